What follows belongs to an exercise in optimizing a design on an open flow for small area; a production flow would make more cautious choices.
In this exercise RTL edits were held to simulation tests only and were not proved equivalent to the original.
The runs stand in the order in which they began. Some may have run side by side, so a run need not build on the results above it, and the first need not be the original design.
Not every run is shown, and edits may drop behaviour that the tests do not exercise.
Power is estimated from default activity; no workload was simulated.

## flow/config.mk

```make
export PLATFORM = sky130hd
export DESIGN_NAME = bp_gshare_predictor
export DESIGN_NICKNAME = bp_gshare_predictor
export VERILOG_FILES = /design/flow/design.v
export SDC_FILE = /design/flow/constraint.sdc
export NUM_CORES = 4
export LEC_CHECK = 0
export CAP_MARGIN = 20
export CORE_MARGIN = 2
export CORE_UTILIZATION = 30
export SLEW_MARGIN = 20
```

## flow/constraint.sdc

```tcl
create_clock -name core_clock -period 8.0 [get_ports {clk}]
set_input_delay 1.6000 -clock core_clock [delete_from_list [all_inputs] [get_ports {clk}]]
set_output_delay 1.6000 -clock core_clock [all_outputs]
set_load 0.01 [all_outputs]
```

## flow/design.v

```verilog
module bp_counter_table
#(
    parameter int NUM_ENTRIES = 1024,
    parameter int CTR_BITS    = 2,
    parameter int IDX_BITS    = $clog2(NUM_ENTRIES)
) (
    input  logic                clk,
    input  logic                rst_b,
    input  logic [IDX_BITS-1:0] i_rd_idx,
    output logic [CTR_BITS-1:0] o_rd_ctr,
    input  logic                i_wr_en,
    input  logic [IDX_BITS-1:0] i_wr_idx,
    input  logic                i_wr_taken
);
    localparam logic [CTR_BITS-1:0] CTR_RST = {1'b0, {(CTR_BITS-1){1'b1}}};
    localparam logic [CTR_BITS-1:0] CTR_MAX = {CTR_BITS{1'b1}};
    localparam logic [CTR_BITS-1:0] CTR_MIN = {CTR_BITS{1'b0}};
    localparam logic [CTR_BITS-1:0] CTR_ONE = {{(CTR_BITS-1){1'b0}}, 1'b1};
    logic [CTR_BITS-1:0] r_mem [NUM_ENTRIES];
    logic [CTR_BITS-1:0] w_wr_cur;
    logic [CTR_BITS-1:0] w_wr_next;
    logic                w_bypass;
    assign w_wr_cur  = r_mem[i_wr_idx];
    assign w_wr_next = i_wr_taken ? ((w_wr_cur == CTR_MAX) ? CTR_MAX : w_wr_cur + CTR_ONE)
                                  : ((w_wr_cur == CTR_MIN) ? CTR_MIN : w_wr_cur - CTR_ONE);
    assign w_bypass = i_wr_en && (i_wr_idx == i_rd_idx);
    assign o_rd_ctr = w_bypass ? w_wr_next : r_mem[i_rd_idx];
    always_ff @(posedge clk or negedge rst_b) begin
        if (!rst_b) begin
            for (int i = 0; i < NUM_ENTRIES; i++) begin
                r_mem[i] <= CTR_RST;
            end
        end else if (i_wr_en) begin
            r_mem[i_wr_idx] <= w_wr_next;
        end
    end
endmodule
module bp_gshare_predictor
#(
    parameter  int NUM_ENTRIES   = 256,
    parameter  int CTR_BITS      = 2,
    parameter  int GHR_BITS      = 8,
    parameter  int GSHARE        = 1,
    parameter  int MISS_CNT_BITS = 16,
    localparam int IDX_BITS      = $clog2(NUM_ENTRIES)
) (
    input  logic                     clk,
    input  logic                     rst_b,
    input  logic                     pred_valid,
    input  logic [IDX_BITS+1:2]      pred_addr,
    output logic                     pred_resp_valid,
    output logic                     pred_taken,
    output logic [IDX_BITS-1:0]      pred_index,
    input  logic                     upd_valid,
    input  logic [IDX_BITS-1:0]      upd_index,
    input  logic                     upd_taken,
    input  logic                     upd_pred,
    output logic [GHR_BITS-1:0]      ghr,
    output logic [MISS_CNT_BITS-1:0] miss_count
);
    logic [GHR_BITS-1:0]      r_ghr;
    logic [MISS_CNT_BITS-1:0] r_miss;
    logic                     r_resp_valid;
    logic                     r_taken;
    logic [IDX_BITS-1:0]      r_index;
    logic [IDX_BITS-1:0]      w_pred_idx;
    logic [CTR_BITS-1:0]      w_pred_ctr;
    logic                     w_mispredict;
    logic [31:0]              w_addr_ext;
    logic [31:0]              w_hist_ext;
    logic [31:0]              w_hash;
    assign w_addr_ext = pred_addr;
    assign w_hist_ext = (GSHARE != 0) ? r_ghr : '0;
    assign w_hash     = w_addr_ext ^ w_hist_ext;
    assign w_pred_idx = w_hash[IDX_BITS-1:0];
    bp_counter_table #(
        .NUM_ENTRIES (NUM_ENTRIES),
        .CTR_BITS    (CTR_BITS),
        .IDX_BITS    (IDX_BITS)
    ) u_table (
        .clk        (clk),
        .rst_b      (rst_b),
        .i_rd_idx   (w_pred_idx),
        .o_rd_ctr   (w_pred_ctr),
        .i_wr_en    (upd_valid),
        .i_wr_idx   (upd_index),
        .i_wr_taken (upd_taken)
    );
    assign w_mispredict = upd_valid && (upd_taken != upd_pred);
    always_ff @(posedge clk or negedge rst_b) begin
        if (!rst_b) begin
            r_resp_valid <= 1'b0;
            r_taken      <= 1'b0;
            r_index      <= '0;
        end else begin
            r_resp_valid <= pred_valid;
            if (pred_valid) begin
                r_taken <= w_pred_ctr[CTR_BITS-1];
                r_index <= w_pred_idx;
            end
        end
    end
    always_ff @(posedge clk or negedge rst_b) begin
        if (!rst_b) begin
            r_ghr <= '0;
        end else if (upd_valid) begin
            r_ghr <= GHR_BITS'({r_ghr, upd_taken});
        end
    end
    always_ff @(posedge clk or negedge rst_b) begin
        if (!rst_b) begin
            r_miss <= '0;
        end else if (w_mispredict && (r_miss != '1)) begin
            r_miss <= r_miss + MISS_CNT_BITS'(1);
        end
    end
    assign pred_resp_valid = r_resp_valid;
    assign pred_taken      = r_taken;
    assign pred_index      = r_index;
    assign ghr             = r_ghr;
    assign miss_count      = r_miss;
endmodule
```

## flow/run.sh

```bash
#!/bin/bash
# synth_recipe.tcl (not shown) runs the flow's synth.tcl, then flattens the netlist and writes it again
# the make line also repeats each setting of config.mk as NAME=value (left out here)
make -C /OpenROAD-flow-scripts/flow DESIGN_CONFIG=/design/flow/config.mk WORK_HOME=/design/flow/orfs CLKGATE_MAP_FILE= SYNTH_SCRIPT=/design/flow/synth_recipe.tcl finish
```

==> results of run 1 <==
-- worst max-delay path: stages --
cell and delay [ns]:
buf_2 0.65, buf_4 0.42, buf_4 0.29, nor4bb_4 0.07, buf_4 0.31, a22oi_1 0.24
o22ai_1 0.44, nor4_1 0.48, buf_4 0.24, nand4_1 0.16, nor4_1 0.33, buf_4 0.16
nand3_1 0.08, o21a_1 0.14, maj3_4 0.40, buf_12 0.20, mux2_2 0.42
-- registers in the layout, summed over array words and instances, names as in the netlist --
signal / cells
u_table.r_mem: 512
r_miss: 16
r_ghr: 8
r_taken: 1
r_resp_valid: 1
r_index: 8
-- per-layer routing --
metal | vias to the layer above | track usage [%]
met4 | 24 | 23.6
met5 | - | 0
met2 | 2233 | 51.9
li1 | 11200 | -
met1 | 15300 | 47.9
met3 | 615 | 11.3
-- power groups by stage --
stage	clock (mW)	combinational (mW)	sequential (mW)
after floorplan	0	0.845	3.10
after global placement	0	1.80	3.18
after detailed placement	0	1.80	3.19
after CTS	3.08	1.80	3.14
after global routing	3.20	1.92	3.16
final	3.05	1.90	3.16
-- area by class of cell --
| cell class | instances | area (um2) | area share, % |
|---|---|---|---|
| repair buffers | 241 | 2150 | 5.97 |
| well taps | 1368 | 1710 | 4.74 |
| clock inverters | 19 | 183 | 0.506 |
| clock buffers | 102 | 1960 | 5.43 |
| multi-input cells | 2123 | 16100 | 44.5 |
| inverters | 6 | 22.5 | 0.0624 |
| flip-flops and latches | 546 | 14000 | 38.7 |
| diodes | 8 | 20.0 | 0.0554 |
-- worst min-delay path by stage --
stage,depth (start not counted),start,slack [ns],endpoint
2_1_floorplan,1,u_table.r_mem[68][1]$_DFFE_PN0P_,0.49,u_table.r_mem[68][1]$_DFFE_PN0P_
6_report,1,r_miss[12]$_DFFE_PN0P_,0.50,r_miss[12]$_DFFE_PN0P_
5_1_grt,1,r_miss[9]$_DFFE_PN0P_,0.51,r_miss[9]$_DFFE_PN0P_
4_1_cts,1,r_miss[12]$_DFFE_PN0P_,0.50,r_miss[12]$_DFFE_PN0P_
3_3_place_gp,1,r_miss[9]$_DFFE_PN0P_,0.48,r_miss[9]$_DFFE_PN0P_
3_5_place_dp,1,r_miss[12]$_DFFE_PN0P_,0.49,r_miss[12]$_DFFE_PN0P_
-- placed cells by master, fill, tap and decap left out, types with 13 or more instances in the layout --
| cell type | count |
|---|---|
| mux2_2 | 534 |
| nand2_1 | 369 |
| dfrtp_1 | 290 |
| dfstp_2 | 256 |
| nand3_1 | 211 |
| buf_4 | 165 |
| a22oi_1 | 149 |
| a21oi_1 | 81 |
| nand4_1 | 74 |
| nor2_1 | 72 |
| o22ai_1 | 70 |
| clkbuf_16 | 68 |
| o21ai_0 | 53 |
| clkdlybuf4s50_1 | 45 |
| nor3_1 | 36 |
| a31oi_1 | 34 |
| nor4_1 | 34 |
| a22o_1 | 27 |
| nor4_2 | 25 |
| and2_1 | 24 |
| a32oi_1 | 24 |
| mux2i_1 | 22 |
| o211ai_1 | 21 |
| a222oi_1 | 21 |
| clkbuf_1 | 21 |
| buf_12 | 20 |
| xnor2_1 | 17 |
| nor2b_1 | 16 |
| or4_1 | 13 |
| a211oi_1 | 13 |
| and3_1 | 13 |
| a221oi_1 | 13 |
| clkbuf_8 | 13 |
-- cells by family (layout without fill, tap and decap cells) --
group           after synthesis  after routing  synth area share (%)
xor+xnor                     40             40                  1.14
compound gates              567            567                  13.0
other cells                   0              8                     0
buf+inv                     302            368                  4.12
simple gates                957            957                  15.6
flops                       546            546                  45.6
fa+ha+maj                     3              3                 0.114
mux                         556            556                  20.3
-- metrics by stage --
| stage | std cells | total power, mW | util (%) | hold slack, ns | area, um2 |
|---|---|---|---|---|---|
| after floorplan | 2971 | 3.95 | - | 0.492 | 30700 |
| after global placement | 4283 | 4.98 | 33.4 | 0.482 | 33900 |
| after detailed placement | 4283 | 4.99 | 33.4 | 0.492 | 33900 |
| after CTS | 4404 | 8.03 | 35.5 | 0.500 | 36100 |
| after global routing | 4405 | 8.28 | 35.5 | 0.513 | 36100 |
| final | 4413 | 8.11 | 35.5 | 0.502 | 36100 |
==> summary.txt, run 1 <==
reg2reg path depth=11; pre-CTS setup slack=1.42 ns; Final ANT Viol Nets=0; Slew Limit Fails=0; TNS Setup=0 ns; Fill cells=10300; DIE AREA=0.105 mm2; switch share=35.6%; worst setup path end=u_table.r_mem[211][1]$_DFFE_PN0P_; Std-Cell Rows=117; initial cell density of the core=30.2%; leakage power=14.3 nW; top sig layer=met5; cts repair resizes=0; hold_buf cts=0; Synth Flop Type=dfrtp_1; flop-to-flop setup slack=3.43 ns; WL per Instance=43.9 um; RR Startpoint=u_table.r_mem[35][1]$_DFFE_PN0P_; most frequent cell after synthesis=mux2_2; Crit Path Class=in -> reg; final period utilization=79.3%; dpl hpwl=143000 um; outcome=timing/DRC/antenna clean; FMAX=158 MHz; Seq/Total Area, Yosys=45.6%; Clock Power Share=37.6%; Tmin final=6.34 ns; Logic pwr share=23.5%; maximum VDD drop=184 uV; top-level I/O count=56; largest net degree at the start of global routing=149; synthesized flop and latch total=546; final hold vios=0; die height=324 um; worst reg2reg endpoint=u_table.r_mem[211][1]$_DFFE_PN0P_; Met1 Wirelength=77500 um; first-pass GRT wire length=259000 um; critical path launch point type=input port; Vias per Instance=6.66; worst rel slew slack=12.0%; Initial DRT Pass Iterations=6; Seq pwr share=38.9%; Synth Cell Area=0.0307 mm2; clk_skew=0.0322 ns; Warnings, synthesis=3; Syn Inst Count=2971; share of Yosys cell area claimed by the top area cell type=23.7%; Layout area overhead=17.8%; P_int=5.23 mW; Final #Nets=3008; CTS tree=done; gr usage total=36.6%; Switch Pwr=2.88 mW; hold crit path type=reg -> reg; H-Tree Depth=3; Setup Buffers After CTS=0; routed wl met3=21600 um; Worst-Margin Slew=1.32 ns; max cap viols=0; Clk pin slew, worst setup/hold paths=0.06 ns; Post-synth EDFFs=0; most instantiated cells after synthesis=mux2_2, nand2_1, dfrtp_1; unrepaired setup endpoints after global routing=false; clock buffer depth=3; met2 WL=78800 um; Core Area=0.102 mm2; initial antenna violation count=23; required time worst endpoint=8.53 ns; total number of vias=29400; mean post-synth cell area=10.3 um2; Clock Tree Root=clkbuf_16; FFs w/ async S/R, synth=100%; CP Capture Type=flip-flop; Pwr Density=225 mW/mm2; Netlist cell types=76; top post-synthesis cells by area=dfrtp_1, dfstp_2, mux2_2; GP Congestion=1.08; chip width=324 um; Max FO, Critical Path=98; clock tree sinks=546; 1st-iter DRT viols=5116; clock buffer count from CTS=67; Setup crit start=upd_index[6]; layout cell share with drive strength beyond 1=38.3%; vias in the first global route=27900; clock latency on the worst-skew pair=0.67 ns; aggregate global routing overflow=0; DRC errors left=0; net count after synthesis=2994; Yosys top cell by area=dfrtp_1; fin worst setup slack=1.66 ns; final setup violation count=0; final wirelength=194000 um; arrival time worst endpoint=6.87 ns; port buffer count=55
==> run 2: changes to the inputs <==
==> flow/design.v (replaced) <==
module bp_counter_table (
    input  logic       clk,
    input  logic       rst_b,
    input  logic [7:0] i_rd_idx,
    output logic       o_rd_taken,
    input  logic       i_wr_en,
    input  logic [7:0] i_wr_idx,
    input  logic       i_wr_taken
);
    logic r_clr;
    always_ff @(posedge clk or negedge rst_b) begin
        if (!rst_b) r_clr <= 1'b1;
        else        r_clr <= 1'b0;
    end
    logic [15:0] w_row_n;
    logic [15:0] w_col_n;
    always_comb begin
        for (int r = 0; r < 16; r++) w_row_n[r] = ~(i_wr_en && (i_wr_idx[7:4] == r[3:0]));
        for (int c = 0; c < 16; c++) w_col_n[c] = ~(i_wr_idx[3:0] == c[3:0]);
    end
    logic [255:0] w_sel;     
    logic [255:0] w_h;       
    logic [255:0] w_ln;      
    logic [255:0] w_h_d;     
    logic         w_new_h, w_new_ln;
    for (genvar i = 0; i < 256; i++) begin : g_ent
        bp_ctr_entry u_ent (
            .clk     (clk),
            .i_row_n (w_row_n[i / 16]),
            .i_col_n (w_col_n[i % 16]),
            .i_clr   (r_clr),
            .i_h     (w_new_h),
            .i_ln    (w_new_ln),
            .o_sel   (w_sel[i]),
            .o_h     (w_h[i]),
            .o_ln    (w_ln[i]),
            .o_h_d   (w_h_d[i])
        );
    end
    logic w_cur_h, w_cur_ln;
    bp_ctr_rd256 u_rd_h  (.i_sel(w_sel), .i_dat(w_h),  .o_or(w_cur_h));
    bp_ctr_rd256 u_rd_ln (.i_sel(w_sel), .i_dat(w_ln), .o_or(w_cur_ln));
    logic w_h_c, w_ln_c;
    assign w_h_c    = w_cur_h  & ~r_clr;
    assign w_ln_c   = w_cur_ln & ~r_clr;
    assign w_new_h  = (w_h_c & ~w_ln_c) | (w_h_c & i_wr_taken) | (~w_ln_c & i_wr_taken);
    assign w_new_ln = ~((w_h_c & w_ln_c) | (w_h_c & i_wr_taken) | (w_ln_c & i_wr_taken));
    logic [15:0] w_rd_col;
    logic [15:0] w_grp_n;
    always_comb begin
        for (int c = 0; c < 16; c++) w_rd_col[c] = (i_rd_idx[3:0] == c[3:0]);
    end
    for (genvar g = 0; g < 16; g++) begin : g_rd
        bp_ctr_rd16 u_rd (.i_sel(w_rd_col), .i_dat(w_h_d[g*16 +: 16]), .o_or_n(w_grp_n[g]));
    end
    assign o_rd_taken = ~w_grp_n[i_rd_idx[7:4]];
endmodule
module bp_ctr_entry (
    input  logic clk,
    input  logic i_row_n,
    input  logic i_col_n,
    input  logic i_clr,
    input  logic i_h,
    input  logic i_ln,
    output logic o_sel,
    output logic o_h,
    output logic o_ln,
    output logic o_h_d
);
    logic r_h, r_ln;
    logic w_keep, w_ln_d;
    assign o_sel  = ~(i_row_n | i_col_n);
    assign w_keep = ~(o_sel | i_clr);
    assign o_h_d  = (o_sel & i_h)  | (w_keep & r_h);
    assign w_ln_d = (o_sel & i_ln) | (w_keep & r_ln);
    always_ff @(posedge clk) begin
        r_h  <= o_h_d;
        r_ln <= w_ln_d;
    end
    assign o_h  = r_h;
    assign o_ln = r_ln;
endmodule
module bp_ctr_aoi3 (
    input  logic [2:0] i_sel,
    input  logic [2:0] i_dat,
    output logic       o_n
);
    assign o_n = ~((i_sel[0] & i_dat[0]) | (i_sel[1] & i_dat[1]) | (i_sel[2] & i_dat[2]));
endmodule
module bp_ctr_rd9 (
    input  logic [8:0] i_sel,
    input  logic [8:0] i_dat,
    output logic       o_or
);
    logic [2:0] w_n;
    for (genvar k = 0; k < 3; k++) begin : g_k
        bp_ctr_aoi3 u_aoi (.i_sel(i_sel[k*3 +: 3]), .i_dat(i_dat[k*3 +: 3]), .o_n(w_n[k]));
    end
    assign o_or = ~&w_n;
endmodule
module bp_ctr_rd16 (
    input  logic [15:0] i_sel,
    input  logic [15:0] i_dat,
    output logic        o_or_n
);
    logic [5:0] w_n;
    for (genvar k = 0; k < 5; k++) begin : g_k
        bp_ctr_aoi3 u_aoi (.i_sel(i_sel[k*3 +: 3]), .i_dat(i_dat[k*3 +: 3]), .o_n(w_n[k]));
    end
    assign w_n[5] = ~(i_sel[15] & i_dat[15]);
    assign o_or_n = &w_n;
endmodule
module bp_ctr_rd256 (
    input  logic [255:0] i_sel,
    input  logic [255:0] i_dat,
    output logic         o_or
);
    logic [28:0] w_g;
    for (genvar g = 0; g < 28; g++) begin : g_g
        bp_ctr_rd9 u_rd (.i_sel(i_sel[g*9 +: 9]), .i_dat(i_dat[g*9 +: 9]), .o_or(w_g[g]));
    end
    assign w_g[28] = |(i_sel[255:252] & i_dat[255:252]);
    assign o_or = |w_g;
endmodule
module bp_gshare_predictor (
    input  logic       clk,
    input  logic       rst_b,
    input  logic       pred_valid,
    input  logic [9:2] pred_addr,
    output logic       pred_resp_valid,
    output logic       pred_taken,
    output logic [7:0] pred_index,
    input  logic       upd_valid,
    input  logic [7:0] upd_index,
    input  logic       upd_taken,
    input  logic       upd_pred,
    output logic [7:0] ghr,
    output logic [15:0] miss_count
);
    logic [7:0]  r_ghr;
    logic [15:0] r_miss;
    logic        r_resp_valid;
    logic        r_taken;
    logic [7:0]  r_index;
    logic [7:0]  w_pred_idx;
    logic        w_pred_taken;
    assign w_pred_idx = pred_addr ^ r_ghr;
    bp_counter_table u_table (
        .clk        (clk),
        .rst_b      (rst_b),
        .i_rd_idx   (w_pred_idx),
        .o_rd_taken (w_pred_taken),
        .i_wr_en    (upd_valid),
        .i_wr_idx   (upd_index),
        .i_wr_taken (upd_taken)
    );
    always_ff @(posedge clk or negedge rst_b) begin
        if (!rst_b) begin
            r_resp_valid <= 1'b0;
            r_taken      <= 1'b0;
            r_index      <= '0;
        end else begin
            r_resp_valid <= pred_valid;
            if (pred_valid) begin
                r_taken <= w_pred_taken;
                r_index <= w_pred_idx;
            end
        end
    end
    always_ff @(posedge clk or negedge rst_b) begin
        if (!rst_b) begin
            r_ghr <= '0;
        end else if (upd_valid) begin
            r_ghr <= {r_ghr[6:0], upd_taken};
        end
    end
    always_ff @(posedge clk or negedge rst_b) begin
        if (!rst_b) begin
            r_miss <= '0;
        end else if (upd_valid && (upd_taken != upd_pred) && (r_miss != 16'hffff)) begin
            r_miss <= r_miss + 16'd1;
        end
    end
    assign pred_resp_valid = r_resp_valid;
    assign pred_taken      = r_taken;
    assign pred_index      = r_index;
    assign ghr             = r_ghr;
    assign miss_count      = r_miss;
endmodule
==> flow/flow/run.sh (new file) <==
#!/bin/bash
# Own layout flow: the standard synthesis script, except that ABC maps the
# combinational logic with an area-oriented script (flow/area.abc) instead of
# ORFS's delay-oriented one. Registers, their names and cell types are those
# of the standard synthesis (flip-flops are mapped before ABC runs, and ABC
# does not touch them). Then the standard layout from floorplan to finish,
# with a leaner clock tree (no dummy loads) and small port buffers.
# Every tool writes its full output to a log file in the work folder.
set -euo pipefail
W=$PWD
export MY_ABC_SCRIPT=$W/flow/area.abc
cat > $W/flow_synth.tcl <<'EOT'
proc abc {args} {
  set i [lsearch -exact $args -script]
  if {$i >= 0} { set args [lreplace $args $i [expr {$i+1}] -script $::env(MY_ABC_SCRIPT)] }
  yosys abc {*}$args
}
EOT
echo "source $W/synth_recipe.tcl" >> $W/flow_synth.tcl
source $W/flow/knobs.sh
bash standard.sh SYNTH_SCRIPT=$W/flow_synth.tcl synth > $W/flow_1_synth.log 2>&1
bash standard.sh SYNTH_SCRIPT=$W/flow_synth.tcl "${KNOBS[@]}" finish > $W/flow_2_layout.log 2>&1
==> flow/flow/area.abc (new file) <==
&get -n
&st
&dch
&nf -R 1000
&put
==> flow/flow/knobs.sh (new file) <==
KNOBS=(
  "CTS_ARGS=-sink_clustering_enable -repair_clock_nets -dont_use_dummy_load -sink_clustering_size 16 -sink_clustering_max_diameter 80 -buf_list sky130_fd_sc_hd__clkbuf_8"
  "BUFFER_PORTS_ARGS=-buffer_cell sky130_fd_sc_hd__buf_1"
)
==> flow/standard.sh (new file) <==
#!/bin/bash
# synth_recipe.tcl (not shown) runs the flow's synth.tcl, then flattens the netlist and writes it again
# the make line also repeats each setting of config.mk as NAME=value (left out here)
make -C /OpenROAD-flow-scripts/flow DESIGN_CONFIG=/design/flow/config.mk WORK_HOME=/design/flow/orfs CLKGATE_MAP_FILE= SYNTH_SCRIPT=/design/flow/synth_recipe.tcl "${@:-finish}"
--- a/flow/config.mk
+++ b/flow/config.mk
@@ -5,7 +5,8 @@
 export SDC_FILE = /design/flow/constraint.sdc
 export NUM_CORES = 4
 export LEC_CHECK = 0
-export CAP_MARGIN = 20
+export CAP_MARGIN = 0
 export CORE_MARGIN = 2
-export CORE_UTILIZATION = 30
-export SLEW_MARGIN = 20
+export CORE_UTILIZATION = 50
+export SLEW_MARGIN = 0
+export SYNTH_HIERARCHICAL = 1
removed: flow/run.sh
==> summary.txt, run 2 <==
outcome=timing/DRC/antenna clean; RR Startpoint=u_table.g_ent[135].u_ent.r_h$_DFF_P_; top-level I/O count=56; final period utilization=91.3%; fin worst setup slack=0.700 ns; net count after synthesis=2150; P_int=3.36 mW; mean post-synth cell area=10.3 um2; required time worst endpoint=8.52 ns; most frequent cells in the layout=nor2_1, a22o_1, dfxtp_1, a222oi_1, nand3_1; layout cell share with drive strength beyond 1=6.38%; CP Capture Type=flip-flop; aggregate global routing overflow=0; design area=0.0242 mm2; initial antenna violation count=0; FMAX=137 MHz; WL per Instance=27.3 um; total number of vias=20300; GP Congestion=0.892; WHS Path Cells=1; 1st-iter DRT viols=2934; clock tree sinks=547; most instantiated cells after synthesis=nor2_1, a22o_1, dfxtp_1; most frequent cell after synthesis=nor2_1; Vias per Instance=7.03; Warnings, synthesis=9; hold crit path type=reg -> reg; dpl hpwl=49300 um; hold_buf cts=0; Core Area=0.0431 mm2; Regs by FF count=u_table.g_ent.u_ent.r_h (256), u_table.g_ent.u_ent.r_ln (256), r_miss (16); first-pass GRT wire length=116000 um; maximum VDD drop=203 uV; Tmin final=7.30 ns; Clk pin slew, worst setup/hold paths=0.11 ns; Switch Pwr=1.33 mW; Yosys top cell by area=dfxtp_1; placed cell area=0.0237 mm2; Syn Inst Count=2127; cts repair resizes=0; top post-synthesis cells by area=dfxtp_1, a22o_1, a222oi_1; TNS Setup=0 ns; reg2reg path depth=17; largest net degree at the start of global routing=160; flop-to-flop setup slack=2.66 ns; initial cell density of the core=50.7%; DIE AREA=0.0453 mm2; port buffer count=55; final wirelength=79100 um; Max FO, Critical Path=49; Pwr Density=194 mW/mm2; leakage power=8.73 nW; pre-CTS setup slack=0.257 ns; FFs w/ async S/R, synth=6.40%; Slew Limit Fails=0; Setup Buffers After CTS=0; H-Tree Depth=2; synthesized flop and latch total=547; Seq/Total Area, Yosys=51.0%; commonest non-fill, non-tap cell in the layout=nor2_1; clock latency on the worst-skew pair=0.66 ns; worst reg2reg endpoint=r_taken$_DFFE_PN0P_; die height=213 um; Worst Hold Launch=u_table.g_ent[172].u_ent.r_ln$_DFF_P_; critical path launch point type=input port; unrepaired setup endpoints after global routing=false; Final ANT Viol Nets=0; worst rel slew slack=20.0%; Initial DRT Pass Iterations=9; chip width=213 um; Final #Nets=2330; clock buffer depth=3; Std-Cell Rows=76; CTS tree=done; Worst-Margin Slew=1.20 ns; Post-synth EDFFs=0; final hold vios=0; Seq pwr share=60.4%; Synth Flop Type=dfxtp_1; DRC errors left=0; share of Yosys cell area claimed by the top area cell type=47.0%; gr usage total=34.1%; max cap viols=0; arrival time worst endpoint=7.82 ns; Clock Power Share=28.6%; Logic pwr share=11.0%; clk_skew=0.0486 ns; switch share=28.4%; Netlist cell types=30; Synth Cell Area=0.0218 mm2; vias in the first global route=18800; Layout area overhead=10.9%; Crit Path Class=in -> reg; Hold Path End=u_table.g_ent[172].u_ent.r_ln$_DFF_P_; final setup violation count=0; Clock Tree Root=clkbuf_8; clock buffer count from CTS=40
[run 2: layout make-up]
type	instances	area (um2)
flip-flops and latches	547	11100
well taps	585	732
repair buffers	138	968
fillers	3859	18900
multi-input cells	1579	10800
inverters	1	3.75
clock buffers	40	551
diodes	1	2.50
[run 2: per-stage QoR]
| step | std cells | util [%] | hold WS (ns) | power, mW |
|---|---|---|---|---|
| floorplan | 2127 | - | 0.441 | 3.12 |
| global placement | 2850 | 54.9 | 0.454 | 3.40 |
| detailed placement | 2850 | 54.9 | 0.454 | 3.40 |
| CTS | 2890 | 56.2 | 0.480 | 4.71 |
| global route | 2890 | 56.2 | 0.488 | 4.85 |
| finish | 2891 | 56.2 | 0.477 | 4.69 |
[run 2: worst max-delay path by stage]
| stage | from | to | slack (ns) | cells after the start |
|---|---|---|---|---|
| 4_1_cts | upd_valid | r_taken$_DFFE_PN0P_ | 0.93 | 21 |
| 2_1_floorplan | upd_index[6] | r_taken$_DFFE_PN0P_ | 0.67 | 19 |
| 3_3_place_gp | upd_valid | r_taken$_DFFE_PN0P_ | 0.26 | 21 |
| 5_1_grt | upd_index[5] | r_taken$_DFFE_PN0P_ | 0.53 | 21 |
| 3_5_place_dp | upd_valid | r_taken$_DFFE_PN0P_ | 0.26 | 21 |
| 6_report | upd_valid | r_taken$_DFFE_PN0P_ | 0.70 | 21 |
[run 2: kinds of logic (layout without fill, tap and decap cells)]
| family | Yosys count | after routing | synth area share, % |
|---|---|---|---|
| AO/OA/AOI/OAI | 767 | 767 | 32.1 |
| AND/OR/NAND/NOR | 763 | 763 | 14.4 |
| flip-flops | 547 | 547 | 51.0 |
| XOR/XNOR | 24 | 24 | 0.963 |
| multiplexers | 22 | 22 | 1.34 |
| adder cells (fa/ha/maj) | 2 | 2 | 0.103 |
| other | 1 | 2 | 0.0172 |
| buffers and inverters | 1 | 179 | 0.0172 |
[run 2: routing by layer]
metal  up-vias  track usage [%]  wire length [um]
li1       9105                -                 -
met1      9918             46.3             32900
met2      1098             52.7             34900
met3       192             6.19              7580
met4         0             16.0              3660
met5         -                0                 0
[run 2: power by group through the flow]
stage	Sequential, mW	Clock (mW)	Combinational (mW)
floorplan	2.91	0	0.209
global route	2.85	1.47	0.539
detailed placement	2.90	0	0.505
CTS	2.84	1.37	0.505
global placement	2.90	0	0.501
finish	2.84	1.34	0.516
[run 2: modules after synthesis (local to each module, per instance)]
module               cells inside  flops+latches
bp_ctr_entry                    6              2
bp_ctr_aoi3                     1              0
bp_ctr_rd256                   13              0
bp_gshare_predictor           112             34
bp_ctr_rd9                      1              0
bp_ctr_rd16                     4              0
bp_counter_table               85              1
[run 2: critical path, cell delays in order]
cell and delay, ns:
buf_1 0.31, and3_1 0.32, nand2_1 0.52, nor2_1 0.21
a222oi_1 0.41, nand3_1 0.12, nor4_1 0.58, nand4_1 0.18
nor2_1 0.12, nand4_1 0.09, nor2b_1 0.18, maj3_4 0.40
buf_4 0.31, a22o_1 0.31, a222oi_1 0.54, nand3_1 0.18
nor2_1 0.42, mux4_2 0.32, nand2_1 0.06, a32o_1 0.28
mux2_1 0.29
==> run 3: changes to the inputs <==
==> flow/design.v (replaced) <==
module bp_counter_table (
    input  logic       clk,
    input  logic       rst_b,
    input  logic [7:0] i_rd_idx,
    output logic       o_rd_taken,
    input  logic       i_wr_en,
    input  logic [7:0] i_wr_idx,
    input  logic       i_wr_taken
);
    logic         r_clr;
    logic [255:0] w_h;
    logic [255:0] w_ln;
    logic [255:0] w_h_d;
    always_ff @(posedge clk or negedge rst_b) begin
        if (!rst_b) r_clr <= 1'b1;
        else        r_clr <= 1'b0;
    end
    logic [15:0]  w_row;
    logic [15:0]  w_col;
    logic [255:0] w_sel;
    logic [255:0] w_keep;
    always_comb begin
        for (int r = 0; r < 16; r++) w_row[r] = i_wr_en && (i_wr_idx[7:4] == r[3:0]);
        for (int c = 0; c < 16; c++) w_col[c] = (i_wr_idx[3:0] == c[3:0]);
        for (int i = 0; i < 256; i++) begin
            w_sel[i]  = w_row[i/16] & w_col[i%16];
            w_keep[i] = ~w_sel[i] & ~r_clr;
        end
    end
    logic [31:0] w_gh, w_gln;
    logic w_cur_h, w_cur_ln;
    for (genvar g = 0; g < 32; g++) begin : g_wr
        bp_ctr_aor8 u_h  (.i_sel(w_sel[g*8 +: 8]), .i_dat(w_h[g*8 +: 8]),  .o_or(w_gh[g]));
        bp_ctr_aor8 u_ln (.i_sel(w_sel[g*8 +: 8]), .i_dat(w_ln[g*8 +: 8]), .o_or(w_gln[g]));
    end
    assign w_cur_h  = (|w_gh)  & ~r_clr;
    assign w_cur_ln = (|w_gln) & ~r_clr;
    logic w_new_h, w_new_ln;
    assign w_new_h  = (w_cur_h & ~w_cur_ln) | (w_cur_h & i_wr_taken) | (~w_cur_ln & i_wr_taken);
    assign w_new_ln = ~((w_cur_h & w_cur_ln) | (w_cur_h & i_wr_taken) | (w_cur_ln & i_wr_taken));
    for (genvar i = 0; i < 256; i++) begin : g_ent
        bp_ctr_entry u_ent (
            .clk    (clk),
            .i_sel  (w_sel[i]),
            .i_keep (w_keep[i]),
            .i_h    (w_new_h),
            .i_ln   (w_new_ln),
            .o_h    (w_h[i]),
            .o_ln   (w_ln[i]),
            .o_h_d  (w_h_d[i])
        );
    end
    logic [7:0]  w_rd_lo;
    logic [31:0] w_grp;
    always_comb begin
        for (int k = 0; k < 8; k++) w_rd_lo[k] = (i_rd_idx[2:0] == k[2:0]);
    end
    for (genvar g = 0; g < 32; g++) begin : g_rd
        bp_ctr_aor8 u_rd (.i_sel(w_rd_lo), .i_dat(w_h_d[g*8 +: 8]), .o_or(w_grp[g]));
    end
    assign o_rd_taken = w_grp[i_rd_idx[7:3]];
endmodule
module bp_ctr_entry (
    input  logic clk,
    input  logic i_sel,
    input  logic i_keep,
    input  logic i_h,
    input  logic i_ln,
    output logic o_h,
    output logic o_ln,
    output logic o_h_d
);
    logic r_h, r_ln;
    logic w_ln_d;
    assign o_h_d  = (i_sel & i_h)  | (i_keep & r_h);
    assign w_ln_d = (i_sel & i_ln) | (i_keep & r_ln);
    always_ff @(posedge clk) begin
        r_h  <= o_h_d;
        r_ln <= w_ln_d;
    end
    assign o_h  = r_h;
    assign o_ln = r_ln;
endmodule
module bp_ctr_aor8 (
    input  logic [7:0] i_sel,
    input  logic [7:0] i_dat,
    output logic       o_or
);
    assign o_or = |(i_sel & i_dat);
endmodule
module bp_gshare_predictor (
    input  logic       clk,
    input  logic       rst_b,
    input  logic       pred_valid,
    input  logic [9:2] pred_addr,
    output logic       pred_resp_valid,
    output logic       pred_taken,
    output logic [7:0] pred_index,
    input  logic       upd_valid,
    input  logic [7:0] upd_index,
    input  logic       upd_taken,
    input  logic       upd_pred,
    output logic [7:0] ghr,
    output logic [15:0] miss_count
);
    logic [7:0]  r_ghr;
    logic [15:0] r_miss;
    logic        r_resp_valid;
    logic        r_taken;
    logic [7:0]  r_index;
    logic [7:0]  w_pred_idx;
    logic        w_pred_taken;
    assign w_pred_idx = pred_addr ^ r_ghr;
    bp_counter_table u_table (
        .clk        (clk),
        .rst_b      (rst_b),
        .i_rd_idx   (w_pred_idx),
        .o_rd_taken (w_pred_taken),
        .i_wr_en    (upd_valid),
        .i_wr_idx   (upd_index),
        .i_wr_taken (upd_taken)
    );
    always_ff @(posedge clk or negedge rst_b) begin
        if (!rst_b) begin
            r_resp_valid <= 1'b0;
            r_taken      <= 1'b0;
            r_index      <= '0;
        end else begin
            r_resp_valid <= pred_valid;
            if (pred_valid) begin
                r_taken <= w_pred_taken;
                r_index <= w_pred_idx;
            end
        end
    end
    always_ff @(posedge clk or negedge rst_b) begin
        if (!rst_b) begin
            r_ghr <= '0;
        end else if (upd_valid) begin
            r_ghr <= {r_ghr[6:0], upd_taken};
        end
    end
    always_ff @(posedge clk or negedge rst_b) begin
        if (!rst_b) begin
            r_miss <= '0;
        end else if (upd_valid && (upd_taken != upd_pred) && (r_miss != 16'hffff)) begin
            r_miss <= r_miss + 16'd1;
        end
    end
    assign pred_resp_valid = r_resp_valid;
    assign pred_taken      = r_taken;
    assign pred_index      = r_index;
    assign ghr             = r_ghr;
    assign miss_count      = r_miss;
endmodule
==> flow/run.sh (new file) <==
#!/bin/bash
# synth_recipe.tcl (not shown) runs the flow's synth.tcl, then flattens the netlist and writes it again
# the make line also repeats each setting of config.mk as NAME=value (left out here)
make -C /OpenROAD-flow-scripts/flow DESIGN_CONFIG=/design/flow/config.mk WORK_HOME=/design/flow/orfs CLKGATE_MAP_FILE= SYNTH_SCRIPT=/design/flow/synth_recipe.tcl finish
--- a/flow/config.mk
+++ b/flow/config.mk
@@ -5,8 +5,11 @@
 export SDC_FILE = /design/flow/constraint.sdc
 export NUM_CORES = 4
 export LEC_CHECK = 0
+export ABC_AREA = 1
 export CAP_MARGIN = 0
 export CORE_MARGIN = 2
 export CORE_UTILIZATION = 50
+export CTS_BUF_LIST = sky130_fd_sc_hd__clkbuf_8
+export CTS_CLUSTER_DIAMETER = 80
+export CTS_CLUSTER_SIZE = 16
 export SLEW_MARGIN = 0
-export SYNTH_HIERARCHICAL = 1
removed: flow/flow/run.sh
removed: flow/flow/area.abc
removed: flow/flow/knobs.sh
removed: flow/standard.sh
==> summary.txt, run 3 <==
compound-cell area share of the yosys netlist=9.32%; final wirelength=119000 um; most instantiated cells after synthesis=nand3_1, nand2_1, dfxtp_1; Layout area overhead=7.98%; cts repair resizes=0; Regs by FF count=u_table.g_ent.u_ent.r_h (256), u_table.g_ent.u_ent.r_ln (256), r_miss (16); share of Yosys cell area claimed by the top area cell type=38.9%; layout cell share with drive strength beyond 1=5.05%; WL per Instance=26.0 um; Synth Cell Area=0.0264 mm2; clk_skew=0.0531 ns; PnR Total Power=4.91 mW; clock buffer depth=3; Max FO, Critical Path=36; Syn Inst Count=3943; Crit Path Class=in -> reg; Min Hold Slack=0.496 ns; dpl hpwl=78300 um; unrepaired setup endpoints after global routing=false; Vias per Instance=6.37; FMAX=146 MHz; Post-synth EDFFs=0; XOR/XNOR Fraction of Synth Area=0.797%; mux cell area share after synthesis=0.0427%; final hold vios=0; die height=234 um; Clock Tree Root=clkbuf_8; arrival time worst endpoint=7.47 ns; RR Startpoint=r_ghr[2]$_DFFE_PN0P_; hold_buf cts=0; initial cell density of the core=50.4%; clock buffer count from CTS=40; worst reg2reg endpoint=r_taken$_DFFE_PN0P_; net count after synthesis=3966; CTS tree=done; Seq/Total Area, Yosys=42.2%; DIE AREA=0.0546 mm2; Slew Limit Fails=0; Yosys top cell by area=dfxtp_1; final period utilization=85.5%; critical path launch point type=input port; largest net degree at the start of global routing=165; Synth Flop Type=dfxtp_1; mean post-synth cell area=6.69 um2; worst rel slew slack=14.2%; pre-CTS setup slack=0.827 ns; gr usage total=42.6%; fin worst setup slack=1.16 ns; hold crit path type=reg -> reg; maximum VDD drop=182 uV; Fill cells=5278; final setup violation count=0; Setup Buffers After CTS=0; Final ANT Viol Nets=0; first-pass GRT wire length=171000 um; 1st-iter DRT viols=4845; required time worst endpoint=8.63 ns; worst setup path end=r_taken$_DFFE_PN0P_; max cap viols=0; Clk pin slew, worst setup/hold paths=0.12 ns; most frequent cells in the layout=nand3_1, nand2_1, dfxtp_1, o21ai_0, nor2_1; adder-cell share of the synthesized area=0.0474%; register area=0.0111 mm2; Multi-input gate area=0.0138 mm2; simple-gate share of the synthesized area=40.8%; vias in the first global route=26100; commonest non-fill, non-tap cell in the layout=nand3_1; GP Congestion=1.05; Setup crit start=upd_valid; TNS Setup=0 ns; flop-to-flop setup slack=3.76 ns; FFs w/ async S/R, synth=6.40%; H-Tree Depth=2; Tmin final=6.84 ns; Warnings, synthesis=3; leakage power=11.7 nW; Core Area=0.0523 mm2; Pwr Density=172 mW/mm2; clock tree sinks=547; main combinational cell family by area after synthesis=simple AND/OR/NAND/NOR gates; Final #Nets=3876; port buffer count=55; most frequent cell after synthesis=nand3_1; total number of vias=29000; synthesized flop and latch total=547; top post-synthesis cells by area=dfxtp_1, nand3_1, nand2_1; chip width=234 um; outcome=timing/DRC/antenna clean; Initial DRT Pass Iterations=14; top-level I/O count=56; Netlist cell types=30; DRC errors left=0; Worst-Margin Slew=1.28 ns; CP Capture Type=flip-flop; Std-Cell Rows=84; clock latency on the worst-skew pair=0.69 ns; aggregate global routing overflow=0; initial antenna violation count=4; reg2reg path depth=14
## run 3: cell count changes after synthesis, sizes merged, moves of 91 or more
cell | before | now
nor2 | 548 | 298
nand2 | 45 | 936
nand3 | 107 | 1100
a222oi | 248 | 0
inv | 0 | 176
clkbuf | 0 | 186
buf | 0 | 91
a22o | 512 | 0
o21ai | 0 | 427
## run 3: report_power, final
group	internal [mW]	leakage (nW)	switching [mW]	total, mW
clock	0.483	0.343	0.979	1.46
sequential	2.76	4.56	0.0432	2.81
combinational	0.157	6.77	0.485	0.642
total	3.40	11.7	1.51	4.91
## run 3: critical path: stages
cell,delay (ns)
clkdlybuf4s50_1,0.84
nand3_1,0.51
nor2_4,0.65
buf_4,0.33
nand3_1,0.12
nand4_1,0.12
nor2_1,0.09
nand2_1,0.31
nor2_1,0.07
nand2_1,0.07
nor2_1,0.04
nand2_1,0.11
nand3_1,0.18
nand2_4,0.21
nand2_8,0.21
inv_2,0.41
nand3_1,0.17
a21oi_1,0.41
nor2_1,0.10
nand3_1,0.09
nand3_1,0.09
nand3_1,0.16
nand3_1,0.21
nand3_1,0.18
nand3_1,0.09
nand2_1,0.07
## run 3: cells by family after synthesis
group,after synthesis
adder cells (fa/ha/maj),1
AND/OR/NAND/NOR,2424
other,1
multiplexers,1
flip-flops,547
buffers and inverters,454
XOR/XNOR,24
AO/OA/AOI/OAI,491
## run 3: how the worst min path moves through the flow
stage          cells past startpoint  slack [ns]                                  start                               endpoint
6_report                           2        0.50   u_table.g_ent[25].u_ent.r_ln$_DFF_P_   u_table.g_ent[25].u_ent.r_ln$_DFF_P_
5_1_grt                            2        0.51   u_table.g_ent[25].u_ent.r_ln$_DFF_P_   u_table.g_ent[25].u_ent.r_ln$_DFF_P_
4_1_cts                            2        0.50  u_table.g_ent[239].u_ent.r_ln$_DFF_P_  u_table.g_ent[239].u_ent.r_ln$_DFF_P_
3_5_place_dp                       2        0.47  u_table.g_ent[110].u_ent.r_ln$_DFF_P_  u_table.g_ent[110].u_ent.r_ln$_DFF_P_
3_3_place_gp                       2        0.47  u_table.g_ent[129].u_ent.r_ln$_DFF_P_  u_table.g_ent[129].u_ent.r_ln$_DFF_P_
2_1_floorplan                      2        0.46  u_table.g_ent[195].u_ent.r_ln$_DFF_P_  u_table.g_ent[195].u_ent.r_ln$_DFF_P_
## run 3: layout make-up
cell class	count	area share, %
multi-input cells	2942	48.3
flip-flops and latches	547	39.1
repair buffers	145	5.05
well taps	688	3.02
inverters	177	2.36
clock buffers	42	2.03
clock inverters	10	0.180
diodes	3	0.0264
## run 3: per-stage QoR
step | instance area (um2) | instances | utilization [%]
finish | 28500 | 4554 | 54.4
detailed placement | 27900 | 4499 | 53.2
floorplan | 26400 | 3943 | -
global route | 28500 | 4552 | 54.4
CTS | 28500 | 4551 | 54.4
global placement | 27900 | 4499 | 53.2
## run 3: per-layer routing
layer | up-vias | track usage, % | part of all wire (%)
li1 | 13100 | - | -
met1 | 13500 | 58.5 | 39
met2 | 2054 | 60.4 | 41
met3 | 400 | 11.5 | 14
met4 | 4 | 23.0 | 6.1
met5 | - | 0 | 0.020
==> run 4: changes to the inputs <==
--- a/flow/design.v
+++ b/flow/design.v
@@ -7,73 +7,81 @@
     input  logic [7:0] i_wr_idx,
     input  logic       i_wr_taken
 );
-    logic         r_clr;
-    logic [255:0] w_h;
-    logic [255:0] w_ln;
-    logic [255:0] w_h_d;
+    logic r_clr;
     always_ff @(posedge clk or negedge rst_b) begin
         if (!rst_b) r_clr <= 1'b1;
         else        r_clr <= 1'b0;
     end
-    logic [15:0]  w_row;
-    logic [15:0]  w_col;
-    logic [255:0] w_sel;
-    logic [255:0] w_keep;
+    logic [15:0] w_row;
+    logic [15:0] w_col;
     always_comb begin
         for (int r = 0; r < 16; r++) w_row[r] = i_wr_en && (i_wr_idx[7:4] == r[3:0]);
         for (int c = 0; c < 16; c++) w_col[c] = (i_wr_idx[3:0] == c[3:0]);
-        for (int i = 0; i < 256; i++) begin
-            w_sel[i]  = w_row[i/16] & w_col[i%16];
-            w_keep[i] = ~w_sel[i] & ~r_clr;
-        end
     end
-    logic [31:0] w_gh, w_gln;
-    logic w_cur_h, w_cur_ln;
-    for (genvar g = 0; g < 32; g++) begin : g_wr
-        bp_ctr_aor8 u_h  (.i_sel(w_sel[g*8 +: 8]), .i_dat(w_h[g*8 +: 8]),  .o_or(w_gh[g]));
-        bp_ctr_aor8 u_ln (.i_sel(w_sel[g*8 +: 8]), .i_dat(w_ln[g*8 +: 8]), .o_or(w_gln[g]));
-    end
-    assign w_cur_h  = (|w_gh)  & ~r_clr;
-    assign w_cur_ln = (|w_gln) & ~r_clr;
-    logic w_new_h, w_new_ln;
-    assign w_new_h  = (w_cur_h & ~w_cur_ln) | (w_cur_h & i_wr_taken) | (~w_cur_ln & i_wr_taken);
-    assign w_new_ln = ~((w_cur_h & w_cur_ln) | (w_cur_h & i_wr_taken) | (w_cur_ln & i_wr_taken));
+    logic [255:0] w_h;       
+    logic [255:0] w_ln;      
+    logic [255:0] w_h_d;     
+    logic         w_new_h, w_new_ln;
+    logic [15:0]  w_row_h;   
+    logic [15:0]  w_row_ln;  
+    logic [15:0]  w_row_k;   
+    logic [15:0]  w_col_k;   
+    assign w_row_h  = w_row & {16{w_new_h}};
+    assign w_row_ln = w_row & {16{w_new_ln}};
+    assign w_row_k  = w_row | {16{r_clr}};
+    assign w_col_k  = w_col | {16{r_clr}};
     for (genvar i = 0; i < 256; i++) begin : g_ent
         bp_ctr_entry u_ent (
-            .clk    (clk),
-            .i_sel  (w_sel[i]),
-            .i_keep (w_keep[i]),
-            .i_h    (w_new_h),
-            .i_ln   (w_new_ln),
-            .o_h    (w_h[i]),
-            .o_ln   (w_ln[i]),
-            .o_h_d  (w_h_d[i])
+            .clk      (clk),
+            .i_col    (w_col[i % 16]),
+            .i_row_k  (w_row_k[i / 16]),
+            .i_col_k  (w_col_k[i % 16]),
+            .i_row_h  (w_row_h[i / 16]),
+            .i_row_ln (w_row_ln[i / 16]),
+            .o_h      (w_h[i]),
+            .o_ln     (w_ln[i]),
+            .o_h_d    (w_h_d[i])
         );
     end
-    logic [7:0]  w_rd_lo;
-    logic [31:0] w_grp;
+    logic [15:0] w_rh_n, w_rln_n;
+    for (genvar r = 0; r < 16; r++) begin : g_wr
+        bp_ctr_rd16 u_rd_h  (.i_sel(w_col), .i_dat(w_h[r*16 +: 16]),  .o_or_n(w_rh_n[r]));
+        bp_ctr_rd16 u_rd_ln (.i_sel(w_col), .i_dat(w_ln[r*16 +: 16]), .o_or_n(w_rln_n[r]));
+    end
+    logic w_cur_h, w_cur_ln;
+    assign w_cur_h  = |(w_row & ~w_rh_n);
+    assign w_cur_ln = |(w_row & ~w_rln_n);
+    logic w_h_c, w_ln_c;
+    assign w_h_c    = w_cur_h  & ~r_clr;
+    assign w_ln_c   = w_cur_ln & ~r_clr;
+    assign w_new_h  = (w_h_c & ~w_ln_c) | (w_h_c & i_wr_taken) | (~w_ln_c & i_wr_taken);
+    assign w_new_ln = ~((w_h_c & w_ln_c) | (w_h_c & i_wr_taken) | (w_ln_c & i_wr_taken));
+    logic [15:0] w_rd_col;
+    logic [15:0] w_grp_n;
     always_comb begin
-        for (int k = 0; k < 8; k++) w_rd_lo[k] = (i_rd_idx[2:0] == k[2:0]);
+        for (int c = 0; c < 16; c++) w_rd_col[c] = (i_rd_idx[3:0] == c[3:0]);
     end
-    for (genvar g = 0; g < 32; g++) begin : g_rd
-        bp_ctr_aor8 u_rd (.i_sel(w_rd_lo), .i_dat(w_h_d[g*8 +: 8]), .o_or(w_grp[g]));
+    for (genvar g = 0; g < 16; g++) begin : g_rd
+        bp_ctr_rd16 u_rd (.i_sel(w_rd_col), .i_dat(w_h_d[g*16 +: 16]), .o_or_n(w_grp_n[g]));
     end
-    assign o_rd_taken = w_grp[i_rd_idx[7:3]];
+    assign o_rd_taken = ~w_grp_n[i_rd_idx[7:4]];
 endmodule
 module bp_ctr_entry (
     input  logic clk,
-    input  logic i_sel,
-    input  logic i_keep,
-    input  logic i_h,
-    input  logic i_ln,
+    input  logic i_row_k,
+    input  logic i_col,
+    input  logic i_col_k,
+    input  logic i_row_h,
+    input  logic i_row_ln,
     output logic o_h,
     output logic o_ln,
     output logic o_h_d
 );
     logic r_h, r_ln;
-    logic w_ln_d;
-    assign o_h_d  = (i_sel & i_h)  | (i_keep & r_h);
-    assign w_ln_d = (i_sel & i_ln) | (i_keep & r_ln);
+    logic w_keep, w_ln_d;
+    assign w_keep = ~(i_row_k & i_col_k);
+    assign o_h_d  = (i_col & i_row_h)  | (w_keep & r_h);
+    assign w_ln_d = (i_col & i_row_ln) | (w_keep & r_ln);
     always_ff @(posedge clk) begin
         r_h  <= o_h_d;
         r_ln <= w_ln_d;
@@ -81,12 +89,24 @@
     assign o_h  = r_h;
     assign o_ln = r_ln;
 endmodule
-module bp_ctr_aor8 (
-    input  logic [7:0] i_sel,
-    input  logic [7:0] i_dat,
-    output logic       o_or
+module bp_ctr_aoi3 (
+    input  logic [2:0] i_sel,
+    input  logic [2:0] i_dat,
+    output logic       o_n
 );
-    assign o_or = |(i_sel & i_dat);
+    assign o_n = ~((i_sel[0] & i_dat[0]) | (i_sel[1] & i_dat[1]) | (i_sel[2] & i_dat[2]));
+endmodule
+module bp_ctr_rd16 (
+    input  logic [15:0] i_sel,
+    input  logic [15:0] i_dat,
+    output logic        o_or_n
+);
+    logic [5:0] w_n;
+    for (genvar k = 0; k < 5; k++) begin : g_k
+        bp_ctr_aoi3 u_aoi (.i_sel(i_sel[k*3 +: 3]), .i_dat(i_dat[k*3 +: 3]), .o_n(w_n[k]));
+    end
+    assign w_n[5] = ~(i_sel[15] & i_dat[15]);
+    assign o_or_n = &w_n;
 endmodule
 module bp_gshare_predictor (
     input  logic       clk,
==> flow/flow/run.sh (new file) <==
#!/bin/bash
# Own layout flow: the standard synthesis script, except that ABC maps the
# combinational logic with an area-oriented script (flow/area.abc) instead of
# ORFS's delay-oriented one. Registers, their names and cell types are those
# of the standard synthesis (flip-flops are mapped before ABC runs, and ABC
# does not touch them). Then the standard layout from floorplan to finish,
# with a leaner clock tree (no dummy loads) and small port buffers.
# Every tool writes its full output to a log file in the work folder.
set -euo pipefail
W=$PWD
export MY_ABC_SCRIPT=$W/flow/area.abc
cat > $W/flow_synth.tcl <<'EOT'
proc abc {args} {
  set i [lsearch -exact $args -script]
  if {$i >= 0} { set args [lreplace $args $i [expr {$i+1}] -script $::env(MY_ABC_SCRIPT)] }
  yosys abc {*}$args
}
EOT
echo "source $W/synth_recipe.tcl" >> $W/flow_synth.tcl
source $W/flow/knobs.sh
bash standard.sh SYNTH_SCRIPT=$W/flow_synth.tcl synth > $W/flow_1_synth.log 2>&1
bash standard.sh SYNTH_SCRIPT=$W/flow_synth.tcl "${KNOBS[@]}" finish > $W/flow_2_layout.log 2>&1
==> flow/flow/area.abc (new file) <==
&get -n
&st
&dch
&nf -R 1000
&put
==> flow/flow/knobs.sh (new file) <==
KNOBS=(
  "CTS_ARGS=-sink_clustering_enable -repair_clock_nets -dont_use_dummy_load -sink_clustering_size 16 -sink_clustering_max_diameter 80 -buf_list sky130_fd_sc_hd__clkbuf_8"
  "BUFFER_PORTS_ARGS=-buffer_cell sky130_fd_sc_hd__buf_1"
)
==> flow/standard.sh (new file) <==
#!/bin/bash
# synth_recipe.tcl (not shown) runs the flow's synth.tcl, then flattens the netlist and writes it again
# the make line also repeats each setting of config.mk as NAME=value (left out here)
make -C /OpenROAD-flow-scripts/flow DESIGN_CONFIG=/design/flow/config.mk WORK_HOME=/design/flow/orfs CLKGATE_MAP_FILE= SYNTH_SCRIPT=/design/flow/synth_recipe.tcl "${@:-finish}"
==> flow/config.mk (replaced) <==
export PLATFORM = sky130hd
export DESIGN_NAME = bp_gshare_predictor
export DESIGN_NICKNAME = bp_gshare_predictor
export VERILOG_FILES = /design/flow/design.v
export SDC_FILE = /design/flow/constraint.sdc
export NUM_CORES = 4
export LEC_CHECK = 0
export CAP_MARGIN = 0
export CORE_MARGIN = 2
export CORE_UTILIZATION = 50
export SLEW_MARGIN = 0
export SYNTH_HIERARCHICAL = 1
removed: flow/run.sh
==> summary.txt, run 4 <==
outcome=timing/DRC/antenna clean; first-pass GRT wire length=119000 um; Multi-input gate area=0.0105 mm2; hold crit path type=reg -> reg; cts repair resizes=0; final wirelength=81200 um; Clk pin slew, worst setup/hold paths=0.10 ns; vias in the first global route=18900; Initial DRT Pass Iterations=7; register area=0.0111 mm2; 1st-iter DRT viols=3192; clock buffer depth=3; Regs by FF count=u_table.g_ent.u_ent.r_h (256), u_table.g_ent.u_ent.r_ln (256), r_miss (16); net count after synthesis=2018; clock tree sinks=547; initial antenna violation count=2; final hold vios=0; Final #Nets=2205; Synth Flop Type=dfxtp_1; Pwr Density=200 mW/mm2; Crit Path Class=in -> reg; Synth Cell Area=0.0214 mm2; synthesized flop and latch total=547; Fill cells=3763; required time worst endpoint=8.57 ns; critical path launch point type=input port; Yosys top cell by area=dfxtp_1; clock buffer count from CTS=40; top post-synthesis cells by area=dfxtp_1, a22o_1, a222oi_1; final period utilization=85.8%; Setup crit start=upd_index[0]; Tmin final=6.86 ns; Setup Buffers After CTS=0; die height=211 um; Seq/Total Area, Yosys=52.1%; Clock Tree Root=clkbuf_8; share of Yosys cell area claimed by the top area cell type=48.0%; leakage power=9.03 nW; dpl hpwl=49800 um; Slew Limit Fails=0; gr usage total=35.6%; WL per Instance=29.8 um; GP Congestion=0.925; mean post-synth cell area=10.7 um2; worst rel slew slack=10.5%; Core Util, Final=56.8%; clk_skew=0.0660 ns; RR Startpoint=u_table.g_ent[89].u_ent.r_h$_DFF_P_; clock latency on the worst-skew pair=0.66 ns; Netlist cell types=33; Worst Hold Launch=u_table.g_ent[11].u_ent.r_ln$_DFF_P_; TNS Setup=0 ns; Worst-Margin Slew=1.34 ns; Syn Inst Count=1995; Layout area overhead=11.8%; most frequent cells in the layout=a22o_1, dfxtp_1, nand2_1, a222oi_1, nand3_1; Final ANT Viol Nets=0; Max FO, Critical Path=42; FMAX=146 MHz; Std-Cell Rows=75; most instantiated cells after synthesis=a22o_1, dfxtp_1, nand2_1; initial cell density of the core=50.8%; final setup violation count=0; Vias per Instance=7.32; layout cell share with drive strength beyond 1=7.94%; maximum VDD drop=185 uV; FFs w/ async S/R, synth=6.40%; CTS tree=done; chip width=211 um; largest net degree at the start of global routing=66; top-level I/O count=56; port buffer count=55; aggregate global routing overflow=0; DIE AREA=0.0444 mm2; arrival time worst endpoint=7.43 ns; Post-synth EDFFs=0; hold_buf cts=0; unrepaired setup endpoints after global routing=false; Core Area=0.0420 mm2; DRC errors left=0; Warnings, synthesis=9; total number of vias=19900; CP Capture Type=flip-flop; H-Tree Depth=2; max cap viols=0
-- run 4: cell types whose count changed after synthesis, sizes merged, moves of 17 or more --
| cell | previous run | this run |
|---|---|---|
| inv | 176 | 0 |
| buf | 91 | 0 |
| a222oi | 0 | 240 |
| mux2 | 1 | 18 |
| o21ai | 427 | 1 |
| nor2 | 298 | 106 |
| nand2 | 936 | 329 |
| a21oi | 63 | 2 |
| nand2b | 0 | 24 |
| nand3 | 1100 | 108 |
| clkbuf | 186 | 0 |
| nand4 | 63 | 6 |
| nand3b | 22 | 0 |
| a22o | 0 | 512 |
-- run 4: final timing paths --
check,cells after the start,slack [ns],to
worst max-delay path,22,1.14,r_taken$_DFFE_PN0P_
worst min-delay path,1,0.48,u_table.g_ent[11].u_ent.r_ln$_DFF_P_
worst max register to register,18,3.20,r_taken$_DFFE_PN0P_
worst min register to register,1,0.48,u_table.g_ent[11].u_ent.r_ln$_DFF_P_
max in group asynchronous,1,6.34,r_index[6]$_DFFE_PN0P_
min in group asynchronous,1,1.09,r_miss[1]$_DFFE_PN0P_
-- run 4: worst max-delay path, stage by stage --
cell and delay [ns]:
buf_1 0.31, nand2b_1 0.33, nor2_4 1.02, buf_4 0.39, a222oi_1 0.12, nand3_1 0.09, nor2_1 0.05, o22ai_1 0.24
nor4_1 0.10, a21oi_1 0.23, nand2_1 0.10, a21o_1 0.20, buf_4 0.16, nor2_1 0.85, a22o_1 0.30, a222oi_1 0.12
nand3_1 0.19, nor2_1 0.13, mux4_2 0.49, nand2_1 0.09, a32o_1 0.16, mux2_1 0.12
-- run 4: kinds of logic (layout without fill, tap and decap cells) --
logic type	count (synthesis)	count (layout)	share of synthesized area [%]
AOI/OAI and AO/OA	774	774	32.9
and+or+nand+nor	625	625	12.5
DFF	547	547	52.1
xor gates and xnor gates	24	24	0.985
muxes	22	22	1.37
adders and majority gates	1	1	0.0586
other	1	3	0.0176
buffers and inverters	1	186	0.0176
-- run 4: final cells by class --
type,count,area share (%)
diodes,2,0.0210
flip-flops and latches,547,46.6
well taps,539,2.83
repair buffers,145,4.38
inverters,1,0.0157
clock buffers,40,2.31
multi-input cells,1447,43.8
-- run 4: through the flow --
| stage | hold slack (ns) | setup WS [ns] | total power, mW | area [um2] | std cells |
|---|---|---|---|---|---|
| finish | 0.476 | 1.14 | 4.77 | 23900 | 2721 |
| global route | 0.493 | 0.822 | 4.93 | 23900 | 2720 |
| CTS | 0.472 | 1.37 | 4.78 | 23900 | 2719 |
| detailed placement | 0.451 | 0.730 | 3.48 | 23300 | 2679 |
| global placement | 0.451 | 0.751 | 3.47 | 23300 | 2679 |
| floorplan | 0.438 | 0.242 | 3.16 | 21400 | 1995 |
-- run 4: Yosys stat by module (local to each module, per instance) --
| module | area [um2] | flip-flops and latches |
|---|---|---|
| bp_ctr_aoi3 | 10.0 | 0 |
| bp_ctr_rd16 | 17.5 | 0 |
| bp_ctr_entry | 61.3 | 2 |
| bp_counter_table | 955 | 1 |
| bp_gshare_predictor | 1460 | 34 |
-- run 4: layer usage --
layer	track usage, %	routed length, um	vias up
met5	0	0	-
met4	15.9	3670	0
met3	7.49	9120	198
met2	54.8	35600	1226
met1	48.4	32900	9788
li1	-	-	8708
-- run 4: power breakdown --
part	switching [mW]	internal, mW
registers	0.0547	2.78
logic	0.458	0.143
clock network	0.883	0.451
==> run 5: changes to the inputs <==
--- a/flow/design.v
+++ b/flow/design.v
@@ -20,7 +20,6 @@
     end
     logic [255:0] w_h;       
     logic [255:0] w_ln;      
-    logic [255:0] w_h_d;     
     logic         w_new_h, w_new_ln;
     logic [15:0]  w_row_h;   
     logic [15:0]  w_row_ln;  
@@ -39,8 +38,7 @@
             .i_row_h  (w_row_h[i / 16]),
             .i_row_ln (w_row_ln[i / 16]),
             .o_h      (w_h[i]),
-            .o_ln     (w_ln[i]),
-            .o_h_d    (w_h_d[i])
+            .o_ln     (w_ln[i])
         );
     end
     logic [15:0] w_rh_n, w_rln_n;
@@ -58,13 +56,16 @@
     assign w_new_ln = ~((w_h_c & w_ln_c) | (w_h_c & i_wr_taken) | (w_ln_c & i_wr_taken));
     logic [15:0] w_rd_col;
     logic [15:0] w_grp_n;
+    logic        w_rd_h, w_byp;
     always_comb begin
         for (int c = 0; c < 16; c++) w_rd_col[c] = (i_rd_idx[3:0] == c[3:0]);
     end
     for (genvar g = 0; g < 16; g++) begin : g_rd
-        bp_ctr_rd16 u_rd (.i_sel(w_rd_col), .i_dat(w_h_d[g*16 +: 16]), .o_or_n(w_grp_n[g]));
+        bp_ctr_rd16 u_rd (.i_sel(w_rd_col), .i_dat(w_h[g*16 +: 16]), .o_or_n(w_grp_n[g]));
     end
-    assign o_rd_taken = ~w_grp_n[i_rd_idx[7:4]];
+    assign w_rd_h     = ~w_grp_n[i_rd_idx[7:4]] & ~r_clr;
+    assign w_byp      = i_wr_en && (i_wr_idx == i_rd_idx);
+    assign o_rd_taken = w_byp ? w_new_h : w_rd_h;
 endmodule
 module bp_ctr_entry (
     input  logic clk,
@@ -74,16 +75,15 @@
     input  logic i_row_h,
     input  logic i_row_ln,
     output logic o_h,
-    output logic o_ln,
-    output logic o_h_d
+    output logic o_ln
 );
     logic r_h, r_ln;
-    logic w_keep, w_ln_d;
+    logic w_keep, w_h_d, w_ln_d;
     assign w_keep = ~(i_row_k & i_col_k);
-    assign o_h_d  = (i_col & i_row_h)  | (w_keep & r_h);
+    assign w_h_d  = (i_col & i_row_h)  | (w_keep & r_h);
     assign w_ln_d = (i_col & i_row_ln) | (w_keep & r_ln);
     always_ff @(posedge clk) begin
-        r_h  <= o_h_d;
+        r_h  <= w_h_d;
         r_ln <= w_ln_d;
     end
     assign o_h  = r_h;
--- a/flow/config.mk
+++ b/flow/config.mk
@@ -7,6 +7,6 @@
 export LEC_CHECK = 0
 export CAP_MARGIN = 0
 export CORE_MARGIN = 2
-export CORE_UTILIZATION = 50
+export CORE_UTILIZATION = 72
 export SLEW_MARGIN = 0
 export SYNTH_HIERARCHICAL = 1
==> summary.txt, run 5 <==
maximum VDD drop=202 uV; Most Frequent Cell on Critical Path=nor2_1; unrepaired setup endpoints after global routing=false; final wirelength=75700 um; critical path launch point type=input port; TNS Setup=0 ns; Tmin final=6.48 ns; Yosys top cell by area=dfxtp_1; Synth Flop Type=dfxtp_1; Std-Cell Rows=63; Max FO, Critical Path=37; dpl hpwl=46600 um; Seq/Total Area, Yosys=51.9%; H-Tree Depth=2; cts repair resizes=0; Crit Path Class=in -> reg; final hold vios=0; clock buffer count from CTS=40; Initial DRT Pass Iterations=14; Slew Limit Fails=0; adder-cell share of the synthesized area=0.0583%; Regs by FF count=u_table.g_ent.u_ent.r_h (256), u_table.g_ent.u_ent.r_ln (256), r_miss (16); Syn Inst Count=2010; DRC errors left=0; mean post-synth cell area=10.7 um2; die height=177 um; mux cell area share after synthesis=1.37%; Worst path top cell family by delay=simple AND/OR/NAND/NOR gates; WL per Instance=29.6 um; XOR/XNOR Fraction of Synth Area=1.31%; CP Capture Type=flip-flop; switch share=28.9%; Core Area=0.0295 mm2; Synth Cell Area=0.0214 mm2; Vias per Instance=8.17; leakage power=8.86 nW; synthesized flop and latch total=547; P_int=3.38 mW; main combinational cell family by area after synthesis=compound AO/OA/AOI/OAI gates; Post-synth EDFFs=0; flop-to-flop setup slack=3.28 ns; gr usage total=46.9%; Clock Power Share=27.6%; hold crit path type=reg -> reg; port buffer count=55; outcome=timing/DRC/antenna clean; Netlist cell types=33; clock buffer depth=3; layout cell share with drive strength beyond 1=6.45%; Final #Nets=2195; CTS tree=done; required time worst endpoint=8.50 ns; Cells after DPL=2520; final setup violation count=0; net count after synthesis=2033; most instantiated cells after synthesis=a22o_1, dfxtp_1, nand2_1; top post-synthesis cells by area=dfxtp_1, a22o_1, a222oi_1; 1st-iter DRT viols=4626; initial antenna violation count=1; max cap viols=0; compound-cell area share of the yosys netlist=32.8%; share of Yosys cell area claimed by the top area cell type=47.8%; Seq pwr share=59.8%; CP Buf/Inv Count=2; FMAX=154 MHz; CP Cell Sequence=buf_1, nand2b_1, nor2_4, buf_4, a222oi_1, nand3_1, nor2_1, o22ai_1, nor4_1, a21oi_1, o21ai_0, nand2_1, nor2_1, a22o_1; Switch Pwr=1.37 mW; clock latency on the worst-skew pair=0.60 ns; Final ANT Viol Nets=0; DIE AREA=0.0312 mm2; arrival time worst endpoint=6.99 ns; worst rel slew slack=10.2%; Warnings, synthesis=9; Non-Filler Instances=2562; final period utilization=81.1%; top-level I/O count=56; Clock Tree Root=clkbuf_8; simple-gate share of the synthesized area=12.6%; Clk pin slew, worst setup/hold paths=0.10 ns; max incr delay on CP=1.14 ns; chip width=177 um; clk_skew=0.0613 ns; clock tree sinks=547; Setup Buffers After CTS=0; first-pass GRT wire length=113000 um; Layout area overhead=8.99%; Worst-Margin Slew=1.35 ns; aggregate global routing overflow=0; GP Congestion=0.962; most frequent cells in the layout=a22o_1, dfxtp_1, nand2_1, a222oi_1, nand3_1; initial cell density of the core=72.7%; hold_buf cts=0; FFs w/ async S/R, synth=6.40%; vias in the first global route=19600; total number of vias=20900; Critical-path top delay cell=nor2_1; largest net degree at the start of global routing=66; Pwr Density=203 mW/mm2; Logic pwr share=12.7%
==> run 5: changes by cell type in the layout (fill, tap and decap cells not counted), moves of 6 or more <==
cell,previous run,this run
buf_12,13,2
or2_0,0,16
nor2_4,16,9
nor3_2,6,12
xor2_1,17,25
nor2_1,88,97
buf_4,77,63
or2_1,11,0
nor3_4,6,0
==> run 5: kinds of logic after synthesis <==
logic type,after synthesis
adder cells (fa/ha/maj),1
AO/OA/AOI/OAI,775
XOR/XNOR,32
flip-flops,547
AND/OR/NAND/NOR,631
multiplexers,22
buffers and inverters,1
other,1
==> run 5: routing by layer <==
layer	vias to the layer above	wire length, um	global-route usage (%)
met5	-	0	0
met4	0	5650	30.4
met3	438	11800	13.4
li1	8653	-	-
met1	9888	27200	62.5
met2	1944	31000	66.7
==> run 5: layout make-up <==
class	count	area, um2
tap	390	488
sequential	547	11100
timing repair buffer	120	721
clock buffer	40	551
fill	1994	6110
inverter	1	3.75
multi-input combinational	1462	10500
antenna	2	5.00
==> run 5: path summary, 6_finish.rpt <==
| check | cells after the start | from | to |
|---|---|---|---|
| max | 14 | upd_index[0] | u_table.g_ent[96].u_ent.r_ln$_DFF_P_ |
| max reg2reg | 14 | r_ghr[2]$_DFFE_PN0P_ | r_taken$_DFFE_PN0P_ |
| min reg2reg | 1 | u_table.g_ent[51].u_ent.r_ln$_DFF_P_ | u_table.g_ent[51].u_ent.r_ln$_DFF_P_ |
| min in group asynchronous | 1 | rst_b | r_resp_valid$_DFF_PN0_ |
| max in group asynchronous | 1 | rst_b | r_miss[12]$_DFFE_PN0P_ |
| min | 1 | u_table.g_ent[51].u_ent.r_ln$_DFF_P_ | u_table.g_ent[51].u_ent.r_ln$_DFF_P_ |
==> run 5: through the flow <==
stage               area (um2)  utilization, %  total power [mW]  worst slack, ns  hold WS [ns]
global placement         22800            77.4              3.44             1.37         0.451
finish                   23400            79.3              4.75             1.52         0.480
global route             23400            79.3              4.84             1.40         0.491
detailed placement       22800            77.4              3.46             1.27         0.451
CTS                      23400            79.3              4.69             1.86         0.480
floorplan                21500               -              3.17            0.672         0.438
==> run 5: power groups by stage <==
stage               Sequential [mW]  Clock, mW  Combinational [mW]
floorplan                      2.91          0               0.265
CTS                            2.84       1.29               0.565
finish                         2.84       1.31               0.602
global placement               2.89          0               0.546
detailed placement             2.90          0               0.564
global route                   2.85       1.38               0.611
==> run 5: per-module statistics from Yosys (local to each module, per instance) <==
module	flip-flops and latches	area (um2)
bp_counter_table	1	1050
bp_ctr_aoi3	0	10.0
bp_ctr_entry	2	61.3
bp_ctr_rd16	0	17.5
bp_gshare_predictor	34	1460
==> run 6: changes to the inputs <==
--- a/flow/config.mk
+++ b/flow/config.mk
@@ -7,6 +7,6 @@
 export LEC_CHECK = 0
 export CAP_MARGIN = 0
 export CORE_MARGIN = 2
-export CORE_UTILIZATION = 72
+export CORE_UTILIZATION = 50
 export SLEW_MARGIN = 0
 export SYNTH_HIERARCHICAL = 1
==> summary.txt, run 6 <==
1st-iter DRT viols=3770; Fill cells=3741; pre-CTS setup slack=1.34 ns; clk_skew=0.0479 ns; dpl hpwl=50000 um; FFs w/ async S/R, synth=6.40%; Min Hold Slack=0.479 ns; clock buffer count from CTS=40; total number of vias=20000; max cap viols=0; Seq pwr share=59.3%; Clk pin slew, worst setup/hold paths=0.10 ns; critical path launch point type=input port; most instantiated cells after synthesis=a22o_1, dfxtp_1, nand2_1; Initial DRT Pass Iterations=7; layout cell share with drive strength beyond 1=7.65%; arrival time worst endpoint=6.80 ns; Synth Cell Area=0.0214 mm2; Layout area overhead=10.8%; TNS Setup=0 ns; cts repair resizes=0; Cells after DPL=2694; CTS tree=done; CP Capture Type=flip-flop; GP Congestion=0.928; net count after synthesis=2033; most frequent cells in the layout=a22o_1, dfxtp_1, nand2_1, a222oi_1, nand3_1; maximum VDD drop=174 uV; unrepaired setup endpoints after global routing=false; clock latency on the worst-skew pair=0.67 ns; Std-Cell Rows=75; Non-Filler Instances=2737; synthesized flop and latch total=547; leakage power=9.02 nW; DRC errors left=0; WL per Instance=29.6 um; placed cell area=0.0232 mm2; final wirelength=81000 um; Clock Power Share=28.0%; hold_buf cts=0; Core Area=0.0421 mm2; first-pass GRT wire length=118000 um; Setup crit start=upd_index[2]; gr usage total=35.1%; aggregate global routing overflow=0; RR Startpoint=u_table.g_ent[220].u_ent.r_ln$_DFF_P_; Switch Pwr=1.40 mW; die height=211 um; switch share=29.3%; design area=0.0238 mm2; Worst Hold Launch=u_table.g_ent[177].u_ent.r_ln$_DFF_P_; vias in the first global route=18800; Final #Nets=2220; Warnings, synthesis=9; Seq/Total Area, Yosys=51.9%; PnR Total Power=4.79 mW; initial antenna violation count=3; clock buffer depth=3; Yosys top cell by area=dfxtp_1; final period utilization=77.8%; required time worst endpoint=8.58 ns; Final ANT Viol Nets=0; worst rel slew slack=11.9%; Syn Inst Count=2010; Post-synth EDFFs=0; mean post-synth cell area=10.7 um2; Regs by FF count=u_table.g_ent.u_ent.r_h (256), u_table.g_ent.u_ent.r_ln (256), r_miss (16); hold crit path type=reg -> reg; Multi-input gate area=0.0105 mm2; Max FO, Critical Path=38; register area=0.0111 mm2; Worst-Margin Slew=1.32 ns; outcome=timing/DRC/antenna clean; largest net degree at the start of global routing=66; Vias per Instance=7.32; Setup Buffers After CTS=0; fin worst setup slack=1.78 ns; P_int=3.38 mW; Netlist cell types=33; H-Tree Depth=2; Pwr Density=201 mW/mm2; DIE AREA=0.0446 mm2; Clock Tree Root=clkbuf_8; share of Yosys cell area claimed by the top area cell type=47.8%; Tmin final=6.22 ns; clock tree sinks=547; final setup violation count=0; Synth Flop Type=dfxtp_1; chip width=211 um; port buffer count=55; initial cell density of the core=50.9%; Crit Path Class=in -> reg; Logic pwr share=12.7%; FMAX=161 MHz; Slew Limit Fails=0; top post-synthesis cells by area=dfxtp_1, a22o_1, a222oi_1; top-level I/O count=56; Core Util, Final=56.4%; final hold vios=0
## run 6: cells by family after synthesis
family	synth area share, %
AOI/OAI and AO/OA	32.8
xor gates and xnor gates	1.31
adders and majority gates	0.0583
buffers and inverters	0.0175
DFF	51.9
muxes	1.37
other	0.0175
and+or+nand+nor	12.6
## run 6: power by group through the flow
stage / clock network [mW] / registers, mW / logic, mW
floorplan: 0 / 2.91 / 0.265
global placement: 0 / 2.90 / 0.583
detailed placement: 0 / 2.90 / 0.590
CTS: 1.36 / 2.84 / 0.591
global route: 1.46 / 2.85 / 0.632
finish: 1.34 / 2.84 / 0.609
## run 6: final cells by class
| class | count | area share [%] |
|---|---|---|
| sequential | 547 | 46.8 |
| multi-input combinational | 1462 | 44.1 |
| timing repair buffer | 145 | 3.87 |
| tap | 539 | 2.84 |
| clock buffer | 40 | 2.32 |
| antenna | 3 | 0.0316 |
| inverter | 1 | 0.0158 |
## run 6: critical path, stage by stage
cell,delay (ns)
buf_1,0.36
nand2b_1,0.42
nor2_4,0.30
buf_4,0.34
a222oi_1,0.42
nand3_1,0.15
nor2_1,0.19
o22ai_1,0.18
nor4_1,0.54
a31oi_1,0.19
o21ai_0,0.12
nand2_1,0.56
nor2_1,1.10
a22o_1,0.29
## run 6: path summary, 6_finish.rpt
check	to	slack, ns	depth (start not counted)
max	u_table.g_ent[165].u_ent.r_ln$_DFF_P_	1.78	14
min	u_table.g_ent[177].u_ent.r_ln$_DFF_P_	0.48	1
max reg2reg	u_table.g_ent[165].u_ent.r_ln$_DFF_P_	3.71	10
min reg2reg	u_table.g_ent[177].u_ent.r_ln$_DFF_P_	0.48	1
max in group asynchronous	r_ghr[4]$_DFFE_PN0P_	6.38	1
min in group asynchronous	r_index[6]$_DFFE_PN0P_	1.06	1
## run 6: per-module statistics from Yosys (local to each module, per instance)
| module | cell area [um2] | cells | flops+latches | copies in the design |
|---|---|---|---|---|
| bp_ctr_aoi3 | 10.0 | 1 | 0 | 240 |
| bp_counter_table | 1050 | 186 | 1 | 1 |
| bp_ctr_rd16 | 17.5 | 4 | 0 | 48 |
| bp_gshare_predictor | 1460 | 112 | 34 | 1 |
| bp_ctr_entry | 61.3 | 5 | 2 | 256 |
## run 6: metal layers
metal  track usage [%]  vias to the layer above  routed length (um)
li1                  -                     8735                   -
met1              48.7                     9816               33300
met2              50.3                     1289               33400
met3              8.40                      202                9820
met4              19.1                        0                4440
met5                 0                        -                   0
==> run 7: changes to the inputs <==
--- a/flow/design.v
+++ b/flow/design.v
@@ -140,6 +140,19 @@
         .i_wr_idx   (upd_index),
         .i_wr_taken (upd_taken)
     );
+    logic       w_pv_n, w_uv_n;
+    logic       w_taken_d;
+    logic [7:0] w_index_d;
+    logic [7:0] w_ghr_d;
+    assign w_pv_n = ~pred_valid;
+    assign w_uv_n = ~upd_valid;
+    bp_ao22 u_taken_d (.i_a1(pred_valid), .i_a2(w_pred_taken), .i_b1(w_pv_n), .i_b2(r_taken), .o_y(w_taken_d));
+    for (genvar k = 0; k < 8; k++) begin : g_hold
+        bp_ao22 u_index_d (.i_a1(pred_valid), .i_a2(w_pred_idx[k]), .i_b1(w_pv_n), .i_b2(r_index[k]),
+                           .o_y(w_index_d[k]));
+        bp_ao22 u_ghr_d   (.i_a1(upd_valid), .i_a2((k == 0) ? upd_taken : r_ghr[k-1]), .i_b1(w_uv_n),
+                           .i_b2(r_ghr[k]), .o_y(w_ghr_d[k]));
+    end
     always_ff @(posedge clk or negedge rst_b) begin
         if (!rst_b) begin
             r_resp_valid <= 1'b0;
@@ -147,24 +160,29 @@
             r_index      <= '0;
         end else begin
             r_resp_valid <= pred_valid;
-            if (pred_valid) begin
-                r_taken <= w_pred_taken;
-                r_index <= w_pred_idx;
-            end
+            r_taken      <= w_taken_d;
+            r_index      <= w_index_d;
         end
     end
     always_ff @(posedge clk or negedge rst_b) begin
         if (!rst_b) begin
             r_ghr <= '0;
-        end else if (upd_valid) begin
-            r_ghr <= {r_ghr[6:0], upd_taken};
+        end else begin
+            r_ghr <= w_ghr_d;
         end
+    end
+    logic [16:0] w_carry;
+    logic [15:0] w_miss_d;
+    assign w_carry[0] = upd_valid && (upd_taken != upd_pred) && (r_miss != 16'hffff);
+    for (genvar k = 0; k < 16; k++) begin : g_miss
+        assign w_carry[k+1] = w_carry[k] & r_miss[k];
+        assign w_miss_d[k]  = r_miss[k] ^ w_carry[k];
     end
     always_ff @(posedge clk or negedge rst_b) begin
         if (!rst_b) begin
             r_miss <= '0;
-        end else if (upd_valid && (upd_taken != upd_pred) && (r_miss != 16'hffff)) begin
-            r_miss <= r_miss + 16'd1;
+        end else begin
+            r_miss <= w_miss_d;
         end
     end
     assign pred_resp_valid = r_resp_valid;
@@ -173,3 +191,12 @@
     assign ghr             = r_ghr;
     assign miss_count      = r_miss;
 endmodule
+module bp_ao22 (
+    input  logic i_a1,
+    input  logic i_a2,
+    input  logic i_b1,
+    input  logic i_b2,
+    output logic o_y
+);
+    assign o_y = (i_a1 & i_a2) | (i_b1 & i_b2);
+endmodule
==> flow/flow/knobs.sh (replaced) <==
KNOBS=(
  "CTS_ARGS=-sink_clustering_enable -repair_clock_nets -dont_use_dummy_load -sink_clustering_size 16 -sink_clustering_max_diameter 80 -sink_clustering_buffer sky130_fd_sc_hd__clkbuf_8 -buf_list sky130_fd_sc_hd__clkbuf_4"
  "BUFFER_PORTS_ARGS=-buffer_cell sky130_fd_sc_hd__buf_1"
)
==> summary.txt, run 7 <==
top post-synthesis cells by area=dfxtp_1, a22o_1, a222oi_1; DRC errors left=0; hold crit path type=reg -> reg; hold_buf cts=0; CTS tree=done; Multi-input gate area=0.0104 mm2; final wirelength=80100 um; Regs by FF count=u_table.g_ent.u_ent.r_h (256), u_table.g_ent.u_ent.r_ln (256), r_miss (16); Initial DRT Pass Iterations=10; commonest non-fill, non-tap cell in the layout=a22o_1; max cap viols=0; Std-Cell Rows=75; maximum VDD drop=127 uV; Vias per Instance=7.26; top-level I/O count=56; leakage power=9.04 nW; first-pass GRT wire length=118000 um; critical path launch point type=input port; Yosys top cell by area=dfxtp_1; Non-Filler Instances=2695; initial cell density of the core=50.7%; Max FO, Critical Path=29; design area=0.0236 mm2; gr usage total=35.3%; final period utilization=72.9%; CP Capture Type=flip-flop; vias in the first global route=18600; Synth Cell Area=0.0213 mm2; most frequent cell after synthesis=a22o_1; dpl hpwl=48900 um; most frequent cells in the layout=a22o_1, dfxtp_1, nand2_1, a222oi_1, nand3_1; Slew Limit Fails=0; Layout area overhead=10.7%; DIE AREA=0.0443 mm2; pre-CTS setup slack=1.45 ns; 1st-iter DRT viols=3505; synthesized flop and latch total=547; arrival time worst endpoint=6.59 ns; FFs w/ async S/R, synth=6.40%; outcome=timing/DRC/antenna clean; Tmin final=5.83 ns; FMAX=171 MHz; cts repair resizes=0; Core Area=0.0420 mm2; TNS Setup=0 ns; Pwr Density=195 mW/mm2; Warnings, synthesis=9; clk_skew=0.0661 ns; largest net degree at the start of global routing=66; share of Yosys cell area claimed by the top area cell type=48.1%; clock latency on the worst-skew pair=0.84 ns; final setup violation count=0; worst rel slew slack=18.1%; Synth Flop Type=dfxtp_1; Clk pin slew, worst setup/hold paths=0.10 ns; Fill cells=3791; Cells after DPL=2652; Crit Path Class=in -> reg; clock buffer count from CTS=40; initial antenna violation count=6; final hold vios=0; clock buffer depth=3; Post-synth EDFFs=0; Worst-Margin Slew=1.22 ns; Final #Nets=2192; aggregate global routing overflow=0; Seq/Total Area, Yosys=52.2%; chip width=210 um; Syn Inst Count=1982; register area=0.0111 mm2; required time worst endpoint=8.75 ns; Min Hold Slack=0.475 ns; layout cell share with drive strength beyond 1=7.34%; unrepaired setup endpoints after global routing=false; fin worst setup slack=2.17 ns; total number of vias=19600; clock tree sinks=547; WL per Instance=29.7 um; die height=210 um; net count after synthesis=2019; Clock Tree Root=clkbuf_4; placed cell area=0.0231 mm2; Setup Buffers After CTS=0; GP Congestion=0.867; most instantiated cells after synthesis=a22o_1, dfxtp_1, nand2_1; WHS Path Cells=1; H-Tree Depth=2; port buffer count=55; Final ANT Viol Nets=0; Netlist cell types=27; reg2reg path depth=14; mean post-synth cell area=10.8 um2
run 7: final timing paths:
kind,from,slack [ns],end
hold reg to reg,u_table.g_ent[179].u_ent.r_ln$_DFF_P_,0.48,u_table.g_ent[179].u_ent.r_ln$_DFF_P_
hold / removal,u_table.g_ent[179].u_ent.r_ln$_DFF_P_,0.48,u_table.g_ent[179].u_ent.r_ln$_DFF_P_
min in group asynchronous,rst_b,0.86,r_index[6]$_DFF_PN0_
max in group asynchronous,rst_b,6.56,r_miss[15]$_DFF_PN0_
setup reg to reg,r_ghr[1]$_DFF_PN0_,3.31,r_taken$_DFF_PN0_
setup / recovery,upd_index[3],2.17,u_table.g_ent[162].u_ent.r_ln$_DFF_P_
run 7: final cells by class:
cell class                      count  share of cell area, %
Antenna cell                        3                 0.0318
Clock buffer                       40                   2.20
Inverter                            3                 0.0477
Multi-Input combinational cell   1432                   43.9
Sequential cell                   547                   47.2
Tap cell                          539                   2.86
Timing Repair Buffer              131                   3.83
run 7: metrics by stage:
step | utilization [%] | total power [mW]
final | 56.1 | 4.60
after global routing | 56.1 | 4.74
after CTS | 56.1 | 4.61
after detailed placement | 54.9 | 3.35
after global placement | 54.9 | 3.34
after floorplan | - | 3.09
run 7: critical path, stage by stage:
cell	delay [ns]
buf_1	0.41
nand2b_1	0.45
nor2_4	0.12
buf_4	0.26
a222oi_1	0.43
nand3_1	0.12
nor2_1	0.23
o22ai_1	0.21
nor4_1	0.46
a21oi_1	0.17
o21ai_0	0.18
nand2_1	0.49
nor2_1	1.12
a22o_1	0.30
run 7: logic make-up after synthesis:
family	Yosys count	share of synthesized area (%)
buf+inv	3	0.0528
fa+ha+maj	15	0.881
mux	4	0.423
compound gates	792	33.7
simple gates	602	12.0
flops	547	52.2
other cells	1	0.0176
xor+xnor	18	0.740
run 7: routing by layer:
metal,up-vias,global-route usage [%],routed length (um)
met5,-,0,7
met4,2,20.4,4780
met3,224,7.08,8080
met2,1138,53.4,34600
met1,9580,47.2,32700
li1,8616,-,-
run 7: power breakdown:
| group | switching [mW] | internal [mW] | leakage, nW |
|---|---|---|---|
| Clock | 0.886 | 0.417 | 0.275 |
| Combinational | 0.387 | 0.109 | 4.19 |
| Sequential | 0.0368 | 2.77 | 4.58 |
| Total | 1.31 | 3.29 | 9.04 |
run 7: per-module statistics from Yosys, one instance, submodules excluded:
module / times used / flops+latches / cells
bp_counter_table: 1 / 1 / 186
bp_ao22: 17 / 0 / 1
bp_ctr_aoi3: 240 / 0 / 1
bp_gshare_predictor: 1 / 34 / 67
bp_ctr_entry: 256 / 2 / 5
bp_ctr_rd16: 48 / 0 / 4
==> run 8: changes to the inputs <==
--- a/flow/config.mk
+++ b/flow/config.mk
@@ -7,6 +7,6 @@
 export LEC_CHECK = 0
 export CAP_MARGIN = 0
 export CORE_MARGIN = 2
-export CORE_UTILIZATION = 50
+export CORE_UTILIZATION = 72
 export SLEW_MARGIN = 0
 export SYNTH_HIERARCHICAL = 1
==> summary.txt, run 8 <==
outcome=timing/DRC/antenna clean; FMAX=152 MHz; Clock Tree Root=clkbuf_4; M2 GR Usage=67.8%; GR Util met3=13.9%; share of Yosys cell area claimed by the top area cell type=48.1%; Regs by FF count=u_table.g_ent.u_ent.r_h (256), u_table.g_ent.u_ent.r_ln (256), r_miss (16); GR Util met1=61.1%; max cap viols=0; GP Congestion=0.992; top-level I/O count=56; dpl hpwl=46300 um; Min Hold Slack=0.478 ns; Pwr Density=196 mW/mm2; cts repair resizes=0; Cells after DPL=2488; hold_buf cts=0; WL per Instance=29.8 um; most instantiated cells after synthesis=a22o_1, dfxtp_1, nand2_1; Clk pin slew, worst setup/hold paths=0.10 ns; chip width=176 um; FFs w/ async S/R, synth=6.40%; final hold vios=0; P_int=3.29 mW; clock buffer count from CTS=40; gr usage total=46.9%; Max FO, Critical Path=57; clock tree sinks=547; Vias per Instance=8.19; initial antenna violation count=1; Warnings, synthesis=9; Layout area overhead=8.98%; maximum VDD drop=194 uV; Synth Cell Area=0.0213 mm2; Final #Nets=2183; DIE AREA=0.0310 mm2; CP Capture Type=flip-flop; synthesized flop and latch total=547; GR peak layer=met2; commonest non-fill, non-tap cell in the layout=a22o_1; Post-synth EDFFs=0; required time worst endpoint=8.66 ns; arrival time worst endpoint=7.24 ns; most frequent cells in the layout=a22o_1, dfxtp_1, nand2_1, a222oi_1, nand3_1; CTS tree=done; reg2reg path depth=10; DRC errors left=0; clk_skew=0.0636 ns; 1st-iter DRT viols=5153; Worst-Margin Slew=1.41 ns; Crit Path Class=in -> reg; initial cell density of the core=73.6%; switch share=27.7%; H-Tree Depth=2; mean post-synth cell area=10.8 um2; Seq pwr share=61.6%; Slew Limit Fails=0; WHS Path Cells=1; design area=0.0232 mm2; placed cell area=0.0227 mm2; clock latency on the worst-skew pair=0.77 ns; layout cell share with drive strength beyond 1=6.76%; net count after synthesis=2019; critical path launch point type=input port; Tmin final=6.57 ns; final wirelength=75400 um; Netlist cell types=27; die height=176 um; Syn Inst Count=1982; Clock Power Share=27.7%; Std-Cell Rows=62; first-pass GRT wire length=113000 um; Setup Buffers After CTS=0; Logic pwr share=10.7%; Yosys top cell by area=dfxtp_1; final period utilization=82.2%; unrepaired setup endpoints after global routing=false; final setup violation count=0; vias in the first global route=19400; Core Area=0.0289 mm2; Final ANT Viol Nets=0; hold crit path type=reg -> reg; top post-synthesis cells by area=dfxtp_1, a22o_1, a222oi_1; Switch Pwr=1.26 mW; leakage power=8.94 nW; Non-Filler Instances=2529; PnR Total Power=4.55 mW; clock buffer depth=3; largest net degree at the start of global routing=66; Seq/Total Area, Yosys=52.2%; aggregate global routing overflow=0; most frequent cell after synthesis=a22o_1; Initial DRT Pass Iterations=14; port buffer count=55; worst rel slew slack=5.57%; total number of vias=20700; Synth Flop Type=dfxtp_1; TNS Setup=0 ns
run 8: path summary, 6_finish.rpt:
check | startpoint | to | slack [ns]
setup reg to reg | u_table.g_ent[179].u_ent.r_ln$_DFF_P_ | u_table.g_ent[212].u_ent.r_ln$_DFF_P_ | 3.28
hold / removal | u_table.g_ent[239].u_ent.r_ln$_DFF_P_ | u_table.g_ent[239].u_ent.r_ln$_DFF_P_ | 0.48
min in group asynchronous | rst_b | r_index[6]$_DFF_PN0_ | 0.95
setup / recovery | upd_index[3] | u_table.g_ent[212].u_ent.r_ln$_DFF_P_ | 1.43
max in group asynchronous | rst_b | r_miss[10]$_DFF_PN0_ | 6.48
hold reg to reg | u_table.g_ent[239].u_ent.r_ln$_DFF_P_ | u_table.g_ent[239].u_ent.r_ln$_DFF_P_ | 0.48
run 8: per-stage QoR:
stage                     utilization (%)  setup WS [ns]
final                                80.3           1.43
after floorplan                         -          0.672
after detailed placement             78.5           1.19
after global placement               78.5           1.29
after CTS                            80.2           1.91
after global routing                 80.3           1.33
run 8: kinds of logic (layout without fill, tap and decap cells):
logic type               count (synthesis)  in the layout  share of synthesized area [%]
multiplexers                             4              4                          0.423
XOR/XNOR                                18             18                          0.740
flip-flops                             547            547                           52.2
buffers and inverters                    3            165                         0.0528
AND/OR/NAND/NOR                        602            602                           12.0
adder cells (fa/ha/maj)                 15             15                          0.881
other                                    1              2                         0.0176
AO/OA/AOI/OAI                          792            792                           33.7
run 8: cell type report:
class	count	area [um2]
sequential	547	11100
timing repair buffer	122	736
clock buffer	40	519
multi-input combinational	1432	10300
inverter	3	11.3
fill	1872	5710
antenna	1	2.50
tap	384	480
run 8: worst max-delay path, cell delays in order:
cell	delay, ns
buf_1	0.36
nand2b_1	0.42
nor3_2	0.09
buf_4	0.38
a222oi_1	0.48
nand3_1	0.22
nor2_1	0.17
o22ai_1	0.13
nor4_1	0.71
a31oi_1	0.32
o21ai_0	0.14
nand2_1	0.60
nor2_1	1.24
a22o_1	0.29
run 8: power by group through the flow:
stage / Clock, mW / Sequential (mW) / Combinational, mW
floorplan: 0 / 2.87 / 0.215
global placement: 0 / 2.86 / 0.442
detailed placement: 0 / 2.87 / 0.455
CTS: 1.25 / 2.80 / 0.456
global route: 1.34 / 2.81 / 0.496
finish: 1.26 / 2.81 / 0.486
run 8: Yosys stat by module, one instance, submodules excluded:
| module | times used | area (um2) | cells inside | flip-flops and latches |
|---|---|---|---|---|
| bp_gshare_predictor | 1 | 1170 | 67 | 34 |
| bp_ctr_entry | 256 | 61.3 | 5 | 2 |
| bp_ctr_aoi3 | 240 | 10.0 | 1 | 0 |
| bp_ao22 | 17 | 8.76 | 1 | 0 |
| bp_counter_table | 1 | 1050 | 186 | 1 |
| bp_ctr_rd16 | 48 | 17.5 | 4 | 0 |
run 8: metal layers:
layer | up-vias | part of all wire [%]
met5 | - | 0.14
met4 | 2 | 7.9
met3 | 455 | 16
met2 | 1894 | 41
met1 | 9761 | 35
li1 | 8590 | -
==> run 9: changes to the inputs <==
--- a/flow/config.mk
+++ b/flow/config.mk
@@ -7,6 +7,6 @@
 export LEC_CHECK = 0
 export CAP_MARGIN = 0
 export CORE_MARGIN = 2
-export CORE_UTILIZATION = 72
+export CORE_UTILIZATION = 62
 export SLEW_MARGIN = 0
 export SYNTH_HIERARCHICAL = 1
==> summary.txt, run 9 <==
Vias per Instance=7.86; leakage power=9.03 nW; commonest non-fill, non-tap cell in the layout=a22o_1; unrepaired setup endpoints after global routing=false; port buffer count=55; maximum VDD drop=174 uV; Warnings, synthesis=9; Fill cells=2647; DIE AREA=0.0359 mm2; Core Area=0.0337 mm2; Syn Inst Count=1982; routed wl met3=10000 um; Tmin final=6.08 ns; aggregate global routing overflow=0; hold_buf cts=0; first-pass GRT wire length=116000 um; final setup violation count=0; gr usage total=42.1%; met2 WL=33100 um; DRC errors left=0; total number of vias=20500; Synth Flop Type=dfxtp_1; Initial DRT Pass Iterations=12; H-Tree Depth=2; Crit Path Class=in -> reg; clock buffer count from CTS=40; Regs by FF count=u_table.g_ent.u_ent.r_h (256), u_table.g_ent.u_ent.r_ln (256), r_miss (16); Cells after DPL=2566; Min Hold Slack=0.467 ns; worst rel slew slack=-9.46%; register area=0.0111 mm2; CTS tree=done; WL per Instance=29.8 um; TNS Setup=0 ns; Layout area overhead=10.2%; Std-Cell Rows=67; 1st-iter DRT viols=4177; Non-Filler Instances=2608; final wirelength=77800 um; clock tree sinks=547; hold crit path type=reg -> reg; Met1 Wirelength=28700 um; most frequent cell after synthesis=a22o_1; die height=189 um; max cap viols=1; Setup Buffers After CTS=0; most instantiated cells after synthesis=a22o_1, dfxtp_1, nand2_1; Multi-input gate area=0.0103 mm2; final hold vios=0; Pwr Density=194 mW/mm2; top-level I/O count=56; Yosys top cell by area=dfxtp_1; Clk pin slew, worst setup/hold paths=0.10 ns; required time worst endpoint=8.71 ns; Clock Tree Root=clkbuf_4; Final ANT Viol Nets=0; CP Capture Type=flip-flop; dpl hpwl=48300 um; Worst-Margin Slew=1.64 ns; vias in the first global route=19300; layout check failures=capacitance limit, slew limit; clk_skew=0.0642 ns; Seq/Total Area, Yosys=52.2%; FFs w/ async S/R, synth=6.40%; net count after synthesis=2019; final period utilization=75.9%; mean post-synth cell area=10.8 um2; critical path launch point type=input port; chip width=189 um; synthesized flop and latch total=547; clock latency on the worst-skew pair=0.80 ns; clock buffer depth=3; Max FO, Critical Path=42; share of Yosys cell area claimed by the top area cell type=48.1%; Slew Limit Fails=10; top post-synthesis cells by area=dfxtp_1, a22o_1, a222oi_1; Synth Cell Area=0.0213 mm2; arrival time worst endpoint=6.78 ns; outcome=finished with violations; top sig layer=met4; largest net degree at the start of global routing=66; GP Congestion=0.947; layout cell share with drive strength beyond 1=7.32%; initial cell density of the core=63.2%; PnR Total Power=4.57 mW; Final #Nets=2197; initial antenna violation count=2; Post-synth EDFFs=0; Netlist cell types=27; Core Util, Final=69.7%; cts repair resizes=0; most frequent cells in the layout=a22o_1, dfxtp_1, nand2_1, a222oi_1, nand3_1; FMAX=165 MHz
[run 9: cell count changes in the layout (fill, tap and decap cells not counted)]
cell	change
nor2_4	-1
diode_2	+1
nor2_1	+1
buf_12	+6
buf_4	+8
[run 9: worst max-delay path, cell delays in order]
cell and delay (ns):
buf_1 0.37, nand2b_1 0.34, nor2_4 0.95, buf_4 0.45, a222oi_1 0.14, nand3_1 0.10, nor2_1 0.05, o22ai_1 0.41
nor4_1 0.13, a21oi_1 0.22, nand2_1 0.11, a21o_1 0.52, nor2_1 1.08, a22o_1 0.29
[run 9: per-layer routing]
metal	track usage [%]	vias to the layer above
li1	-	8632
met1	54.4	9859
met2	63.0	1613
met3	10.6	402
met4	26.9	0
met5	0	-
[run 9: through the flow]
step | worst slack, ns | cell area, um2
global placement | 1.59 | 23000
finish | 1.92 | 23500
floorplan | 0.672 | 21300
global route | 1.89 | 23500
CTS | 2.23 | 23500
detailed placement | 1.46 | 23000
[run 9: final cells by class]
type	count	area share [%]
multi-input combinational	1432	44.0
inverter	3	0.0480
timing repair buffer	136	3.90
clock buffer	40	2.21
tap	448	2.39
sequential	547	47.4
antenna	2	0.0213
[run 9: report_power, final]
part | leakage (nW) | switching [mW] | total (mW) | internal (mW)
Combinational | 4.18 | 0.383 | 0.492 | 0.108
Clock | 0.275 | 0.854 | 1.27 | 0.416
Sequential | 4.58 | 0.0356 | 2.80 | 2.77
Total | 9.03 | 1.27 | 4.57 | 3.29
[run 9: path summary, 6_finish.rpt]
check	from	endpoint	slack, ns	cells past startpoint
min reg2reg	u_table.g_ent[36].u_ent.r_ln$_DFF_P_	u_table.g_ent[36].u_ent.r_ln$_DFF_P_	0.47	1
max	upd_index[0]	u_table.g_ent[147].u_ent.r_h$_DFF_P_	1.92	14
max reg2reg	r_ghr[0]$_DFF_PN0_	r_taken$_DFF_PN0_	3.13	14
max in group asynchronous	rst_b	r_miss[13]$_DFF_PN0_	6.51	1
min in group asynchronous	rst_b	r_index[4]$_DFF_PN0_	0.91	1
min	u_table.g_ent[36].u_ent.r_ln$_DFF_P_	u_table.g_ent[36].u_ent.r_ln$_DFF_P_	0.47	1
[run 9: cell families (layout without fill, tap and decap cells)]
group / after synthesis / in the layout / share of synthesized area [%]
compound gates: 792 / 792 / 33.7
buf+inv: 3 / 179 / 0.0528
flops: 547 / 547 / 52.2
simple gates: 602 / 602 / 12.0
fa+ha+maj: 15 / 15 / 0.881
other cells: 1 / 3 / 0.0176
xor+xnor: 18 / 18 / 0.740
mux: 4 / 4 / 0.423
[run 9: Yosys stat by module, one instance, submodules excluded]
module / area (um2) / cells inside
bp_ao22: 8.76 / 1
bp_counter_table: 1050 / 186
bp_ctr_aoi3: 10.0 / 1
bp_ctr_entry: 61.3 / 5
bp_ctr_rd16: 17.5 / 4
bp_gshare_predictor: 1170 / 67
==> run 10: changes to the inputs <==
--- a/flow/config.mk
+++ b/flow/config.mk
@@ -7,6 +7,6 @@
 export LEC_CHECK = 0
 export CAP_MARGIN = 0
 export CORE_MARGIN = 2
-export CORE_UTILIZATION = 62
+export CORE_UTILIZATION = 78
 export SLEW_MARGIN = 0
 export SYNTH_HIERARCHICAL = 1
==> summary.txt, run 10 <==
Warnings, synthesis=9; top-level I/O count=56; Cells after DPL=2435; net count after synthesis=2019; final setup violation count=0; layout check failures=capacitance limit, slew limit; Switch Pwr=1.25 mW; Worst-Margin Slew=1.59 ns; placed cell area=0.0225 mm2; synthesized flop and latch total=547; initial antenna violation count=7; Slew Limit Fails=34; Yosys top cell by area=dfxtp_1; final wirelength=74800 um; Critical-path top delay cell=nor2_1; Synth Flop Type=dfxtp_1; top post-synthesis cells by area=dfxtp_1, a22o_1, a222oi_1; Synth Cell Area=0.0213 mm2; clk_skew=0.0714 ns; Tmin final=6.34 ns; DIE AREA=0.0287 mm2; cts repair resizes=0; Std-Cell Rows=60; maximum VDD drop=175 uV; Final #Nets=2173; clock tree sinks=547; Worst path top cell family by delay=simple AND/OR/NAND/NOR gates; max cap viols=2; CP Capture Type=flip-flop; Max FO, Critical Path=37; die height=169 um; Post-synth EDFFs=0; Worst Hold Launch=u_table.g_ent[228].u_ent.r_ln$_DFF_P_; Seq/Total Area, Yosys=52.2%; most frequent cells in the layout=a22o_1, dfxtp_1, nand2_1, a222oi_1, nand3_1; final period utilization=79.2%; Regs by FF count=u_table.g_ent.u_ent.r_h (256), u_table.g_ent.u_ent.r_ln (256), r_miss (16); Final ANT Viol Nets=0; CP Buf/Inv Count=2; WL per Instance=30.2 um; Layout area overhead=8.26%; required time worst endpoint=8.67 ns; gr usage total=50.0%; clock buffer count from CTS=40; largest net degree at the start of global routing=66; most instantiated cells after synthesis=a22o_1, dfxtp_1, nand2_1; Crit Path Class=in -> reg; initial cell density of the core=79.3%; hold_buf cts=0; Core Area=0.0269 mm2; Seq pwr share=61.9%; share of Yosys cell area claimed by the top area cell type=48.1%; DRC errors left=0; total number of vias=20900; 1st-iter DRT viols=5543; Non-Filler Instances=2480; critical path launch point type=input port; dpl hpwl=46000 um; Clock Power Share=27.5%; RR Startpoint=r_ghr[2]$_DFF_PN0_; design area=0.0231 mm2; vias in the first global route=19600; Most Frequent Cell on Critical Path=nor2_1; chip width=169 um; Initial DRT Pass Iterations=14; max incr delay on CP=1.21 ns; Clock Tree Root=clkbuf_4; flop-to-flop setup slack=3.21 ns; final hold vios=0; outcome=finished with violations; hold crit path type=reg -> reg; Clk pin slew, worst setup/hold paths=0.09 ns; most frequent cell after synthesis=a22o_1; Logic pwr share=10.6%; port buffer count=55; clock latency on the worst-skew pair=0.80 ns; Setup Buffers After CTS=0; H-Tree Depth=2; PnR Total Power=4.53 mW; unrepaired setup endpoints after global routing=false; switch share=27.5%; CTS tree=done; TNS Setup=0 ns; FMAX=158 MHz; Setup crit start=upd_index[2]; Pwr Density=196 mW/mm2; GP Congestion=0.985; clock buffer depth=3; Fill cells=1496; first-pass GRT wire length=111000 um; leakage power=8.88 nW; worst rel slew slack=-6.16%; FFs w/ async S/R, synth=6.40%; layout cell share with drive strength beyond 1=6.23%; mean post-synth cell area=10.8 um2; Netlist cell types=27; commonest non-fill, non-tap cell in the layout=a22o_1; P_int=3.29 mW; Vias per Instance=8.44; aggregate global routing overflow=0; CP Cell Sequence=buf_1, nand2b_1, nor2_4, buf_4, a222oi_1, nand3_1, nor2_1, o22ai_1, nor4_1, a31oi_1, o21ai_0, nand2_1, nor2_1, a22o_1; arrival time worst endpoint=7.01 ns; Syn Inst Count=1982
[run 10: per-stage QoR]
| stage | utilization [%] | hold slack (ns) | setup slack, ns |
|---|---|---|---|
| 2_1_floorplan | - | 0.438 | 0.672 |
| 6_report | 85.8 | 0.472 | 1.66 |
| 3_3_place_gp | 83.8 | 0.450 | 1.55 |
| 4_1_cts | 85.8 | 0.471 | 1.99 |
| 5_1_grt | 85.8 | 0.474 | 1.58 |
| 3_5_place_dp | 83.8 | 0.451 | 1.34 |
[run 10: kinds of logic (layout without fill, tap and decap cells)]
group | after synthesis | after routing | synth area share, %
compound gates | 792 | 792 | 33.7
xor+xnor | 18 | 18 | 0.740
fa+ha+maj | 15 | 15 | 0.881
buf+inv | 3 | 155 | 0.0528
flops | 547 | 547 | 52.2
mux | 4 | 4 | 0.423
other cells | 1 | 6 | 0.0176
simple gates | 602 | 602 | 12.0
[run 10: path summary, 6_finish.rpt]
| check | end | cells after the start |
|---|---|---|
| worst min register to register | u_table.g_ent[228].u_ent.r_ln$_DFF_P_ | 1 |
| worst max register to register | r_taken$_DFF_PN0_ | 13 |
| worst min-delay path | u_table.g_ent[228].u_ent.r_ln$_DFF_P_ | 1 |
| min in group asynchronous | r_index[2]$_DFF_PN0_ | 1 |
| worst max-delay path | u_table.g_ent[111].u_ent.r_ln$_DFF_P_ | 14 |
| max in group asynchronous | r_miss[4]$_DFF_PN0_ | 1 |
[run 10: final cells by class]
class / count / area (um2) / area share (%)
well taps: 341 / 427 / 1.85
flip-flops and latches: 547 / 11100 / 48.2
repair buffers: 112 / 636 / 2.76
inverters: 3 / 11.3 / 0.0488
diodes: 5 / 12.5 / 0.0542
multi-input cells: 1432 / 10300 / 44.8
clock buffers: 40 / 519 / 2.25
[run 10: worst register-to-register path, delay by kind of cell, from the launching register on]
kind                      cells  cell delay, ns
and+or+nand+nor               7            2.15
AOI/OAI and AO/OA             4            0.81
xor gates and xnor gates      1            0.80
muxes                         1            0.53
DFF                           1            0.46
[run 10: per-module statistics from Yosys (local to each module, per instance)]
module               cells inside  cell area (um2)  times used
bp_gshare_predictor            67             1170           1
bp_counter_table              186             1050           1
bp_ctr_entry                    5             61.3         256
bp_ctr_rd16                     4             17.5          48
bp_ctr_aoi3                     1             10.0         240
bp_ao22                         1             8.76          17
[run 10: metal layers]
| layer | wire length [um] | vias up | global-route usage [%] | part of all wire (%) |
|---|---|---|---|---|
| li1 | - | 8586 | - | - |
| met4 | 6940 | 6 | 35.8 | 9.3 |
| met2 | 30800 | 2105 | 73.3 | 41 |
| met5 | 48 | - | 0 | 0.064 |
| met1 | 25100 | 9658 | 62.7 | 34 |
| met3 | 11900 | 578 | 15.7 | 16 |
[run 10: power groups by stage]
stage	clock, mW	combinational [mW]	sequential [mW]
after floorplan	0	0.215	2.87
after global placement	0	0.424	2.86
after detailed placement	0	0.441	2.87
after CTS	1.22	0.443	2.81
after global routing	1.33	0.486	2.81
final	1.25	0.479	2.81

[port drivers added, routing unchanged]
In the flow no input, the clock included, has a driving cell. The finished layouts below were timed again as built, in two steps. Step 1, drivers: a clkbuf_16 drives clk and a buf_2 each remaining input, both assumed. Step 2, shift: input delay + t, output delay - t, t = (earliest + latest rising clock arrival at the registers) / 2. This alone moves slack from input paths to output paths. a / b / c = no drivers / after step 1 / after step 2; a / b = the first two.
run | t, ns | slack for setup (ns) | hold WS [ns] | worst setup path at the end
run 1 | 0.716 | 1.655 / 1.697 / 0.981 | 0.502 / 0.502 / 0.502 | input to register
run 2 | 0.694 | 0.700 / 0.724 / 0.031 | 0.477 / 0.477 / 0.477 | input to register
run 3 | 0.724 | 1.164 / 1.191 / 0.468 | 0.496 / 0.496 / 0.496 | input to register
run 4 | 0.684 | 1.137 / 1.171 / 0.487 | 0.476 / 0.476 / 0.476 | input to register
run 5 | 0.623 | 1.516 / 1.543 / 0.920 | 0.480 / 0.480 / 0.480 | input to register
run 6 | 0.705 | 1.778 / 1.798 / 1.093 | 0.479 / 0.479 / 0.479 | input to register
run 7 | 0.863 | 2.169 / 2.181 / 1.318 | 0.475 / 0.475 / 0.475 | input to register
run 8 | 0.781 | 1.427 / 1.439 / 0.658 | 0.478 / 0.478 / 0.478 | input to register
run 9 | 0.819 | 1.924 / 1.937 / 1.119 | 0.467 / 0.467 / 0.467 | input to register
run 10 | 0.810 | 1.664 / 1.686 / 0.875 | 0.472 / 0.472 / 0.472 | input to register
For run 7, which loses most, drivers alone change the setup slack by +0.012 ns; drivers and shift together by -0.851 ns.
